From an optimization exercise on the open Yosys and OpenROAD flow, aimed at small area; shortcuts taken in it are not production practice. Function was checked by simulation only, so behaviour that the tests miss may differ from the original. Order is by start time. A run may have started before the one above it ended, and the first run may already hold edits. Not every run is shown, and edits may drop behaviour that the tests do not exercise. Power and IR drop assume default switching activity.

$ cat config.mk
export PLATFORM = sky130hd
export DESIGN_NAME = gray_window_3x3
export DESIGN_NICKNAME = gray_window_3x3
export VERILOG_FILES = /design/flow/design.v
export SDC_FILE = /design/flow/constraint.sdc
export NUM_CORES = 4
export LEC_CHECK = 0
export CAP_MARGIN = 20
export CORE_MARGIN = 2
export CORE_UTILIZATION = 40
export SLEW_MARGIN = 20
$ cat constraint.sdc
create_clock -name core_clock -period 10.0 [get_ports {clk}]
set_input_delay 2.0000 -clock core_clock [delete_from_list [all_inputs] [get_ports {clk}]]
set_output_delay 2.0000 -clock core_clock [all_outputs]
set_load 0.01 [all_outputs]
$ cat design.v
module gray_window_3x3 #(
  parameter int unsigned WIDTH  = 100,
  parameter int unsigned HEIGHT = 100
) (
  input  logic                      clk,
  input  logic                      rst_n,
  input  logic                      pix_valid,
  input  logic [7:0]                pix_in,
  input  logic                      sof,
  output logic                      win_valid,
  output logic [71:0]               win,
  output logic [$clog2(WIDTH)-1:0]  win_x,
  output logic [$clog2(HEIGHT)-1:0] win_y,
  output logic                      frame_done
);
  localparam int unsigned XW  = $clog2(WIDTH);
  localparam int unsigned YW  = $clog2(HEIGHT);
  localparam int unsigned LEN = 2 * WIDTH + 3;
  logic [XW-1:0] xm1_q;
  logic [YW-1:0] ym1_q;
  logic          acc_q;    
  logic [7:0] chain [LEN];
  always_ff @(posedge clk or negedge rst_n) begin
    if (!rst_n) begin
      xm1_q <= XW'(WIDTH - 2);
      ym1_q <= YW'(HEIGHT - 2);
      acc_q <= 1'b0;
    end else begin
      acc_q <= pix_valid;
      if (pix_valid) begin
        if (sof) begin
          xm1_q <= '1;
          ym1_q <= '1;
        end else if (xm1_q == XW'(WIDTH - 2)) begin
          xm1_q <= '1;
          ym1_q <= (ym1_q == YW'(HEIGHT - 2)) ? '1 : ym1_q + YW'(1);
        end else begin
          xm1_q <= xm1_q + XW'(1);
        end
      end
    end
  end
  always_ff @(posedge clk) begin
    if (pix_valid) begin
      chain[0] <= pix_in;
      for (int i = 1; i < LEN; i++) chain[i] <= chain[i-1];
    end
  end
  for (genvar r = 0; r < 3; r++) begin : g_row
    for (genvar c = 0; c < 3; c++) begin : g_col
      assign win[8*(3*r+c) +: 8] = chain[(2-r)*WIDTH + (2-c)];
    end
  end
  assign win_x      = xm1_q;
  assign win_y      = ym1_q;
  assign win_valid  = acc_q && (xm1_q != '1) && (xm1_q != '0)
                            && (ym1_q != '1) && (ym1_q != '0);
  assign frame_done = acc_q && (xm1_q == XW'(WIDTH - 2)) && (ym1_q == YW'(HEIGHT - 2));
endmodule
$ cat run.sh
#!/bin/bash
# synth_recipe.tcl (not shown) runs the flow's synth.tcl, then flattens the netlist and writes it again
# the make line also repeats each setting of config.mk as NAME=value (left out here)
make -C /OpenROAD-flow-scripts/flow DESIGN_CONFIG=/design/flow/config.mk WORK_HOME=/design/flow/orfs CLKGATE_MAP_FILE= SYNTH_SCRIPT=/design/flow/synth_recipe.tcl finish
==> summary.md, run 1 <==
The run finished with no timing, DRC or antenna violations. The run gives 100 as the number of I/O pins. Dominant synthesized flop cell: edfxtp_1. The analysis attributes to cell leakage a power of 19.3 nW. Prior to clock tree synthesis, the placed netlist has a worst setup slack of 5.28 ns. The post-synthesis async set-or-reset flop share came out at 0.00915. The slew of the pin with the lowest slew margin came out at 1.06 ns.

Tightest slew margin relative to the limit: 0.290. Dividing the detail-routed wire length by the instance count gives 15.1 um. After synthesis, the cell types taking the most area are edfxtp_1 (98%), dfrtp_1 (0.45%), dfstp_2 (0.32%).

The tree is rooted in a clkbuf_16. The clock period minus worst slack is 4.84 ns, and the cell row count is 129. Delay of the slowest cell on the worst path: 0.58 ns. The path class of the lowest-slack min-delay path was reg2reg. The count of final hold-check violations was 0.

Derived from the worst setup path, the maximum achievable clock frequency is 0.207 GHz. The tools report the count of endpoints failing setup in the final report as 0. Critical path capture point type: a primary output. The part of the total power dissipated in combinational logic is 0.018. The logs give 0.0349 ns for the setup skew after layout and 0 for the number of max-slew violations in the final report. The post-synthesis register bit count is 1639. Most common cell after layout, fill and taps aside: edfxtp_1. After detailed routing, the number of vias per cell comes to 4.43. The biggest area contributor in the post-synthesis netlist is edfxtp_1. Post-CTS timing repair inserted 0 buffers for setup.

The multi-input combinational cell area was 547 sq um. Setup total negative slack on the finished layout was measured at 0 ns. For the via count of the first global-routing pass, the log shows 16900. After synthesis, the netlist uses 35 different library cells.

The floorplan die area was 127000 sq um. The run gives 57000 um as the total detailed-routing wirelength. At the end of routability-driven placement, the weighted congestion stood at 0.747. Area fraction of the dominant cell type after synthesis: 0.981. Synthesis produced a netlist with a net count of 1746. The logs give 49100 sq um for the footprint of the flip-flops and latches and 4 for the H-tree depth. In this design, the critical path's most frequently occurring cell is and3_1. For the worst setup path, the data arrival time is 2.84 ns. The post-synthesis instance total was 1728. Required time of the critical path: 8.00 ns. For the number of max-capacitance violations reported, the log shows 0.

The run gives 0.471 as the end-of-flow core utilization. For the internal power, the log shows 11.4 mW. Critical path's slowest cell: dfstp_2. The run gives 2021 as the number of nets in the layout. Register area share after synthesis: 0.988. The fraction of final layout cells with drive strength greater than 1 is 0.115, and the count of inserted antenna diode cells is 0. Compared with the post-synthesis result, the final layout area differs by 16.8%. The tree built by TritonCTS fans out to 1639 sinks. The count of nets left with antenna violations once routing finished came out at 0.

TritonCTS built the clock tree. The worst setup path is of the reg2out kind. Once routing completed, OpenROAD measured the worst setup slack at 5.16 ns. The y dimension of the die was 357 um. The filler cell count in the final layout came out at 9849. The power per cell area was 244 nW/um^2. The routed layout has 16700 vias.

The kind of cell with the highest combined delay along the critical path is simple AND/OR/NAND/NOR gates. Buffers inserted to repair hold after CTS numbered 0. The total clock buffers created by CTS is 163.

For the placeable core region, the log shows 123000 sq um. The flop-to-flop setup slack was 8.10 ns; the residual overflow from global routing was 0. The synthesized area per cell came out at 28.8 sq um.

After legalization and detailed placement, the total HPWL measured 23400 um. The switching share of power came out at 0.195. For the worst-skew pair, the clock arrives at the later sink with an insertion delay of 0.76 ns. The final critical-path share of the clock period works out to 0.484. Buffers placed on the I/O ports in this run total 99. The overall routing resource usage came out at 0.0910.

The tools report the maximum count of clock buffers along a single path as 3. The first global-routing pass estimated 93000 um of wire. From left edge to right edge, the die measures 357 um. Entering global routing, the biggest net connects 218 pins. The clock transition at the register clock pins on the worst setup and hold paths after CTS is 0.06 ns, and the DRC violations left is 0.

The relative contribution of the clock network to total power is 0.409, and the largest fanout on the critical path is 10. For this block, the initial DRC count from the detailed router was 1704. Leaving out fill and tap cells, the most frequent cells in the layout are edfxtp_1 (1624), clkbuf_16 (165), clkdlybuf4s50_1 (98).

Number of buffer and inverter instances along the worst setup path: 1. Kind of launch point of the worst setup path: a flop. The number of antenna violations at the first check in global routing was 0; the starting density of the core was 0.403. The overall power after layout was 14.2 mW; the part of the total power dissipated in sequential elements was 0.573. The synthesized area was 49700 sq um. The post-CTS resize count was 0.

In this run the power spent charging and discharging nets is 2.76 mW. For the total of warnings raised by yosys, the log shows 2. Yosys mapped a number of flops with a built-in enable equal to 1624. Setup repair after global routing left no endpoint under its margin. The worst ir drop on vdd came out at 0.000164 V. Walking the worst path, the cells encountered are ha_1 > and3_1 > and2_1 > and3_1 > clkdlybuf4s50_1. The first-pass detailed-route iteration total is 4.
==> synthesized netlist by cell type (2+ instances only) <==
master and count:
and3_1 3, and3_2 2, o31a_1 3, inv_1 5, and2_1 2, o21ai_0 6
nand3_1 9, a21oi_1 6, a41oi_1 3, clkbuf_1 2, nor2_1 10, nand2_1 5
nand4_1 3, edfxtp_1 1624, dfstp_2 6, o22a_1 4, ha_1 6, o22ai_1 3
dfrtp_1 9, a21boi_0 2
==> layout make-up <==
class,count,area share
Timing Repair Buffer,114,0.0213
Multi-Input combinational cell,80,0.00941
Clock buffer,200,0.0733
Sequential cell,1639,0.846
Clock inverter,86,0.0146
Tap cell,1637,0.0352
Inverter,5,0.000323
==> power groups by stage <==
| stage | logic (mW) | clock network, mW | registers [mW] |
|---|---|---|---|
| 2_1_floorplan | 0.0368 | 0 | 8.22 |
| 5_1_grt | 0.277 | 6.29 | 8.16 |
| 4_1_cts | 0.255 | 6.01 | 8.14 |
| 3_5_place_dp | 0.256 | 0 | 8.26 |
| 6_report | 0.253 | 5.79 | 8.12 |
| 3_3_place_gp | 0.239 | 0 | 8.26 |
==> sequential cells by signal, summed over array words and instances, names as in the netlist <==
register  flops
acc_q         1
chain      1624
xm1_q         7
ym1_q         7
==> cell families after synthesis <==
group           share of synthesized area
fa+ha+maj                         0.00151
simple gates                      0.00460
buf+inv                          0.000704
flops                               0.988
mux                              0.000428
compound gates                    0.00445
==> stage by stage <==
step                cell area [sq um]  hold WS, ns  instances
floorplan                       49700        0.400       1728
global route                    58100        0.377       3761
global placement                52900        0.401       3473
finish                          58100        0.386       3761
CTS                             58100        0.383       3759
detailed placement              52900        0.405       3473
==> routing by layer <==
metal	up-vias	wire (um)	global-route usage
met4	0	1990	0.0456
met2	323	23800	0.119
met5	-	0	0
li1	7626	-	-
met3	174	3130	0.0323
met1	8529	28000	0.134
==> path summary, 6_finish.rpt <==
kind | startpoint | to | depth (start not counted)
max | xm1_q[1] | frame_done | 5
min in group asynchronous | rst_n | xm1_q[4] | 1
max in group asynchronous | rst_n | ym1_q[4] | 1
min reg2reg | chain[41][3] | chain[42][3] | 0
max reg2reg | xm1_q[0] | xm1_q[0] | 6
min | chain[41][3] | chain[42][3] | 0
==> run 2, diff against run 1 <==
==> flow/run.sh (new file) <==
#!/bin/bash
# Standard layout, with a lighter clock tree (no dummy loads, one buffer
# type, larger sink clusters) and the smallest buffer on each port.
set -euo pipefail
export CTS_ARGS="-sink_clustering_enable -repair_clock_nets -dont_use_dummy_load -buf_list sky130_fd_sc_hd__clkbuf_8 -sink_clustering_size 20 -sink_clustering_max_diameter 50"
export BUFFER_PORTS_ARGS="-buffer_cell sky130_fd_sc_hd__buf_1"
bash standard.sh > standard_flow.log 2>&1
==> standard.sh (new file) <==
#!/bin/bash
# synth_recipe.tcl (not shown) runs the flow's synth.tcl, then flattens the netlist and writes it again
# the make line also repeats each setting of config.mk as NAME=value (left out here)
make -C /OpenROAD-flow-scripts/flow DESIGN_CONFIG=/design/flow/config.mk WORK_HOME=/design/flow/orfs CLKGATE_MAP_FILE= SYNTH_SCRIPT=/design/flow/synth_recipe.tcl "${@:-finish}"
--- a/config.mk
+++ b/config.mk
@@ -9,3 +9,3 @@
 export CORE_MARGIN = 2
-export CORE_UTILIZATION = 40
+export CORE_UTILIZATION = 60
 export SLEW_MARGIN = 20
removed: run.sh
==> run 2 against run 1 <==
  * Combinational power fell by 18%
  * Worst hold slack lost 0.017 ns
  * Maximum frequency rose by 9.3%
  * Final area decreased by 7.8%
  * Power down 19%
  * Largest cell class unchanged
  * Clock power down 46%
  * Global-route usage up 3.7 points
  * Cell count shrank 19%
  * Sequential cell count stayed put
==> summary.md, run 2 <==
The flow ran to the end and the layout has no timing, DRC or antenna violations. In this run the deepest clock path goes through 3 buffers. Across all register-to-register paths, the minimum setup slack is 8.18 ns. In this run the count of I/O pins placed on the die edge is 100. The tools report the origin of the critical flop-to-flop path as xm1_q[0]. The post-synthesis async set-or-reset flop share is 0.00915. Counting flops per register, the top entry is chain.

In the layout the commonest cells are edfxtp_1 (1624), clkbuf_8 (140), buf_1 (98). For the tightest slew margin relative to the limit, the log shows 0.224. Traced cell by cell, the critical path runs through ha_1 > and3_1 > and2_1 > and3_1 > buf_1. Area fraction of the dominant cell type after synthesis: 0.981.

The register with the most flip-flops in the layout has 1624 of them. The post-CTS resize count was 0. The tree is rooted in a clkbuf_8. The logs give 0.606 for the starting density of the core and 0 for the count of endpoints failing setup in the final report. The final layout contains 1996 nets.

The largest fanout on the critical path was 10; the arrival time at the worst endpoint was 2.42 ns. Dividing the detail-routed via count by the number of cells gives 5.28. After legalization and detailed placement, the total HPWL measured 22400 um. The category of cells accounting for the largest share of critical-path delay was simple AND/OR/NAND/NOR gates. The run gives 1 as the number of antenna violations at the first check in global routing.

TritonCTS built the clock tree. The run gives 16100 as the total vias in the final route. Leaving out fill and tap cells, the most frequent cell in the layout is edfxtp_1. The path with the worst hold slack has its endpoint at chain[137][2]. For the synthesized area, the log shows 49700 sq um. The final routed wire length divided by cell count works out to 17.5 um. The number of nets handed over by synthesis was 1746. The run gives 0 as the number of max-slew violations in the final report. The run gives 1728 as the post-synthesis instance total.

Setup repair after global routing left no endpoint under its margin. The startpoint identified for the worst hold timing path is chain[136][2]. The analysis attributes to cell leakage a power of 17.5 nW.

The critical path's slowest cell is dfstp_2. Clock period minus worst slack: 4.42 ns. Along the worst hold path, the cell count comes to 0. Entering global routing, the biggest net connects 215 pins. Yosys attributes the largest share of cell area to edfxtp_1 (98%), dfrtp_1 (0.45%), dfstp_2 (0.32%).

The power per cell area works out to 214 nW/um^2. The slew of the pin with the lowest slew margin was 1.16 ns. The fraction of final layout cells with drive strength greater than 1 works out to 0.0840. Input and output buffers added on the ports amount to 99.

Critical path capture point type: a primary output. The overall routing resource usage is 0.128, and the number of cells on the worst reg-to-reg path is 6. For the residual overflow from global routing, the log shows 0.

The worst setup path is of the reg2out kind. Static timing analysis puts the maximum clock frequency at 0.226 GHz. In this design, the critical path's most frequently occurring cell is and3_1. The y dimension of the die is 292 um, and the via count of the first global-routing pass is 15800.

The floorplan die area came out at 85200 sq um. The routed design has 53300 um of wire. The post-route setup TNS was 0 ns; the register area share after synthesis was 0.988. The tools report the number of library cell types mapped by synthesis as 35. Floorplan die width: 292 um.

After clock tree synthesis, the setup repair step added 0 buffers. For this run, the detailed router's first-pass iteration total came to 4. The largest registers in the layout are chain x1624, xm1_q x7, ym1_q x7. Endpoint of the worst-slack reg-to-reg timing path: xm1_q[0]. The final weighted congestion in routability-driven placement was 0.712. For the clock latency on the worst-skew pair, the log shows 0.78 ns. The placeable core region was 82100 sq um. The clock net in this run drives a total of 1639 sinks. Compared with the post-synthesis result, the final layout area differs by 7.68%. Once detail routing completed, the nets flagged for antenna violations numbered 0. After detailed routing, the number of remaining DRC violations is 0. Summed over all instances, the cell type with the most area after synthesis is edfxtp_1. The final critical-path share of the clock period was 0.442; the total clock buffers created by CTS was 140. The tools report the wire length of the first global-routing pass as 86200 um. The tools report the kind of launch point of the worst setup path as a flop. The delay of the slowest cell on the worst path came out at 0.60 ns. The worst hold path belongs to the class reg2reg. The commonest cells after synthesis are edfxtp_1 (1624), nor2_1 (10), dfrtp_1 (9), nand3_1 (9). Yosys instantiated no cell more often than edfxtp_1. In this run, post-CTS hold repair placed 0 buffers.

The synthesized area per cell is 28.8 sq um, and the final worst setup slack is 5.58 ns. The number of buffer and inverter instances along the worst setup path came out at 1. In the synthesized netlist the dominant register cell turns out to be edfxtp_1. After floorplanning, the core was divided into 105 placement rows. The clock arrives with 0.0509 ns of skew. For this block, the initial DRC count from the detailed router was 1439. The number of max-capacitance violations reported is 0, and the required time of the critical path is 8.00 ns.

The run gives 5.02 ns as the worst slack at placement. Clock-pin slew was measured on the worst setup and hold paths at 0.10 ns. IR analysis of the VDD net gives a maximum drop of 0.000124 V.

Number of enable flip-flop cells after synthesis: 1624. The tools report the count of final hold-check violations as 0. The total of warnings raised by yosys was 2; the H-tree depth was 4. The post-synthesis register bit count was 1639.
[run 2: cell counts after synthesis]
No cell type changed its count.
[run 2: cell families (layout without fill, tap and decap cells)]
family	after synthesis	after routing	synth area share
fa+ha+maj	6	6	0.00151
flops	1639	1639	0.988
other cells	0	1	0
compound gates	32	32	0.00445
mux	2	2	0.000428
buf+inv	9	257	0.000704
simple gates	40	40	0.00460
[run 2: layer usage]
metal | GRT usage | vias up | routed length, um
met3 | 0.0317 | 122 | 2220
met2 | 0.158 | 263 | 21600
met5 | 0 | - | 0
met1 | 0.216 | 8278 | 28000
li1 | - | 7410 | -
met4 | 0.0567 | 0 | 1550
[run 2: stage by stage]
step | instance area, sq um | instances | util | hold WS [ns] | total power [mW]
2_1_floorplan | 49700 | 1728 | - | 0.400 | 8.26
3_3_place_gp | 51600 | 2905 | 0.628 | 0.401 | 8.46
5_1_grt | 53600 | 3047 | 0.652 | 0.371 | 11.9
6_report | 53600 | 3047 | 0.652 | 0.369 | 11.4
4_1_cts | 53500 | 3045 | 0.652 | 0.367 | 11.6
3_5_place_dp | 51600 | 2905 | 0.628 | 0.405 | 8.48
[run 2: report_power, final]
group / internal [mW] / leakage [nW] / switching [mW]
combinational: 0.0399 / 0.466 / 0.168
sequential: 7.99 / 16.0 / 0.123
clock: 1.25 / 1.01 / 1.87
total: 9.28 / 17.5 / 2.16
[run 2: worst max path at each step]
stage	startpoint	end	slack, ns	cells past startpoint
after floorplan	ym1_q[2]	win_valid	6.56	4
after global placement	pix_valid	chain[150][5]	5.16	3
after detailed placement	pix_valid	chain[36][0]	5.02	3
after CTS	xm1_q[1]	frame_done	5.46	5
after global routing	xm1_q[1]	frame_done	5.42	5
final	xm1_q[1]	frame_done	5.58	5
[run 2: area by class of cell]
class	count	area, sq um
clock buffers	140	1930
flip-flops and latches	1639	49100
well taps	1070	1340
multi-input cells	80	547
fillers	5127	28600
repair buffers	112	568
inverters	5	18.8
diodes	1	2.50
==> run 3, diff against run 2 <==
==> flow/run.sh (replaced) <==
#!/bin/bash
# Standard layout, with a lighter clock tree (no dummy loads, one buffer
# type, larger sink clusters) and the smallest buffer on each port.
set -euo pipefail
export CTS_ARGS="-sink_clustering_enable -repair_clock_nets -dont_use_dummy_load -buf_list sky130_fd_sc_hd__clkbuf_16 -sink_clustering_size 30 -sink_clustering_max_diameter 60"
export BUFFER_PORTS_ARGS="-buffer_cell sky130_fd_sc_hd__buf_1"
bash standard.sh > standard_flow.log 2>&1
==> run 3 against run 2 <==
  * Final area increased by 0.51%
  * Register-to-register slack about the same
  * Cell count decreased by 1.7%
  * Synthesized area unchanged
  * Maximum frequency increased by 3.1%
  * Die area unchanged
  * Wire length decreased by 1.9%
  * Sequential share of layout area decreased by 0.47 points
  * First-iteration DRC count increased by 7.5%
  * Critical endpoint is now chain[29][7]
==> summary.md, run 3 <==
The tools report the post-CTS resize count as 0. The synthesized area was 49700 sq um; the final worst setup slack was 5.71 ns. The register area share after synthesis is 0.988, and the routed via count divided by cell count is 5.31. The worst slack at placement is 5.02 ns.

The number of enable flip-flop cells after synthesis was 1624; the number of antenna violations at the first check in global routing was 0. Counting instances in the post-synthesis netlist gives the leading cell types as edfxtp_1 (1624), nor2_1 (10), dfrtp_1 (9), nand3_1 (9). The tools report the placeable core region as 82100 sq um. Critical path capture point type: a flop.

TritonCTS created 88 clock buffers. The flip-flop count of the largest register after layout was 1624; the number of clock sinks was 1639. The completed layout was analyzed and its total power is 11.8 mW. The area fraction of the dominant cell type after synthesis was 0.981; the starting density of the core was 0.606. The first detailed-routing pass took 5 iterations.

The number of antenna diodes in the final layout is 0. The detailed router placed 15900 vias in this run. After detailed placement, the total cell area comes to 51600 sq um. The slew of the pin with the lowest slew margin was 1.21 ns. The final critical-path share of the clock period is 0.429. The delay of the slowest cell on the worst path was 0.90 ns. The path class of the lowest-slack min-delay path was reg2reg. In the final routing, the length of wire on met1 measures 27700 um. The library cell used most frequently in the layout, excluding fill and tap cells, is edfxtp_1. The clock reaches the later pin of the worst-skew pair after 0.65 ns. The number of buffers and inverters on the critical path is 3. Layout overhead on the synthesized area: 8.23%. The final layout contains routed wiring with a total length of 52300 um. A synthesized cell averages 28.8 sq um. The filler cell count in the final layout is 5081, and the clock period minus worst slack is 4.29 ns.

The power per cell area was 218 nW/um^2; the cell row count was 105. Dominant synthesized flop cell: edfxtp_1. Net count after synthesis: 1746.

For the final database, setup skew stands at 0.0487 ns. The die is 292 um tall. The maximum count of clock buffers along a single path is 3. The number of DRC violations after detailed-routing iteration 0 is 1547. The largest fanout on the critical path was 91; the largest net degree at the start of global routing was 215. The run gives 0 as the number of max-capacitance violations reported. For the finished layout cell area, the log shows 53800 sq um. The clock transition at the register clock pins on the worst setup and hold paths after CTS was 0.08 ns. The most numerous cell type found on the critical path is buf_4.

The post-route setup TNS was 0 ns. Sorting the synthesized cells by area gives the leading types as edfxtp_1 (98%), dfrtp_1 (0.45%), dfstp_2 (0.32%). The category of cells accounting for the largest share of critical-path delay is buffers and inverters. Cell type with the largest total area after synthesis: edfxtp_1. The library cells used most frequently in the layout, excluding fill and tap cells, are edfxtp_1 (1624), buf_1 (98), clkbuf_16 (88). The post-synthesis async set-or-reset flop share is 0.00915, and the count of final hold-check violations is 0. Counting flops per register, the top entry is chain. The critical path depth in cells is 3.

Setup repair after global routing left no endpoint under its margin. The floorplan die area came out at 85200 sq um. The logs give 0.124 for the overall routing resource usage and 0 for the residual overflow from global routing.

Wire segments on met3 add up to 1770 um in the final route. Counting cells, the worst reg-to-reg path comes to 6. The H-tree depth was 3. The root buffer cell was clkbuf_16. After detailed routing, no signal wire sits above met4.

The arrival time at the worst endpoint was 4.52 ns. TritonCTS built the clock tree. After clock tree synthesis, the setup repair step added 0 buffers. The worst setup path is of the in2reg kind. The critical path goes through clkbuf_4 > buf_4 > buf_4. The largest registers in the layout are chain x1624, xm1_q x7, ym1_q x7.

The cell count after synthesis came out at 1728. For this design, the slowest cell found on the critical path is buf_4. The number of max-slew violations in the final report came out at 0. The Yosys step of the flow raised 2 warnings. At the end of routability-driven placement, the weighted congestion stood at 0.712.

In the final design database the tool counted 1944 nets. The detail route stage leaves a number of antenna-violating nets equal to 0. The worst hold path was traced through 0 stages.

Cell with the most instances after synthesis: edfxtp_1. The run gives 35 as the number of library cell types mapped by synthesis. The fraction of final layout cells with drive strength greater than 1 works out to 0.0593. The post-synthesis register bit count is 1639, and the via count of the first global-routing pass is 15200. Static timing analysis puts the maximum clock frequency at 0.233 GHz. The die is 292 um wide.

In the routed design, unresolved DRC markers number 0. The tightest slew margin relative to the limit was 0.197; the number of I/O port buffers was 99. In this run the count of I/O pins placed on the die edge is 100. The final routed wire length divided by cell count came out at 17.5 um. The end-of-flow core utilization came out at 0.656. The count of endpoints failing setup in the final report was 0. The run finished with no timing, DRC or antenna violations. For the non-filler instance count after layout, the log shows 2994. Once detailed placement completed, the half-perimeter wirelength came to 22400 um. The worst setup path is launched from a primary input. The run gives 2905 as the post-placement cell count.

After detailed routing, the met2 layer carries 21400 um of wire. Buffers inserted to repair hold after CTS numbered 0. Across all hold checks on the routed design, the worst slack comes to 0.376 ns. The sequential cells in the finished layout cover a total of 49100 sq um.

At the worst endpoint, the required time is 10.23 ns. The static power due to leakage was 17.6 nW; the worst ir drop on vdd was 0.000151 V. The multi-input combinational cell area is 547 sq um. The wire length of the first global-routing pass is 84300 um.
[run 3: cell counts after synthesis]
Identical to the previous run, type by type.
[run 3: cell families after synthesis]
family,synth area share
compound gates,0.00445
mux,0.000428
flops,0.988
buf+inv,0.000704
simple gates,0.00460
fa+ha+maj,0.00151
[run 3: cell type report]
class,instances,share of cell area
flip-flops and latches,1639,0.913
repair buffers,112,0.0106
well taps,1070,0.0249
inverters,5,0.000349
clock buffers,88,0.0409
multi-input cells,80,0.0102
[run 3: final timing paths]
path / end / start / slack (ns)
max: chain[29][7] / pix_valid / 5.71
min: chain[132][4] / chain[131][4] / 0.38
max reg2reg: xm1_q[0] / xm1_q[0] / 8.17
min reg2reg: chain[132][4] / chain[131][4] / 0.38
max in group asynchronous: acc_q / rst_n / 7.99
min in group asynchronous: xm1_q[0] / rst_n / 1.48
[run 3: power by group]
group	switching, mW	total [mW]	internal, mW
clock network	1.87	3.43	1.57
logic	0.169	0.208	0.0399
registers	0.122	8.11	7.99
[run 3: routing by layer]
| layer | GRT usage | up-vias |
|---|---|---|
| met5 | 0 | - |
| met2 | 0.157 | 221 |
| li1 | - | 7331 |
| met4 | 0.0417 | 0 |
| met1 | 0.214 | 8252 |
| met3 | 0.0261 | 101 |
[run 3: worst reg2reg max path: stages, from the launching register on]
cell and delay (ns):
dfrtp_1 0.44, inv_1 0.10, ha_1 0.22, and3_1 0.18, a21oi_1 0.23, nand2_1 0.18, mux2_2 0.36
==> run 4, diff against run 3 <==
==> flow/run.sh (replaced) <==
#!/bin/bash
# Standard layout, with a lighter clock tree (no dummy loads, one buffer
# type, larger sink clusters) and the smallest buffer on each port.
set -euo pipefail
export CTS_ARGS="-sink_clustering_enable -repair_clock_nets -dont_use_dummy_load -buf_list sky130_fd_sc_hd__clkbuf_8 -sink_clustering_size 20 -sink_clustering_max_diameter 50"
export BUFFER_PORTS_ARGS="-buffer_cell sky130_fd_sc_hd__buf_1"
bash standard.sh > standard_flow.log 2>&1
--- a/config.mk
+++ b/config.mk
@@ -9,3 +9,3 @@
 export CORE_MARGIN = 2
-export CORE_UTILIZATION = 60
+export CORE_UTILIZATION = 75
 export SLEW_MARGIN = 20
==> run 4 against run 3 <==
  * Utilization up 15 points
  * Non-clock buffer count up 4
  * Still clean
  * Wire length about the same
  * Sequential power about the same
  * Clock skew down 0.012 ns
  * Critical path type is now reg2out
  * Sequential cell count unchanged
==> summary.md, run 4 <==
The routed via count divided by cell count works out to 5.62. The placeable core region was 65700 sq um. The post-synthesis register bit count was 1639.

After synthesis, the cell types taking the most area are edfxtp_1 (98%), dfrtp_1 (0.45%), dfstp_2 (0.32%). For the count of endpoints failing setup in the final report, the log shows 0. Internal power comes to 9.02 mW. The tools report the synthesized area as 49700 sq um. Once detailed placement completed, the half-perimeter wirelength came to 23900 um.

The DRC violations left is 0. From left edge to right edge, the die measures 262 um. The largest registers in the layout are chain x1624, xm1_q x7, ym1_q x7.

The first global-routing pass estimated 80800 um of wire. The static power due to leakage came out at 17.3 nW. STA classifies the critical path endpoint as a primary output. The maximum count of clock buffers along a single path was 3; the total vias in the final route was 15800. For this run, the leading register cell type out of synthesis is edfxtp_1. The H-tree was split into 3 levels. The post-CTS setup buffer count is 0. The count of final hold-check violations is 0, and the final routed wire length divided by cell count is 18.6 um. The post-synthesis async set-or-reset flop share is 0.00915, and the largest net degree at the start of global routing is 206. The first-pass detailed-route iteration total came out at 5. In this run the core area contains 94 standard-cell rows. The fraction of final layout cells with drive strength greater than 1 was 0.0723; the number of I/O pins was 100. The synthesized netlist contains 35 unique library cells. Among cell families on the critical path, the largest total delay comes from simple AND/OR/NAND/NOR gates.

In this run the vertical extent of the chip is 262 um. The tools report the hold slack as 0.387 ns. Setup skew after layout: 0.0365 ns. The tools report the total detailed-routing wirelength as 52300 um. Start-to-end type of the worst setup path: reg2out.

The path class of the lowest-slack min-delay path was reg2reg. Setup repair after global routing left no endpoint under its margin. The run gives 0.732 as the part of the total power dissipated in sequential elements. At the pin with the least slew margin, the transition time is 1.05 ns. The cell occurring most often along the worst timing path was and3_1. The switching share of power was 0.186.

The run gives 0.756 as the starting density of the core. For the tightest slew margin relative to the limit, the log shows 0.300. The critical path's slowest cell is dfstp_2. For the global-route met3 utilization, the log shows 0.0328. The clock latency on the worst-skew pair came out at 0.71 ns. At the worst endpoint, the required time is 8.00 ns.

The switching power was 2.06 mW. Register containing the most flip-flops in the final layout: chain. The tool flagged a number of max-cap violations equal to 0. The worst ir drop on vdd is 0.000168 V. Summed over all layers, the global routing overflow is 0. The overall routing resource usage is 0.154. For the total clock buffers created by CTS, the log shows 111.

The final weighted congestion in routability-driven placement is 0.748, and the number of buffer and inverter instances along the worst setup path is 1. The final critical-path share of the clock period came out at 0.438. The flow ran to the end and the layout has no timing, DRC or antenna violations. For the floorplan die area, the log shows 68400 sq um.

The register area share after synthesis is 0.988, and the clock period minus worst slack is 4.38 ns. In this run the most used layer during global routing was met1. The run gives 1469 as the number of DRC violations after detailed-routing iteration 0. The kind of launch point of the worst setup path is a flop. In this run the clock root is driven by a clkbuf_8.

Hold repair after CTS inserted 0 buffers. The flip-flop count of the largest register after layout was 1624. The delay of the slowest cell on the worst path works out to 0.59 ns. The relative contribution of the clock network to total power is 0.249.

The met2 demand-to-capacity share in global routing is 0.200, and the post-route setup TNS is 0 ns. The synthesized area per cell came out at 28.8 sq um. TritonCTS built the clock tree.

The library cells used most frequently in the layout, excluding fill and tap cells, are edfxtp_1 (1624), clkbuf_8 (111), buf_1 (98). The clock transition at the register clock pins on the worst setup and hold paths after CTS was 0.11 ns; the met1 demand-to-capacity share in global routing was 0.270. Largest fanout on the critical path: 10.

Data arrives at the worst endpoint at 2.38 ns. In this run the cell area measured after placement is 51400 sq um. Yosys instantiated no cell more often than edfxtp_1.

After routing the design area is 52900 sq um. The net count after synthesis is 1746, and the layout overhead on the synthesized area is 6.36%. Leaving out fill and tap cells, the most frequent cell in the layout is edfxtp_1.

Walking the worst path, the cells encountered are ha_1 > and3_1 > and2_1 > and3_1 > buf_1. The number of nets in the layout is 1971, and the total of warnings raised by yosys is 2. Synthesis handed over a netlist of 1728 instances. Dividing total power by cell area gives a power density of 209 nW/um^2.

For the number of clock sinks, the log shows 1639. In this run the tool buffered the top-level ports with 99 buffer cells. The cell type with the largest total area after synthesis is edfxtp_1.

The tools report the part of the total power dissipated in combinational logic as 0.019. The run gives 15000 as the via count of the first global-routing pass. Counting flops with a built-in enable in the synthesized netlist gives 1624. After clock tree synthesis, the repair step resized 0 gates. For this run, the top clock speed supported by timing is 0.228 GHz. In this run the remaining antenna-violating nets after routing total 0. The area fraction of the dominant cell type after synthesis is 0.981. The tools report the number of max-slew violations in the final report as 0.

The run gives 2 as the number of antenna violations at the first check in global routing. Sorting the synthesized cells by how often they occur yields edfxtp_1 (1624), nor2_1 (10), dfrtp_1 (9), nand3_1 (9).
## run 4: cell counts after synthesis
No cell type changed its count.
## run 4: final timing paths
kind	start	cells after the start	slack, ns	end
worst max-delay path	xm1_q[1]	5	5.62	frame_done
worst min-delay path	chain[198][6]	0	0.39	chain[199][6]
worst max register to register	xm1_q[0]	6	8.15	xm1_q[2]
worst min register to register	chain[198][6]	0	0.39	chain[199][6]
max in group asynchronous	rst_n	1	8.10	ym1_q[4]
min in group asynchronous	rst_n	1	1.35	ym1_q[0]
## run 4: layout make-up
class / count / area [sq um]
Tap cell: 864 / 1080
Inverter: 5 / 18.8
Fill cell: 2854 / 12900
Clock buffer: 111 / 1530
Multi-Input combinational cell: 80 / 547
Sequential cell: 1639 / 49100
Antenna cell: 2 / 5.00
Timing Repair Buffer: 116 / 566
## run 4: per-layer routing
metal  routed length (um)  part of all wire
met1                26700              0.51
met5                    0                 0
met2                22200              0.43
met3                 2070             0.040
met4                 1270             0.024
## run 4: cell families after synthesis
family	count (synthesis)	synth area share
flip-flops	1639	0.988
AND/OR/NAND/NOR	40	0.00460
AO/OA/AOI/OAI	32	0.00445
buffers and inverters	9	0.000704
adder cells (fa/ha/maj)	6	0.00151
multiplexers	2	0.000428
## run 4: stage by stage
step                 util  power, mW  instances  worst slack (ns)
global placement    0.781       8.46       2704              5.37
CTS                 0.804       11.2       2815              5.56
floorplan               -       8.26       1728              6.56
detailed placement  0.781       8.48       2704              5.28
global route        0.805       11.5       2817              5.39
finish              0.805       11.1       2817              5.62
## run 4: power groups by stage
stage	Sequential, mW	Combinational [mW]	Clock [mW]
2_1_floorplan	8.22	0.0368	0
3_3_place_gp	8.26	0.200	0
3_5_place_dp	8.26	0.213	0
4_1_cts	8.13	0.209	2.88
5_1_grt	8.16	0.232	3.08
6_report	8.12	0.207	2.76
==> run 5, diff against run 4 <==
==> flow/run.sh (replaced) <==
#!/bin/bash
# Standard layout, with a lighter clock tree (no dummy loads, one buffer
# type, larger sink clusters) and the smallest buffer on each port.
set -euo pipefail
export CTS_ARGS="-sink_clustering_enable -repair_clock_nets -dont_use_dummy_load -buf_list sky130_fd_sc_hd__clkbuf_8 -sink_clustering_size 25 -sink_clustering_max_diameter 45"
export BUFFER_PORTS_ARGS="-buffer_cell sky130_fd_sc_hd__buf_1"
bash standard.sh > standard_flow.log 2>&1
--- a/config.mk
+++ b/config.mk
@@ -9,3 +9,3 @@
 export CORE_MARGIN = 2
-export CORE_UTILIZATION = 75
+export CORE_UTILIZATION = 60
 export SLEW_MARGIN = 20
==> run 5 against run 4 <==
  * Worst hold slack worse by 0.017 ns
  * Maximum frequency fell by 1.3%
  * Sequential power hardly changed
  * Clock skew increased by 0.021 ns
  * Sequential cell count did not move
  * Critical endpoint unchanged
  * Largest power group unchanged
  * Highest routed layer unchanged
==> summary.md, run 5 <==
From synthesis to final layout, the design area changed by 7.85%. In the final layout, the registers with the most flip-flops are chain x1624, xm1_q x7, ym1_q x7. The top cell types in the final layout, fill and taps aside, are edfxtp_1 (1624), clkbuf_8 (144), buf_1 (98). The final critical-path share of the clock period came out at 0.444.

The library cell used most frequently in the layout, excluding fill and tap cells, is edfxtp_1. The later pin in the worst-skew pair is clocked with a latency of 0.78 ns. Across all layers, the routed design uses 16100 vias. Clock tree synthesis found a total of 1639 sinks. The detailed router finished its first iteration with 1327 violations. edfxtp_1 is the most common cell in the netlist.

The fraction of final layout cells with drive strength greater than 1 is 0.0863, and the count of endpoints failing setup in the final report is 0. The startpoint identified for the worst hold timing path is chain[65][2]. Overall power consumption after layout is estimated at 11.5 mW. The internal power was 9.32 mW; the tightest slew margin relative to the limit was 0.248.

The register containing the most flip-flops in the final layout is chain. The flow ran to the end and the layout has no timing, DRC or antenna violations. The die covers 85200 sq um. Number of library cell types mapped by synthesis: 35.

Counting the buffers created by CTS gives 144. The number of max-capacitance violations reported is 0. The non-filler instance count after layout is 3052.

The relative contribution of the clock network to total power is 0.275. The overall routing resource usage came out at 0.127. The most heavily used metal layer in global routing is met1. Largest fanout on the critical path: 10.

The origin of the critical flop-to-flop path was xm1_q[0]. The largest net degree at the start of global routing is 215. The tools report the kind of launch point of the worst setup path as a flop. The clock transition at the register clock pins on the worst setup and hold paths after CTS is 0.09 ns, and the first-pass detailed-route iteration total is 4.

Path class of the lowest-slack min-delay path: reg2reg. The residual overflow from global routing was 0. Tracing the worst setup path back leads to its startpoint at xm1_q[1]. Dominant synthesized flop cell: edfxtp_1. The maximum count of clock buffers along a single path is 3. The tools report the post-route setup TNS as 0 ns. TritonCTS built the clock tree. Gates resized during post-CTS repair numbered 0. The via count of the first global-routing pass is 15800. 100 I/O pins were placed.

The synthesized area per cell works out to 28.8 sq um. The placeable core region was 82100 sq um; the clock period minus worst slack was 4.44 ns. STA classifies the critical path endpoint as a primary output. Dividing the detail-routed wire length by the instance count gives 17.5 um.

The post-synthesis async set-or-reset flop share was 0.00915; the synthesized area was 49700 sq um. The floorplan die width is 292 um. The end-of-flow core utilization is 0.653. The number of antenna-violating nets in the routed design was 0; the cts-stage hold buffer count was 0. In this run the power density over the cells is 214 nW/um^2. Across all setup checks in the final design, the least slack found is 5.56 ns. Between clock sinks in the finished design, the worst skew comes to 0.0575 ns. The logs give 0.158 for the met2 demand-to-capacity share in global routing and 0.215 for the met1 demand-to-capacity share in global routing. The DRC violations left is 0. Total of warnings raised by yosys: 2. Area fraction of the dominant cell type after synthesis: 0.981. For this design the total switching power over the nets is 2.17 mW.

By area the synthesized netlist is led by edfxtp_1 (98%), dfrtp_1 (0.45%), dfstp_2 (0.32%). The logs give 0 for the number of max-slew violations in the final report and 105 for the cell row count. For this run, the top clock speed supported by timing is 0.225 GHz. The number of I/O port buffers came out at 99. After legalization and detailed placement, the total HPWL measured 22400 um.

The part of the total power dissipated in sequential elements is 0.706. The run gives 0.018 as the part of the total power dissipated in combinational logic. The worst ir drop on vdd came out at 0.000131 V. The logs give 53300 um for the total detailed-routing wirelength and 0.712 for the final weighted congestion in routability-driven placement. The worst setup path is of the reg2out kind. The number of setup buffers added after CTS is 0. Routed via count divided by cell count: 5.29. The run gives 17.6 nW as the static power due to leakage. The logs give 0.988 for the register area share after synthesis and 5.02 ns for the worst slack at placement. The switching share of power works out to 0.189.

The count of final hold-check violations was 0. The global-route met3 utilization came out at 0.0309. The number of nets in the layout is 2001, and the slew of the pin with the lowest slew margin is 1.13 ns. The tree is rooted in a clkbuf_8. CTS built an H-tree with a depth of 4. Cell type with the largest total area after synthesis: edfxtp_1. The number of placed instances, taps included, is 2905. The wire length of the first global-routing pass was 85800 um; the required time of the critical path was 8.00 ns. Setup repair after global routing left no endpoint under its margin. By count the netlist is led by edfxtp_1 (1624), nor2_1 (10), dfrtp_1 (9), nand3_1 (9).

The flip-flop count of the largest register after layout was 1624; the post-synthesis instance total was 1728. The post-synthesis register bit count is 1639, and the net count after synthesis is 1746. The run gives 1 as the number of antenna violations at the first check in global routing.

The die is 292 um tall. The synthesized design contains 1624 enable-type register cells. The logs give 0.606 for the starting density of the core and 2.44 ns for the arrival time at the worst endpoint.
[run 5: cell counts after synthesis]
No cell type changed its count.
[run 5: area by class of cell]
| type | instances | area (sq um) |
|---|---|---|
| clock buffer | 144 | 1980 |
| inverter | 5 | 18.8 |
| sequential | 1639 | 49100 |
| antenna | 1 | 2.50 |
| tap | 1070 | 1340 |
| timing repair buffer | 113 | 596 |
| multi-input combinational | 80 | 547 |
| fill | 5122 | 28500 |
[run 5: final timing paths]
kind	slack [ns]	depth (start not counted)	end
min reg2reg	0.37	0	chain[66][2]
max in group asynchronous	8.12	1	ym1_q[4]
min in group asynchronous	1.31	1	xm1_q[4]
min	0.37	0	chain[66][2]
max	5.56	5	frame_done
max reg2reg	8.18	6	xm1_q[0]
[run 5: power groups by stage]
stage	logic, mW	clock network [mW]	registers (mW)
after global routing	0.234	3.58	8.16
after CTS	0.211	3.34	8.13
final	0.210	3.16	8.11
after detailed placement	0.213	0	8.26
after floorplan	0.0368	0	8.22
after global placement	0.202	0	8.26
[run 5: worst max-delay path, stage by stage, from the launching register on]
cell	delay (ns)
dfstp_2	0.59
ha_1	0.17
and3_1	0.21
and2_1	0.35
and3_1	0.21
buf_1	0.15
[run 5: cells by family after synthesis]
kind of cell,Yosys count,share of synthesized area
DFF,1639,0.988
and+or+nand+nor,40,0.00460
AOI/OAI and AO/OA,32,0.00445
buffers and inverters,9,0.000704
adders and majority gates,6,0.00151
muxes,2,0.000428
[run 5: layer usage]
layer | up-vias | wire (um)
met3 | 128 | 2220
met4 | 0 | 1550
met2 | 276 | 21700
li1 | 7427 | -
met1 | 8317 | 27900
met5 | - | 0
[run 5: through the flow]
step	hold WS, ns	instance area [sq um]
floorplan	0.400	49700
global placement	0.401	51600
detailed placement	0.405	51600
CTS	0.368	53600
global route	0.373	53600
finish	0.370	53600
==> run 6, diff against run 5 <==
==> flow/run.sh (replaced) <==
#!/bin/bash
# Standard layout, with a lighter clock tree (no dummy loads, one buffer
# type, larger sink clusters) and the smallest buffer on each port.
set -euo pipefail
export CTS_ARGS="-sink_clustering_enable -repair_clock_nets -dont_use_dummy_load -buf_list sky130_fd_sc_hd__clkbuf_8 -sink_clustering_size 20 -sink_clustering_max_diameter 50"
export BUFFER_PORTS_ARGS="-buffer_cell sky130_fd_sc_hd__buf_1"
bash standard.sh > standard_flow.log 2>&1
--- a/config.mk
+++ b/config.mk
@@ -9,3 +9,3 @@
 export CORE_MARGIN = 2
-export CORE_UTILIZATION = 60
+export CORE_UTILIZATION = 85
 export SLEW_MARGIN = 20
==> run 6 against run 5 <==
  * The flow now stops in detailed placement (3_5_place_dp)
  * Synthesized area stayed put
  * Synthesized cell count stayed put
==> summary.md, run 6 <==
The run stopped with a tool error. The tools report the halt point of the flow as detailed placement (3_5_place_dp). The tool reported: "Error: detail_place.tcl, 38 bad optional access". edfxtp_1 is the most common cell in the netlist.

Synthesized area per cell: 28.8 sq um. The floorplan step set the die height to 246 um. By count the netlist is led by edfxtp_1 (1624), nor2_1 (10), dfrtp_1 (9), nand3_1 (9). The total of warnings raised by yosys came out at 2. The logs give 35 for the number of library cell types mapped by synthesis and 0.988 for the register area share after synthesis.

Post-synthesis instance total: 1728. The synthesized design spends more area on one cell type than any other, namely edfxtp_1. The most used flip-flop cell after synthesis is edfxtp_1. The post-synthesis async set-or-reset flop share works out to 0.00915.

In the post-synthesis netlist, the biggest area contributors are edfxtp_1 (98%), dfrtp_1 (0.45%), dfstp_2 (0.32%). The post-synthesis register bit count is 1639. The cell row count came out at 88. The floorplan die width came out at 246 um. Buffers placed on the I/O ports in this run total 99.

Yosys mapped a number of flops with a built-in enable equal to 1624. After synthesis the cells add up to 49700 sq um. 100 I/O pins were placed. The starting density of the core is 0.860, and the net count after synthesis is 1746. The final weighted congestion in routability-driven placement came out at 0.754.

The area fraction of the dominant cell type after synthesis came out at 0.981.
run 6: power by group through the flow:
stage          sequential (mW)  combinational [mW]  clock, mW
3_3_place_gp              8.26               0.198          0
2_1_floorplan             8.22              0.0368          0
run 6: cell families after synthesis:
group | after synthesis | share of synthesized area
mux | 2 | 0.000428
flops | 1639 | 0.988
fa+ha+maj | 6 | 0.00151
buf+inv | 9 | 0.000704
simple gates | 40 | 0.00460
compound gates | 32 | 0.00445
run 6: stage by stage:
stage	instance area (sq um)	hold slack, ns	setup WS, ns	instances
floorplan	49700	0.400	6.56	1728
global placement	51200	0.402	5.39	2603
run 6: worst max-delay path by stage:
stage / to / depth (start not counted) / startpoint
global placement: chain[160][2] / 3 / pix_valid
floorplan: win_valid / 4 / ym1_q[2]
==> run 7, diff against run 6 <==
==> flow/run.sh (replaced) <==
#!/bin/bash
# Standard layout, with a lighter clock tree (no dummy loads, one buffer
# type, larger sink clusters) and the smallest buffer on each port.
set -euo pipefail
export CTS_ARGS="-sink_clustering_enable -repair_clock_nets -dont_use_dummy_load -buf_list sky130_fd_sc_hd__clkbuf_8 -sink_clustering_size 28 -sink_clustering_max_diameter 40"
export BUFFER_PORTS_ARGS="-buffer_cell sky130_fd_sc_hd__buf_1"
bash standard.sh > standard_flow.log 2>&1
--- a/config.mk
+++ b/config.mk
@@ -9,3 +9,3 @@
 export CORE_MARGIN = 2
-export CORE_UTILIZATION = 85
+export CORE_UTILIZATION = 80
 export SLEW_MARGIN = 20
==> run 7 against run 6 <==
  * Synthesized area did not move
  * Synthesized cell count unchanged
  * The flow again stops in detailed placement (3_5_place_dp)
==> summary.md, run 7 <==
The cell with the most instances after synthesis is edfxtp_1. The floorplan die width is 253 um. The post-synthesis async set-or-reset flop share is 0.00915. The y dimension of the die is 253 um. The synthesized netlist contains 35 unique library cells. During I/O placement, the number of pins put on the boundary was 100. Progress stopped at detailed placement (3_5_place_dp). The number of enable flip-flop cells after synthesis was 1624. Synthesis produced 1728 cells. The run gives 0.807 as the starting density of the core. The synthesized design spends more area on one cell type than any other, namely edfxtp_1.

Detailed placement ended at an HPWL of 34900 um. The run stopped with a tool error. The run gives 1746 as the net count after synthesis.

Port buffering added 99 buffers. The tools report the total of warnings raised by yosys as 2. After floorplanning, the core was divided into 91 placement rows.

The area fraction of the dominant cell type after synthesis works out to 0.981. In the synthesized netlist the dominant register cell turns out to be edfxtp_1. The register area share after synthesis was 0.988; the synthesized area was 49700 sq um. The tools report the final weighted congestion in routability-driven placement as 0.774.

The first error in the log reads "[ERROR DPL-0033] detailed placement checks failed during check placement". Synthesis inferred 1639 register bits. By count the netlist is led by edfxtp_1 (1624), nor2_1 (10), dfrtp_1 (9), nand3_1 (9). Synthesized area per cell: 28.8 sq um. Ranked by total cell area, the synthesized netlist is headed by edfxtp_1 (98%), dfrtp_1 (0.45%), dfstp_2 (0.32%).
run 7: power by group through the flow:
stage	clock (mW)	combinational (mW)	sequential, mW
2_1_floorplan	0	0.0368	8.22
3_3_place_gp	0	0.199	8.26
run 7: worst max-delay path by stage:
| stage | to | slack, ns |
|---|---|---|
| floorplan | win_valid | 6.56 |
| global placement | chain[201][7] | 5.51 |
run 7: logic make-up after synthesis:
family / count (synthesis) / share of synthesized area
and+or+nand+nor: 40 / 0.00460
DFF: 1639 / 0.988
buffers and inverters: 9 / 0.000704
muxes: 2 / 0.000428
adders and majority gates: 6 / 0.00151
AOI/OAI and AO/OA: 32 / 0.00445
run 7: stage by stage:
stage                   cell area (sq um)  power [mW]  hold slack (ns)  cells
after floorplan                     49700        8.26            0.400   1728
after global placement              51300        8.45            0.401   2673
==> run 8, diff against run 7 <==
==> flow/run.sh (replaced) <==
#!/bin/bash
# Standard layout, with a lighter clock tree (no dummy loads, one buffer
# type, larger sink clusters) and the smallest buffer on each port.
set -euo pipefail
export CTS_ARGS="-sink_clustering_enable -repair_clock_nets -dont_use_dummy_load -buf_list sky130_fd_sc_hd__clkbuf_8 -sink_clustering_size 20 -sink_clustering_max_diameter 80"
export BUFFER_PORTS_ARGS="-buffer_cell sky130_fd_sc_hd__buf_1"
bash standard.sh > standard_flow.log 2>&1
--- a/config.mk
+++ b/config.mk
@@ -9,3 +9,3 @@
 export CORE_MARGIN = 2
-export CORE_UTILIZATION = 80
+export CORE_UTILIZATION = 75
 export SLEW_MARGIN = 20
==> run 8 against run 7 <==
  * Now clean on timing, DRC and antenna
  * Synthesized cell count did not move
  * Synthesized area did not move
==> summary.md, run 8 <==
The run finished with no timing, DRC or antenna violations. Counting buffers and inverters, the worst setup path is 5 cells deep. Summed over all layers, the routed wires come to 51500 um.

Clock latency on the worst-skew pair, taken at its later pin, is 0.70 ns. The number of buffer and inverter instances along the worst setup path was 1; the starting density of the core was 0.756. The final weighted congestion in routability-driven placement is 0.748. The net count of the finished layout is 1951. The analysis attributes to cell leakage a power of 17.2 nW.

The number of antenna violations at the first check in global routing is 1, and the clock period minus worst slack is 4.39 ns. After detailed routing, the number of vias per cell comes to 5.58. The logs give 206 for the largest net degree at the start of global routing and 23900 um for the half-perimeter wire length of the detailed placement result. Number of enable flip-flop cells after synthesis: 1624. The tools report the highest attainable clock frequency as 0.228 GHz. The dominant synthesized flop cell is edfxtp_1.

Clock tree synthesis selected as its root buffer the cell clkbuf_8. The top cell types in the final layout, fill and taps aside, are edfxtp_1 (1624), buf_1 (98), clkbuf_8 (91). For the number of library cell types mapped by synthesis, the log shows 35.

On the worst path, the slowest cell contributes a delay of 0.60 ns. The critical path is of the reg2out type. Counting instances, the worst hold path has a depth of 0.

Fraction of final layout cells with drive strength greater than 1: 0.0627. For this design, the CTS-stage hold fixing added 0 buffers. The tools report the critical path capture point type as a primary output. Setup repair after global routing left no endpoint under its margin. Sorting the synthesized cells by area gives the leading types as edfxtp_1 (98%), dfrtp_1 (0.45%), dfstp_2 (0.32%). Counting the fill cells in the layout gives 2902.

The critical path's slowest cell was dfstp_2. The overall routing resource usage is 0.152. The total vias in the final route is 15600, and the worst ir drop on vdd is 0.000170 V. The number of cells on the worst reg-to-reg path is 6. Multiplexer share of the synthesized area: 0.000428.

Prior to clock tree synthesis, the placed netlist has a worst setup slack of 5.28 ns. The die covers 68400 sq um. The count of final hold-check violations was 0; the y dimension of the die was 262 um.

The synthesized design spends more area on one cell type than any other, namely edfxtp_1. The overall power after layout came out at 10.9 mW. The logs give 0.800 for the end-of-flow core utilization and 1639 for the number of clock sinks. The most common cell after layout, fill and taps aside was edfxtp_1.

Among the stages of the critical path, the cell type that occurs most often is and3_1. The tools report the non-filler instance count after layout as 2796. By instance count, the leading cell after synthesis is edfxtp_1.

The post-synthesis share of cell area spent on and, or, nand and nor gates was 0.00460. The post-placement cell count is 2704, and the layout overhead on the synthesized area is 5.80%. The path class of the lowest-slack min-delay path is reg2reg. The post-synthesis async set-or-reset flop share came out at 0.00915. Walking the worst path, the cells encountered are ha_1 > and3_1 > and2_1 > and3_1 > buf_1.

The number of max-slew violations in the final report is 0. Area fraction of the dominant cell type after synthesis: 0.981. The number of clock buffers added by TritonCTS is 91. The tools report the H-tree depth as 3. For the number of I/O pins, the log shows 100.

The mapped netlist covers 49700 sq um. Xor/xnor cell area share of the yosys netlist: 0. The flip-flop count of the largest register after layout is 1624. The number of max-capacitance violations reported is 0, and the post-synthesis register bit count is 1639. Area share of fa/ha/maj cells after synthesis: 0.00151. The tools report the post-synthesis instance total as 1728.

The commonest cells after synthesis are edfxtp_1 (1624), nor2_1 (10), dfrtp_1 (9), nand3_1 (9). For this run, design rule violations remaining after detail routing come to 0. The fraction of the mapped netlist area in compound gates was 0.00445; the post-CTS setup buffer count was 0. The register area share after synthesis is 0.988. In the final layout, the registers with the most flip-flops are chain x1624, xm1_q x7, ym1_q x7.

The clock transition at the register clock pins on the worst setup and hold paths after CTS was 0.10 ns. The register containing the most flip-flops in the final layout is chain. Clock skew on the completed layout was measured at 0.0285 ns. The required time of the critical path was 8.00 ns.

The average instance in the mapped netlist occupies 28.8 sq um. In this run, the number of DRC markers left after iteration 0 of detailed routing was 1542. Dividing the detail-routed wire length by the instance count gives 18.4 um. The core region is 65700 sq um. For the via count of the first global-routing pass, the log shows 14800.

For the first-pass detailed-route iteration total, the log shows 5. The count of endpoints failing setup in the final report is 0. Power spread over the standard cell area amounts to 206 nW/um^2. The cell row count came out at 94. The final worst setup slack came out at 5.61 ns. Among cell families on the critical path, the largest total delay comes from simple AND/OR/NAND/NOR gates.

For the tightest slew margin relative to the limit, the log shows 0.305. The slew of the pin with the lowest slew margin was 1.04 ns; the wire length of the first global-routing pass was 79700 um. Summed over all layers, the global routing overflow is 0.

Input and output buffers added on the ports amount to 99. Synthesis produced a netlist with a net count of 1746. The logs give 0 for the post-CTS resize count and 2 for the total of warnings raised by yosys. The kind of launch point of the worst setup path was a flop. The maximum count of clock buffers along a single path was 3; the floorplan die width was 262 um. The largest fanout on the critical path works out to 10. The largest family of logic cells by synthesized area is simple AND/OR/NAND/NOR gates. Adding up every negative setup slack in the final design gives 0 ns.

TritonCTS built the clock tree. The number of antenna-violating nets in the routed design was 0. The final critical-path share of the clock period is 0.439. The tools report the arrival time at the worst endpoint as 2.39 ns.
## run 8: cell counts after synthesis
No cell type changed its count.
## run 8: final cells by class
class	count	area (sq um)	area share
flip-flops and latches	1639	49100	0.934
repair buffers	116	566	0.0107
clock buffers	91	1250	0.0238
diodes	1	2.50	0.0000476
inverters	5	18.8	0.000357
multi-input cells	80	547	0.0104
well taps	864	1080	0.0205
## run 8: through the flow
step	hold slack [ns]	area (sq um)
after floorplan	0.400	49700
after global placement	0.401	51400
final	0.405	52600
after CTS	0.402	52600
after detailed placement	0.405	51400
after global routing	0.408	52600
## run 8: cells by family after synthesis
family | Yosys count
AND/OR/NAND/NOR | 40
buffers and inverters | 9
AO/OA/AOI/OAI | 32
multiplexers | 2
adder cells (fa/ha/maj) | 6
flip-flops | 1639
## run 8: path summary, 6_finish.rpt
kind	startpoint	end	slack, ns
max	xm1_q[1]	frame_done	5.61
min	chain[161][7]	chain[162][7]	0.40
max reg2reg	xm1_q[0]	xm1_q[2]	8.16
min reg2reg	chain[161][7]	chain[162][7]	0.40
max in group asynchronous	rst_n	ym1_q[2]	8.11
min in group asynchronous	rst_n	xm1_q[2]	1.36
## run 8: report_power, final
part	internal [mW]	switching [mW]	total, mW
sequential	7.99	0.127	8.11
combinational	0.0396	0.167	0.207
clock	0.825	1.71	2.53
total	8.85	2.00	10.9
## run 8: metal layers
layer | share of wire | global-route usage
met5 | 0 | 0
met2 | 0.43 | 0.200
met3 | 0.038 | 0.0316
met1 | 0.51 | 0.267
met4 | 0.022 | 0.0453
==> run 9, diff against run 8 <==
--- a/design.v
+++ b/design.v
@@ -21,3 +21,8 @@
   logic          acc_q;    
-  logic [7:0] chain [LEN];
+  logic x_last, y_last;
+  assign x_last = xm1_q[6] & xm1_q[5] & xm1_q[1] & ~xm1_q[0];
+  assign y_last = ym1_q[6] & ym1_q[5] & ym1_q[1] & ~ym1_q[0];
+  logic x_neg, y_neg;
+  assign x_neg = xm1_q[6] & xm1_q[5] & xm1_q[4];
+  assign y_neg = ym1_q[6] & ym1_q[5] & ym1_q[4];
   always_ff @(posedge clk or negedge rst_n) begin
@@ -30,11 +35,5 @@
       if (pix_valid) begin
-        if (sof) begin
-          xm1_q <= '1;
-          ym1_q <= '1;
-        end else if (xm1_q == XW'(WIDTH - 2)) begin
-          xm1_q <= '1;
-          ym1_q <= (ym1_q == YW'(HEIGHT - 2)) ? '1 : ym1_q + YW'(1);
-        end else begin
-          xm1_q <= xm1_q + XW'(1);
-        end
+        xm1_q <= (sof || x_last) ? '1 : xm1_q + XW'(1);
+        if (sof || (x_last && y_last)) ym1_q <= '1;
+        else if (x_last)               ym1_q <= ym1_q + YW'(1);
       end
@@ -42,2 +41,3 @@
   end
+  logic [7:0] chain [LEN];
   always_ff @(posedge clk) begin
@@ -55,5 +55,4 @@
   assign win_y      = ym1_q;
-  assign win_valid  = acc_q && (xm1_q != '1) && (xm1_q != '0)
-                            && (ym1_q != '1) && (ym1_q != '0);
-  assign frame_done = acc_q && (xm1_q == XW'(WIDTH - 2)) && (ym1_q == YW'(HEIGHT - 2));
+  assign win_valid  = acc_q && !x_neg && (xm1_q != '0) && !y_neg && (ym1_q != '0);
+  assign frame_done = acc_q && x_last && y_last;
 endmodule
==> run 9 against run 8 <==
  * Still clean
  * Global-route usage grew 0.79 points
  * Sequential share of layout area increased by 0.14 points
  * Sequential cell count unchanged
  * Synthesized cell count is 0.93% lower
  * Clock power about the same
  * Critical endpoint unchanged
==> summary.md, run 9 <==
For this run, the number of Yosys warnings is 2. The run finished with no timing, DRC or antenna violations. The number of clock sinks was 1639; the floorplan die width was 261 um. The run gives 0 as the number of max-capacitance violations reported. The tools report the kind of launch point of the worst setup path as a flop. The placeable core region came out at 65600 sq um.

The final layout contains routed wiring with a total length of 53500 um. Sorting the synthesized cells by area gives the leading types as edfxtp_1 (98%), dfrtp_1 (0.45%), dfstp_2 (0.32%). The H-tree was split into 3 levels. When the netlist entered floorplanning its net count stood at 1728.

The half-perimeter wire length of the detailed placement result was 25900 um. The first routing iteration left 1500 violations. Residual overflow from global routing: 0. The number of enable flip-flop cells after synthesis was 1624; the maximum count of clock buffers along a single path was 3. In this run the tool buffered the top-level ports with 99 buffer cells.

Compared with the post-synthesis result, the final layout area differs by 5.83%. The starting density of the core was 0.756. The cell type with the largest total area after synthesis is edfxtp_1.

Entering global routing, the biggest net connects 208 pins. Routability-driven placement finished with a final weighted congestion of 0.733. The arrival time at the worst endpoint is 2.06 ns. The switching share of power is 0.187. At the pin with the least slew margin, the transition time is 1.07 ns.

In the synthesized netlist the dominant register cell turns out to be edfxtp_1. The cell with the most instances after synthesis was edfxtp_1. The register with the most flip-flops in the final layout is chain. The part of the total power dissipated in combinational logic is 0.023, and the worst ir drop on vdd is 0.000156 V. The post-CTS setup buffer count was 0; the register area share after synthesis was 0.990.

The clock latency on the worst-skew pair is 0.70 ns. The launch instance of the worst min-delay path was chain[199][5]. The area fraction of the dominant cell type after synthesis works out to 0.982. The wire length of the first global-routing pass came out at 83000 um. The worst setup path is captured at a primary output. The startpoint identified for the worst register-to-register timing path is xm1_q[5]. Overall routing resource usage: 0.160. The first detailed-routing pass took 6 iterations. Data on the critical path is required at its endpoint by 8.00 ns.

Sorting the synthesized cells by how often they occur yields edfxtp_1 (1624), nand2_1 (13), dfrtp_1 (9). The via count of the first global-routing pass came out at 15100. The post-CTS resize count was 0. For the cts-stage hold buffer count, the log shows 0. Critical path's slowest cell: dfstp_2. In the final layout, the registers with the most flip-flops are chain x1624, xm1_q x7, ym1_q x7. Counting the fill cells in the layout gives 2893. Synthesis inferred 1639 register bits.

Traced cell by cell, the critical path runs through inv_1 > nor4_1 > and2_1 > buf_1. The DRC violations left is 0. Dividing the detail-routed wire length by the instance count gives 19.3 um. The cell count after synthesis came out at 1712.

The tools report the setup skew after layout as 0.0495 ns. The largest fanout on the critical path came out at 5. Most common cell after layout, fill and taps aside: edfxtp_1.

In the routed layout, each cell is associated on average with a via count of 5.58. Derived from the worst setup path, the maximum achievable clock frequency is 0.246 GHz. The hold slack is 0.382 ns, and the synthesized area is 49600 sq um.

The run gives 0 as the number of max-slew violations in the final report. The post-synthesis async set-or-reset flop share works out to 0.00915. The register with the most flip-flops in the layout has 1624 of them.

The clock period minus worst slack is 4.06 ns, and the synthesized area per cell is 29.0 sq um. The tightest slew margin relative to the limit was 0.284. The logs give 0.230 for the relative contribution of the clock network to total power and 15500 for the total vias in the final route. The count of final hold-check violations was 0; the number of antenna violations at the first check in global routing was 2. On the critical path the largest part of the delay comes from flip-flops. The fraction of final layout cells with drive strength greater than 1 is 0.0606. Tracing the worst setup path back leads to its startpoint at xm1_q[1].

Setup violations remaining at the end of the flow were counted as 0. In this run the core area contains 94 standard-cell rows. In this design, the stage delay of the slowest critical-path cell is 0.59 ns. TritonCTS built the clock tree. The root buffer cell was clkbuf_8.

Path class of the lowest-slack min-delay path: reg2reg. In this run the vertical extent of the chip is 261 um. The switching power was 2.04 mW; the power per cell area was 208 nW/um^2.

In the final timing run, aggregate negative setup slack is 0 ns. The start-to-end type of the worst setup path was reg2out. The tools report the floorplan die area as 68300 sq um. The run gives 0 as the number of antenna-violating nets in the routed design. The top cell types in the final layout, fill and taps aside, are edfxtp_1 (1624), buf_1 (98), clkbuf_8 (91). Setup repair after global routing left no endpoint under its margin.

The total clock buffers created by CTS is 91, and the number of buffer and inverter instances along the worst setup path is 2. The final critical-path share of the clock period is 0.406, and the clock transition at the register clock pins on the worst setup and hold paths after CTS is 0.12 ns. The internal power was 8.89 mW; the number of nets in the layout was 1931.

For this design the top-level I/O count stands at 100. For the number of library cell types mapped by synthesis, the log shows 31. The logs give 0.746 for the part of the total power dissipated in sequential elements and 17.1 nW for the static power due to leakage.
run 9: per-layer routing:
metal  wire [um]  global-route usage
met5           0                   0
met4        1060              0.0515
met3        1770              0.0255
met2       24000               0.223
met1       26700               0.272
run 9: layout make-up:
| type | count | area, sq um | area share |
|---|---|---|---|
| Inverter | 4 | 15.0 | 0.000286 |
| Antenna cell | 1 | 2.50 | 0.0000476 |
| Multi-Input combinational cell | 66 | 455 | 0.00867 |
| Tap cell | 864 | 1080 | 0.0206 |
| Timing Repair Buffer | 113 | 581 | 0.0111 |
| Clock buffer | 91 | 1250 | 0.0238 |
| Sequential cell | 1639 | 49100 | 0.936 |
run 9: cells by family after synthesis:
kind of cell / Yosys count / synth area share
compound gates: 17 / 0.00275
simple gates: 37 / 0.00401
fa+ha+maj: 4 / 0.00101
xor+xnor: 8 / 0.00141
flops: 1639 / 0.990
buf+inv: 7 / 0.000731
run 9: path summary, 6_finish.rpt:
kind / to / slack [ns] / cells after the start
max in group asynchronous: xm1_q[2] / 8.14 / 1
max: frame_done / 5.94 / 4
min: chain[200][5] / 0.38 / 0
min reg2reg: chain[200][5] / 0.38 / 0
max reg2reg: ym1_q[1] / 8.19 / 3
min in group asynchronous: ym1_q[2] / 1.36 / 1
run 9: worst reg2reg max path: stages, from the launching register on:
cell     delay [ns]
dfstp_2        0.61
and4b_1        0.51
o21ai_0        0.33
a32oi_1        0.28
run 9: stage by stage:
stage | area [sq um] | utilization | power, mW | worst slack [ns] | std cells
after detailed placement | 51300 | 0.781 | 8.56 | 5.69 | 2685
after global placement | 51300 | 0.781 | 8.53 | 5.78 | 2685
final | 52500 | 0.801 | 10.9 | 5.94 | 2778
after global routing | 52500 | 0.801 | 11.3 | 5.83 | 2778
after CTS | 52500 | 0.800 | 11.1 | 5.88 | 2776
after floorplan | 49600 | - | 8.32 | 6.74 | 1712
run 9: power by group through the flow:
stage | combinational, mW | clock, mW | sequential (mW)
2_1_floorplan | 0.0644 | 0 | 8.26
3_3_place_gp | 0.245 | 0 | 8.29
3_5_place_dp | 0.257 | 0 | 8.31
4_1_cts | 0.254 | 2.64 | 8.17
5_1_grt | 0.283 | 2.84 | 8.20
6_report | 0.254 | 2.52 | 8.15
==> run 10, diff against run 9 <==
--- a/config.mk
+++ b/config.mk
@@ -7,5 +7,5 @@
 export LEC_CHECK = 0
-export CAP_MARGIN = 20
+export CAP_MARGIN = 5
 export CORE_MARGIN = 2
 export CORE_UTILIZATION = 75
-export SLEW_MARGIN = 20
+export SLEW_MARGIN = 5
==> run 10 against run 9 <==
  * Sequential cell count is the same
  * Still clean on timing, DRC and antenna
  * First-iteration DRC count grew 1.6%
  * Clock skew grew 0.00089 ns
  * Wire length is essentially flat
  * Critical endpoint unchanged
  * Maximum frequency is essentially flat
==> summary.md, run 10 <==
Summing all flip-flop and latch instances after layout gives 49100 sq um. The routed via count divided by cell count works out to 5.58. The total of warnings raised by yosys was 2. The logs give 65600 sq um for the placeable core region and 0 for the number of max-capacitance violations reported. Sorting the synthesized cells by how often they occur yields edfxtp_1 (1624), nand2_1 (13), dfrtp_1 (9). The count of final hold-check violations is 0, and the relative contribution of the clock network to total power is 0.230. For this design the static power due to leakage is 17.1 nW.

For this design, the CTS-stage hold fixing added 0 buffers. The post-CTS setup buffer count is 0. The area fraction of the dominant cell type after synthesis was 0.982; the synthesized area per cell was 29.0 sq um. Clock tree synthesis inserted a total of 91 buffers.

Summed over all layers, the global routing overflow is 0. By instance count, the leading cell after synthesis is edfxtp_1. TritonCTS built the clock tree. At the end of routability-driven placement, the weighted congestion stood at 0.733.

The filler cells instantiated in the layout total 2895. The post-synthesis async set-or-reset flop share is 0.00915. The cell sitting at the root of the clock tree is a clkbuf_8. The synthesized area was 49600 sq um. The tightest slew margin relative to the limit was 0.298. The largest net degree at the start of global routing was 208; the floorplan die width was 261 um. In the layout the commonest cells are edfxtp_1 (1624), buf_1 (98), clkbuf_8 (91). After clock tree synthesis, the clock-pin slew on the worst setup and hold paths is 0.12 ns. In this run the vertical extent of the chip is 261 um. The largest total area in the synthesized netlist belongs to edfxtp_1. Once layout is complete, the cells apart from fillers number 2777. Synthesis produced a netlist with a net count of 1728. The number of max-slew violations in the final report came out at 0.

In this run the deepest clock path goes through 3 buffers. The tools report the half-perimeter wire length of the detailed placement result as 25900 um. Starting density of the core: 0.756. The worst setup path is of the reg2out kind.

Pin placement for this block handled 100 I/O pins. The first-pass detailed-route iteration total is 4, and the highest attainable clock frequency is 0.246 GHz. For the part of the total power dissipated in sequential elements, the log shows 0.747.

The min-delay analysis places its worst path in the category reg2reg. Buffers placed on the I/O ports in this run total 99. The post-synthesis instance total was 1712; the wire length of the first global-routing pass was 83000 um. The switching share of power is 0.187.

The tools report the kind of launch point of the worst setup path as a flop. Data on the critical path is required at its endpoint by 8.00 ns. In this run the power spent charging and discharging nets is 2.04 mW. The netlist uses 31 different library cells. The layout overhead on the synthesized area is 5.79%, and the number of DRC violations after detailed-routing iteration 0 is 1524. The number of nets in the layout was 1930; the overall routing resource usage was 0.160. The flow ran to the end and the layout has no timing, DRC or antenna violations. After floorplanning, the core was divided into 94 placement rows.

The multi-input combinational cells in the finished layout cover a total of 455 sq um. The register with the most flip-flops in the layout has 1624 of them. The fraction of final layout cells with drive strength greater than 1 was 0.0601. The detailed router placed 15500 vias in this run. Once detail routing completed, the nets flagged for antenna violations numbered 0. Counting flops and latches in the post-synthesis netlist gives 1639. The delay of the slowest cell on the worst path was 0.59 ns.

Walking the worst path, the cells encountered are inv_1 > nor4_1 > and2_1 > buf_1. Setup repair after global routing left no endpoint under its margin. The floorplan die area came out at 68300 sq um.

The worst setup path is captured at a primary output. Internal power comes to 8.89 mW. Wires add up to 53500 um.

Data arrives at the worst endpoint at 2.06 ns. The part of the total power dissipated in combinational logic is 0.023, and the count of endpoints failing setup in the final report is 0. The clock period minus worst slack works out to 4.06 ns. The number of antenna violations at the first check in global routing came out at 2. Dividing the detail-routed wire length by the instance count gives 19.3 um. The tools report the overall power after layout as 10.9 mW.

For the post-CTS resize count, the log shows 0. Leaving out fill and tap cells, the most frequent cell in the layout is edfxtp_1. chain holds more flip-flops than any other register. The DRC violations left is 0.

For the post-route setup TNS, the log shows 0 ns. Number of clock sinks: 1639. The tools report the worst ir drop on vdd as 0.000156 V.

Final critical-path share of the clock period: 0.406. In the final layout, the registers with the most flip-flops are chain x1624, xm1_q x7, ym1_q x7. The setup skew after layout was 0.0504 ns; the clock latency on the worst-skew pair was 0.70 ns. Along the worst path, the maximum fanout reaches 5. The number of enable flip-flop cells after synthesis works out to 1624. The critical path's slowest cell was dfstp_2.

For the post-placement cell count, the log shows 2685. The via count of the first global-routing pass is 15100, and the end-of-flow core utilization is 0.800. The power per cell area is 208 nW/um^2. Among all flip-flop cells after synthesis, the most frequent one is edfxtp_1. Slew of the pin with the lowest slew margin: 1.05 ns. Ranked by total cell area, the synthesized netlist is headed by edfxtp_1 (98%), dfrtp_1 (0.45%), dfstp_2 (0.32%). The H-tree depth is 3, and the register area share after synthesis is 0.990.
-- run 10: changes by cell type in the layout (fill, tap and decap cells not counted), sizes merged --
cell / delta
buf: -1
-- run 10: area by class of cell --
| cell class | count | share of cell area |
|---|---|---|
| Antenna cell | 1 | 0.0000476 |
| Clock buffer | 91 | 0.0238 |
| Inverter | 4 | 0.000286 |
| Multi-Input combinational cell | 66 | 0.00867 |
| Sequential cell | 1639 | 0.936 |
| Tap cell | 864 | 0.0206 |
| Timing Repair Buffer | 112 | 0.0107 |
-- run 10: power by group through the flow --
stage / logic, mW / clock network [mW] / registers (mW)
final: 0.253 / 2.52 / 8.15
after global routing: 0.282 / 2.84 / 8.20
after CTS: 0.254 / 2.64 / 8.17
after detailed placement: 0.257 / 0 / 8.31
after global placement: 0.245 / 0 / 8.29
after floorplan: 0.0644 / 0 / 8.26
-- run 10: path summary, 6_finish.rpt --
path,from,endpoint,slack (ns),depth (start not counted)
worst min-delay path,chain[199][5],chain[200][5],0.38,0
min in group asynchronous,rst_n,ym1_q[2],1.35,1
worst max-delay path,xm1_q[1],frame_done,5.94,4
worst max register to register,xm1_q[5],ym1_q[1],8.19,3
max in group asynchronous,rst_n,xm1_q[2],8.14,1
worst min register to register,chain[199][5],chain[200][5],0.38,0
-- run 10: logic make-up after synthesis --
kind of cell / Yosys count / synth area share
flops: 1639 / 0.990
simple gates: 37 / 0.00401
compound gates: 17 / 0.00275
xor+xnor: 8 / 0.00141
buf+inv: 7 / 0.000731
fa+ha+maj: 4 / 0.00101
-- run 10: per-stage QoR --
| step | setup slack (ns) | hold WS [ns] | instance area, sq um |
|---|---|---|---|
| 6_report | 5.94 | 0.378 | 52500 |
| 5_1_grt | 5.83 | 0.390 | 52500 |
| 4_1_cts | 5.88 | 0.366 | 52500 |
| 3_5_place_dp | 5.69 | 0.405 | 51300 |
| 3_3_place_gp | 5.78 | 0.401 | 51300 |
| 2_1_floorplan | 6.74 | 0.400 | 49600 |
-- run 10: metal layers --
layer	GRT usage	wire length [um]	part of all wire	vias up
met2	0.223	24100	0.45	239
li1	-	-	-	7227
met1	0.272	26600	0.50	7963
met5	0	0	0	-
met4	0.0515	1050	0.020	0
met3	0.0255	1790	0.033	77
-- run 10: worst max-delay path: cells and delay by family, from the launching register on --
family | cells | cell delay, ns
buf+inv | 2 | 0.23
simple gates | 2 | 0.56
flops | 1 | 0.59
==> run 11, diff against run 10 <==
--- a/design.v
+++ b/design.v
@@ -27,14 +27,19 @@
   assign y_neg = ym1_q[6] & ym1_q[5] & ym1_q[4];
+  logic restart_q;
+  logic start;
+  assign start = sof || restart_q;
   always_ff @(posedge clk or negedge rst_n) begin
     if (!rst_n) begin
-      xm1_q <= XW'(WIDTH - 2);
-      ym1_q <= YW'(HEIGHT - 2);
-      acc_q <= 1'b0;
+      restart_q <= 1'b1;
+      acc_q     <= 1'b0;
     end else begin
       acc_q <= pix_valid;
-      if (pix_valid) begin
-        xm1_q <= (sof || x_last) ? '1 : xm1_q + XW'(1);
-        if (sof || (x_last && y_last)) ym1_q <= '1;
-        else if (x_last)               ym1_q <= ym1_q + YW'(1);
-      end
+      if (pix_valid) restart_q <= 1'b0;
+    end
+  end
+  always_ff @(posedge clk) begin
+    if (pix_valid) begin
+      xm1_q <= (start || x_last) ? '1 : xm1_q + XW'(1);
+      if (start || (x_last && y_last)) ym1_q <= '1;
+      else if (x_last)                 ym1_q <= ym1_q + YW'(1);
     end
==> flow/run.sh (replaced) <==
#!/bin/bash
# Standard layout, with a lighter clock tree (no dummy loads, one buffer
# type, larger sink clusters) and the smallest buffer on each port.
set -euo pipefail
export CTS_ARGS="-sink_clustering_enable -repair_clock_nets -dont_use_dummy_load -buf_list sky130_fd_sc_hd__clkbuf_8 -sink_clustering_size 22 -sink_clustering_max_diameter 80"
export BUFFER_PORTS_ARGS="-buffer_cell sky130_fd_sc_hd__buf_1"
bash standard.sh > standard_flow.log 2>&1
--- a/config.mk
+++ b/config.mk
@@ -7,5 +7,5 @@
 export LEC_CHECK = 0
-export CAP_MARGIN = 5
+export CAP_MARGIN = 20
 export CORE_MARGIN = 2
 export CORE_UTILIZATION = 75
-export SLEW_MARGIN = 5
+export SLEW_MARGIN = 20
==> run 11 against run 10 <==
  * The flow now stops in detailed placement (3_5_place_dp)
  * Synthesized cell count fell by 0.82%
  * Synthesized area barely moved
==> summary.md, run 11 <==
The net count after synthesis is 1714, and the y dimension of the die is 261 um. For this run, the number of Yosys warnings is 2. Number of enable flip-flop cells after synthesis: 1638. The number of library cell types mapped by synthesis is 22, and the post-synthesis register bit count is 1640.

The tools report the half-perimeter wire length of the detailed placement result as 25200 um. Port buffering added 99 buffers. The flow stopped in detailed placement (3_5_place_dp).

During I/O placement, the number of pins put on the boundary was 100. Post-synthesis instance total: 1698. Of all cell types, the one taking the most synthesized area is edfxtp_1. By area the synthesized netlist is led by edfxtp_1 (99%), ha_1 (0.10%), nand3_1 (0.091%). Starting density of the core: 0.756. The run gives 0.993 as the register area share after synthesis.

Synthesized area: 49600 sq um. Cell with the most instances after synthesis: edfxtp_1. The run stopped with a tool error. The die is 261 um wide. After floorplanning, the core was divided into 94 placement rows. The post-synthesis async set-or-reset flop share is 0.00122. The area fraction of the dominant cell type after synthesis works out to 0.992. The tool reported: "[ERROR DPL-0033] detailed placement checks failed during check placement". Routability-driven placement finished with a final weighted congestion of 0.703.

The commonest cells after synthesis are edfxtp_1 (1638), nand2_1 (12), nand3_1 (9). Each instance of the synthesized netlist takes up on average 29.2 sq um. The most used flip-flop cell after synthesis is edfxtp_1.
## run 11: cell count changes after synthesis, sizes merged, moves of 4 or more
cell and delta:
edfxtp +14, dfrtp -8, dfstp -5, xor2 -4, nand3 +6
## run 11: through the flow
stage | setup slack, ns | total power [mW] | area [sq um] | instances
global placement | 5.36 | 8.41 | 51300 | 2675
floorplan | 6.57 | 8.22 | 49600 | 1698
## run 11: power by group through the flow
stage	Combinational, mW	Clock, mW	Sequential (mW)
global placement	0.159	0	8.25
floorplan	0.00902	0	8.21
## run 11: cells by family after synthesis
family,count (synthesis),synth area share
AOI/OAI and AO/OA,7,0.000908
xor gates and xnor gates,6,0.00106
adders and majority gates,4,0.00101
buffers and inverters,4,0.000303
DFF,1640,0.993
and+or+nand+nor,37,0.00414
## run 11: worst min path at each step
| stage | start | endpoint |
|---|---|---|
| 2_1_floorplan | chain[99][0] | chain[100][0] |
| 3_3_place_gp | chain[159][7] | chain[160][7] |
==> run 12, diff against run 11 <==
==> flow/run.sh (replaced) <==
#!/bin/bash
# Standard layout, with a lighter clock tree (no dummy loads, one buffer
# type, larger sink clusters) and the smallest buffer on each port.
set -euo pipefail
export CTS_ARGS="-sink_clustering_enable -repair_clock_nets -dont_use_dummy_load -buf_list sky130_fd_sc_hd__clkbuf_8 -sink_clustering_size 20 -sink_clustering_max_diameter 80"
export BUFFER_PORTS_ARGS="-buffer_cell sky130_fd_sc_hd__buf_1"
bash standard.sh > standard_flow.log 2>&1
==> run 12 against run 11 <==
  * The flow again stops in detailed placement (3_5_place_dp)
  * Synthesized area did not move
  * Synthesized cell count did not move
==> summary.md, run 12 <==
The tool reported: "[ERROR DPL-0033] detailed placement checks failed during check placement". The floorplan step set the die height to 261 um. Synthesis produced a netlist with a net count of 1714.

The cell with the most instances after synthesis is edfxtp_1. Yosys mapped a number of flops with a built-in enable equal to 1638. The area fraction of the dominant cell type after synthesis was 0.992. The tools report the register area share after synthesis as 0.993. For this run, the number of Yosys warnings is 2. Among all flip-flop cells after synthesis, the most frequent one is edfxtp_1. Summing every instance area after synthesis gives 49600 sq um. The run stopped with a tool error.

The post-synthesis async set-or-reset flop share was 0.00122. The biggest area contributor in the post-synthesis netlist is edfxtp_1. Counting instances in the post-synthesis netlist gives the leading cell types as edfxtp_1 (1638), nand2_1 (12), nand3_1 (9).

The logs give 0.756 for the starting density of the core and 100 for the number of I/O pins. Detailed placement finished with a half-perimeter wire length of 25200 um. The synthesized area per cell came out at 29.2 sq um.

Sorting the synthesized cells by area gives the leading types as edfxtp_1 (99%), ha_1 (0.10%), nand3_1 (0.091%). In this run the horizontal extent of the chip is 261 um. The final weighted congestion in routability-driven placement was 0.703; the number of library cell types mapped by synthesis was 22.

The cell row count was 94. The post-synthesis register bit count is 1640, and the number of I/O port buffers is 99. The tools report the halt point of the flow as detailed placement (3_5_place_dp).

Post-synthesis instance total: 1698.
==> run 12: power groups by stage <==
| stage | Clock, mW | Combinational [mW] | Sequential [mW] |
|---|---|---|---|
| 3_3_place_gp | 0 | 0.159 | 8.25 |
| 2_1_floorplan | 0 | 0.00902 | 8.21 |
==> run 12: through the flow <==
stage	total power [mW]	area (sq um)	std cells	hold slack, ns
after floorplan	8.22	49600	1698	0.400
after global placement	8.41	51300	2675	0.401
==> run 12: how the worst max path moves through the flow <==
stage | cells past startpoint | slack (ns) | start | end
global placement | 3 | 5.36 | pix_valid | chain[173][1]
floorplan | 5 | 6.57 | xm1_q[0] | win_valid
==> run 12: kinds of logic after synthesis <==
kind of cell | share of synthesized area
DFF | 0.993
adders and majority gates | 0.00101
buffers and inverters | 0.000303
and+or+nand+nor | 0.00414
xor gates and xnor gates | 0.00106
AOI/OAI and AO/OA | 0.000908
==> run 13, diff against run 12 <==
==> flow/run.sh (replaced) <==
#!/bin/bash
# Standard layout, with a lighter clock tree (no dummy loads, one buffer
# type, larger sink clusters) and the smallest buffer on each port.
set -euo pipefail
export CTS_ARGS="-sink_clustering_enable -repair_clock_nets -dont_use_dummy_load -buf_list sky130_fd_sc_hd__clkbuf_8 -sink_clustering_size 22 -sink_clustering_max_diameter 80"
export BUFFER_PORTS_ARGS="-buffer_cell sky130_fd_sc_hd__buf_1"
bash standard.sh > standard_flow.log 2>&1
--- a/config.mk
+++ b/config.mk
@@ -9,3 +9,3 @@
 export CORE_MARGIN = 2
-export CORE_UTILIZATION = 75
+export CORE_UTILIZATION = 70
 export SLEW_MARGIN = 20
==> run 13 against run 12 <==
  * The run now finishes clean
  * Synthesized area is the same
  * Synthesized cell count unchanged
==> summary.md, run 13 <==
The via count of the first global-routing pass came out at 14700. After clock tree synthesis, the clock-pin slew on the worst setup and hold paths is 0.12 ns. For the worst setup path, the data required time is 8.00 ns. Entering global routing, the biggest net connects 211 pins.

The register area share after synthesis is 0.993, and the part of the total power dissipated in sequential elements is 0.755. Among all flip-flop cells after synthesis, the most frequent one is edfxtp_1. For the pin with the worst max-slew slack, the measured transition is 1.06 ns.

The DRC violations left is 0. The total detailed-routing wirelength is 50100 um. For the cell row count, the log shows 97. The tightest slew margin relative to the limit is 0.292, and the half-perimeter wire length of the detailed placement result is 22100 um. The clock net in this run drives a total of 1640 sinks. The logs give 22 for the number of library cell types mapped by synthesis and 3 for the H-tree depth. The count of final hold-check violations is 0, and the power per cell area is 204 nW/um^2.

The worst hold path begins at chain[21][4]. Counting I/O delays and the setup requirement, the final critical path takes 4.43 ns. The origin of the critical flop-to-flop path is xm1_q[0]. The clock latency on the worst-skew pair came out at 0.68 ns.

Counting flops with a built-in enable in the synthesized netlist gives 1638. In this run the standard cell core region covers 70100 sq um. More flip-flops sit in one register than any other, and that register is chain.

The worst setup path is launched from a flop. Counting the buffers created by CTS gives 84. The number of DRC violations after detailed-routing iteration 0 is 1378, and the first-pass detailed-route iteration total is 4.

Part of the total power dissipated in combinational logic: 0.015. The final critical-path share of the clock period works out to 0.443. The cell type with the largest total area after synthesis was edfxtp_1.

The run gives 0.0365 ns as the setup skew after layout. Counting every instance in the synthesized netlist gives 1698. The delay of the slowest cell on the worst path is 0.47 ns, and the post-synthesis async set-or-reset flop share is 0.00122. Switching share of power: 0.182. The tools report the endpoint of the worst-slack reg-to-reg timing path as ym1_q[5]. TritonCTS built the clock tree.

The number of setup buffers added after CTS is 0. The placed instances occupy a cell area of 51300 sq um. During I/O placement, the number of pins put on the boundary was 100. Relative contribution of the clock network to total power: 0.230.

Setup repair after global routing left no endpoint under its margin. Buffers inserted to repair hold after CTS numbered 0. For the overall routing resource usage, the log shows 0.139.

The worst-case IR drop observed on VDD is 0.000149 V. The number of max-slew violations in the final report was 0; the arrival time at the worst endpoint was 2.43 ns. For the static power due to leakage, the log shows 17.0 nW.

Max-cap violations in this run came to 0. For this run the aggregate overflow at the end of global routing stands at 0. Hold is met by 0.380 ns.

Counting cells, the worst reg-to-reg path comes to 3. The final weighted congestion in routability-driven placement was 0.715; the layout overhead on the synthesized area was 5.82%. Most common cell after layout, fill and taps aside: edfxtp_1. Count of cells along the worst hold path: 0.

The register with the most flip-flops in the layout has 1624 of them. The run finished with no timing, DRC or antenna violations. Dividing the detail-routed wire length by the instance count gives 17.7 um. For the number of nets in the layout, the log shows 1914. The post-synthesis register bit count works out to 1640. The number of I/O port buffers came out at 99.

The total of warnings raised by yosys came out at 2. Setup violations remaining at the end of the flow were counted as 0. The net count after synthesis was 1714. In this run the worst path has a maximum fanout of 5.

Wire length of the first global-routing pass: 80100 um. For the total vias in the final route, the log shows 15500. After synthesis, the cell types taking the most area are edfxtp_1 (99%), ha_1 (0.10%), nand3_1 (0.091%).

Walking the worst path, the cells encountered are inv_1 > ha_1 > or4b_1 > o311ai_1 > a311oi_1 > buf_1. The fraction of final layout cells with drive strength greater than 1 is 0.0538. The finished layout cell area came out at 52500 sq um.

For hold timing, the worst endpoint is chain[22][4]. The tools report the critical path capture point type as a primary output. Cell internal power was estimated by the tool at 8.77 mW.

In the final layout, the registers with the most flip-flops are chain x1624, xm1_q x7, ym1_q x7. The maximum count of clock buffers along a single path is 3. The run gives 73000 sq um as the floorplan die area.

The area fraction of the dominant cell type after synthesis was 0.992; the post-route setup TNS was 0 ns. The starting density of the core is 0.707. The worst hold path belongs to the class reg2reg. By count the netlist is led by edfxtp_1 (1638), nand2_1 (12), nand3_1 (9). Derived from the worst setup path, the maximum achievable clock frequency is 0.226 GHz.

Among all stages on the critical path, the largest delay is contributed by edfxtp_1. The detail route stage leaves a number of antenna-violating nets equal to 0. Each instance of the synthesized netlist takes up on average 29.2 sq um.

The post-CTS resize count is 0. From bottom edge to top edge, the die measures 270 um. The cell area that synthesis handed to floorplanning was 49600 sq um. The root buffer cell was clkbuf_8. Setup slack on the worst reg-to-reg path comes out at 8.27 ns.

Dividing the detail-routed via count by the number of cells gives 5.45. The start-to-end type of the worst setup path was reg2out. Yosys instantiated no cell more often than edfxtp_1.

The floorplan die width is 270 um. In the layout the commonest cells are edfxtp_1 (1638), buf_1 (98), clkbuf_8 (84). The tools report the switching power as 1.96 mW.

The number of antenna violations at the first check in global routing was 1.
-- run 13: cell counts after synthesis --
No cell type changed its count.
-- run 13: how the worst max path moves through the flow --
stage                    from             to  slack, ns  depth (start not counted)
floorplan            xm1_q[0]      win_valid       6.57                          5
global placement    pix_valid  chain[200][2]       5.40                          3
detailed placement  pix_valid  chain[197][4]       5.25                          3
CTS                  xm1_q[1]      win_valid       5.48                          6
global route         xm1_q[1]      win_valid       5.40                          6
finish               xm1_q[1]      win_valid       5.57                          6
-- run 13: worst max-delay path: cells and delay by family (launching register included) --
kind | cells | cell delay, ns
AOI/OAI and AO/OA | 2 | 0.42
adders and majority gates | 1 | 0.15
buffers and inverters | 2 | 0.26
DFF | 1 | 0.47
and+or+nand+nor | 1 | 0.45
-- run 13: layout make-up --
type / count / area (sq um)
sequential: 1640 / 49200
fill: 3756 / 17700
tap: 940 / 1180
clock buffer: 84 / 1160
timing repair buffer: 114 / 554
multi-input combinational: 54 / 353
inverter: 4 / 15.0
antenna: 1 / 2.50
-- run 13: power by group through the flow --
stage               clock network [mW]  logic (mW)  registers, mW
floorplan                            0     0.00902           8.21
global placement                     0       0.160           8.25
detailed placement                   0       0.168           8.25
CTS                               2.61       0.165           8.11
global route                      2.81       0.181           8.14
finish                            2.47       0.162           8.10
-- run 13: kinds of logic (layout without fill, tap and decap cells) --
family          count (synthesis)  after routing  synth area share
fa+ha+maj                       4              4           0.00101
xor+xnor                        6              6           0.00106
simple gates                   37             37           0.00414
compound gates                  7              7          0.000908
flops                        1640           1640             0.993
buf+inv                         4            202          0.000303
other cells                     0              1                 0
-- run 13: metal layers --
metal	vias up	GRT usage	part of all wire
li1	7184	-	-
met1	8003	0.248	0.53
met2	189	0.178	0.41
met3	90	0.0281	0.030
met4	0	0.0432	0.026
met5	-	0	0
-- run 13: through the flow --
stage	cells	power, mW	setup WS (ns)	util
floorplan	1698	8.22	6.57	-
global placement	2752	8.41	5.40	0.732
detailed placement	2752	8.42	5.25	0.732
CTS	2836	10.9	5.48	0.748
global route	2837	11.1	5.40	0.748
finish	2837	10.7	5.57	0.748
==> run 14, diff against run 13 <==
==> flow/run.sh (replaced) <==
#!/bin/bash
# Standard layout, with a lighter clock tree (no dummy loads, one buffer
# type, larger sink clusters) and the smallest buffer on each port.
set -euo pipefail
export CTS_ARGS="-sink_clustering_enable -repair_clock_nets -dont_use_dummy_load -buf_list sky130_fd_sc_hd__clkbuf_8 -sink_clustering_size 20 -sink_clustering_max_diameter 80"
export BUFFER_PORTS_ARGS="-buffer_cell sky130_fd_sc_hd__buf_1"
bash standard.sh > standard_flow.log 2>&1
==> run 14 against run 13 <==
  * Still clean
  * Synthesized cell count did not move
  * Via count fell by 0.12%
  * Synthesized area did not move
  * Critical path depth did not move
  * Critical path type unchanged
  * Critical endpoint unchanged
  * Largest cell class unchanged
==> summary.md, run 14 <==
For hold timing, the worst endpoint is chain[45][7]. The final worst setup slack was 5.56 ns; the maximum count of clock buffers along a single path was 3. Path class of the lowest-slack min-delay path: reg2reg.

For this block, the initial DRC count from the detailed router was 1366. At the worst endpoint, the arrival time is 2.44 ns. The register containing the most flip-flops in the final layout was chain. In this run the critical register-to-register path is launched from xm1_q[0]. Cell type with the largest total area after synthesis: edfxtp_1. Yosys mapped the design onto 22 distinct sky130hd cell types.

The area fraction of the dominant cell type after synthesis was 0.992. The H-tree depth came out at 3. For the end-of-flow core utilization, the log shows 0.750. Detailed placement ended at an HPWL of 22100 um.

Setup violations remaining at the end of the flow were counted as 0. The post-synthesis instance total was 1698; the number of nets in the layout was 1921. TritonCTS built the clock tree.

The worst hold path was traced through 0 stages. The fraction of final layout cells with drive strength greater than 1 came out at 0.0573. After synthesis the cells add up to 49600 sq um. The endpoint of the worst-slack reg-to-reg timing path was ym1_q[3].

The switching share of power is 0.182. The count of final hold-check violations came out at 0. In the layout the commonest cells are edfxtp_1 (1638), buf_1 (98), clkbuf_8 (91).

The tools report the post-CTS setup buffer count as 0. The setup check on the worst reg-to-reg path leaves a slack of 8.24 ns. Leaving out fill and tap cells, the most frequent cell in the layout is edfxtp_1. The Yosys step of the flow raised 2 warnings. In this run the power spent charging and discharging nets is 1.96 mW. The net count after synthesis is 1714, and the required time of the critical path is 8.00 ns. Cell internal power was estimated by the tool at 8.83 mW. The y dimension of the die works out to 270 um. The worst setup path is of the reg2out kind. Once the clock tree was built, the resizer swapped 0 gates to a different size. The part of the total power dissipated in sequential elements is 0.750.

The final routed wire length divided by cell count is 17.6 um, and the DRC violations left is 0. The register area share after synthesis is 0.993. The largest fanout on the critical path came out at 5.

The clock net in this run drives a total of 1640 sinks. Ranked by instance count, the synthesized netlist is headed by edfxtp_1 (1638), nand2_1 (12), nand3_1 (9). In this run the power density over the cells is 205 nW/um^2. Setup repair after global routing left no endpoint under its margin. The wire length of the first global-routing pass came out at 80000 um.

The congestion estimate from routability-driven global placement came to 0.715. The tools report the via count of the first global-routing pass as 14800. The worst setup path is captured at a primary output. The kind of launch point of the worst setup path is a flop. Entering global routing, the biggest net connects 211 pins. The synthesized design contains 1638 enable-type register cells. For the starting density of the core, the log shows 0.707. edfxtp_1 is the most common cell in the netlist. The dominant synthesized flop cell is edfxtp_1. Hold repair after CTS inserted 0 buffers.

The overall routing resource usage came out at 0.139. The flow ran to the end and the layout has no timing, DRC or antenna violations. Slew of the pin with the lowest slew margin: 1.12 ns.

For the worst slack at placement, the log shows 5.25 ns. The largest registers in the layout are chain x1624, xm1_q x7, ym1_q x7. The post-synthesis async set-or-reset flop share was 0.00122.

Dividing the detail-routed via count by the number of cells gives 5.43. For the worst flop-to-flop path, the logic depth is 3. Across the VDD grid, the largest voltage drop is 0.000156 V. The tightest slew margin relative to the limit is 0.254, and the floorplan die width is 270 um. Sorting the synthesized cells by area gives the leading types as edfxtp_1 (99%), ha_1 (0.10%), nand3_1 (0.091%).

Detailed routing inserted a total of 15400 vias. The clock latency on the worst-skew pair was 0.71 ns. The placeable core region was 70100 sq um.

The number of max-capacitance violations reported is 0. The residual overflow from global routing is 0, and the first-pass detailed-route iteration total is 4. The logs give 0.015 for the part of the total power dissipated in combinational logic and 97 for the cell row count. The final critical-path share of the clock period is 0.444. The synthesized area per cell is 29.2 sq um, and the number of I/O pins is 100.

For the final routed database, the setup TNS stands at 0 ns. The number of I/O port buffers came out at 99. The relative contribution of the clock network to total power was 0.235. Once detail routing completed, the nets flagged for antenna violations numbered 0. The total clock buffers created by CTS is 91. The run gives 0 as the number of max-slew violations in the final report. After synthesis the netlist holds a flip-flop and latch count of 1640.

The launch instance of the worst min-delay path is chain[44][7]. The final layout contains routed wiring with a total length of 50000 um. The die covers 73000 sq um.

The tools report the number of antenna violations at the first check in global routing as 1. Compared with the post-synthesis result, the final layout area differs by 6.02%. Setup skew after layout: 0.0194 ns. The clock transition at the register clock pins on the worst setup and hold paths after CTS is 0.11 ns, and the static power due to leakage is 17.1 nW.

The tools report the highest attainable clock frequency as 0.225 GHz. After layout, the minimum clock period comes to 4.44 ns. The root buffer cell is clkbuf_8.

The register with the most flip-flops in the layout has 1624 of them.
[run 14: cell type report]
cell class                 instances  area [sq um]
sequential                      1640         49200
fill                            3755         17600
clock buffer                      91          1250
tap                              940          1180
timing repair buffer             114           554
multi-input combinational         54           353
inverter                           4          15.0
antenna                            1          2.50
[run 14: power by group through the flow]
stage          Clock (mW)  Combinational [mW]  Sequential [mW]
4_1_cts              2.68               0.165             8.11
5_1_grt              2.88               0.181             8.14
2_1_floorplan           0             0.00902             8.21
3_3_place_gp            0               0.160             8.25
3_5_place_dp            0               0.168             8.25
6_report             2.54               0.161             8.10
[run 14: metal layers]
| layer | part of all wire | track usage | vias up | wire [um] |
|---|---|---|---|---|
| met5 | 0 | 0 | - | 0 |
| met4 | 0.026 | 0.0452 | 0 | 1290 |
| met3 | 0.036 | 0.0306 | 99 | 1820 |
| met2 | 0.41 | 0.177 | 190 | 20500 |
| met1 | 0.53 | 0.245 | 7956 | 26400 |
| li1 | - | - | 7202 | - |
[run 14: through the flow]
| stage | total power, mW | cell area [sq um] | hold slack, ns | std cells |
|---|---|---|---|---|
| CTS | 11.0 | 52600 | 0.407 | 2843 |
| detailed placement | 8.42 | 51300 | 0.405 | 2752 |
| global route | 11.2 | 52600 | 0.417 | 2844 |
| finish | 10.8 | 52600 | 0.413 | 2844 |
| floorplan | 8.22 | 49600 | 0.400 | 1698 |
| global placement | 8.41 | 51300 | 0.400 | 2752 |
[run 14: worst max path at each step]
| stage | startpoint | end | slack, ns |
|---|---|---|---|
| after floorplan | xm1_q[0] | win_valid | 6.57 |
| final | xm1_q[1] | win_valid | 5.56 |
| after global routing | xm1_q[1] | win_valid | 5.40 |
| after detailed placement | pix_valid | chain[197][4] | 5.25 |
| after global placement | pix_valid | chain[200][2] | 5.40 |
| after CTS | xm1_q[1] | win_valid | 5.47 |
[run 14: logic make-up (layout without fill, tap and decap cells)]
logic type | after synthesis | count (layout) | share of synthesized area
AND/OR/NAND/NOR | 37 | 37 | 0.00414
flip-flops | 1640 | 1640 | 0.993
other | 0 | 1 | 0
AO/OA/AOI/OAI | 7 | 7 | 0.000908
buffers and inverters | 4 | 209 | 0.000303
XOR/XNOR | 6 | 6 | 0.00106
adder cells (fa/ha/maj) | 4 | 4 | 0.00101
[run 14: critical path: stages, from the launching register on]
cell and delay, ns:
edfxtp_1 0.47, inv_1 0.11, ha_1 0.15, or4b_1 0.45, o311ai_1 0.33, a311oi_1 0.09
buf_1 0.15
==> run 15, diff against run 14 <==
--- a/design.v
+++ b/design.v
@@ -50,5 +50,6 @@
       chain[0] <= pix_in;
-      for (int i = 1; i < LEN; i++) chain[i] <= chain[i-1];
+      for (int i = 1; i < LEN - 1; i++) chain[i] <= chain[i-1];
     end
   end
+  always_ff @(posedge clk) chain[LEN-1] <= chain[LEN-2];
   for (genvar r = 0; r < 3; r++) begin : g_row
==> run 15 against run 14 <==
  * Synthesized area decreased by 0.16%
  * Largest power group unchanged
  * Clock skew increased by 0.0017 ns
  * Critical path depth unchanged
  * Maximum frequency increased by 0.45%
  * Clock power about the same
  * Critical endpoint unchanged
  * Sequential share of layout area about the same
  * Wire length decreased by 0.64%
  * Sequential power about the same
  * Power about the same
  * Combinational power about the same
  * Still clean
==> summary.md, run 15 <==
The run finished with no timing, DRC or antenna violations. The post-synthesis async set-or-reset flop share works out to 0.00122. The slowest stage of the critical path belongs to the cell edfxtp_1.

After clock tree synthesis, the repair step resized 0 gates. The tools report the switching power as 1.97 mW. The fraction of final layout cells with drive strength greater than 1 came out at 0.0568. The maximum count of clock buffers along a single path is 3, and the slew of the pin with the lowest slew margin is 1.12 ns. TritonCTS built the clock tree. After detailed routing, the number of remaining DRC violations is 0. The synthesized area was 49500 sq um; the layout overhead on the synthesized area was 6.04%. The power per cell area was 206 nW/um^2.

The number of nets in the layout is 1920, and the post-route setup TNS is 0 ns. The tools report the part of the total power dissipated in sequential elements as 0.749. In the routed layout, each cell is associated on average with a via count of 5.40. The global-route met3 utilization came out at 0.0258. Clock transition at the register clock pins on the worst setup and hold paths after CTS: 0.11 ns. The cell type with the largest total area after synthesis is edfxtp_1. The number of clock sinks is 1640, and the y dimension of the die is 270 um.

Entering global routing, the biggest net connects 220 pins. For the count of final hold-check violations, the log shows 0. In the layout the commonest cells are edfxtp_1 (1630), buf_1 (98), clkbuf_8 (91).

STA classifies the critical path startpoint as a flop. The most common cell after layout, fill and taps aside is edfxtp_1. 100 I/O pins were placed. The worst ir drop on vdd was 0.000184 V; the number of antenna-violating nets in the routed design was 0. The detailed router finished its first iteration with 1312 violations. Setup violations remaining at the end of the flow were counted as 0.

The cell count after synthesis came out at 1698. The met2 demand-to-capacity share in global routing is 0.176. The dominant synthesized flop cell was edfxtp_1. For the starting density of the core, the log shows 0.707. The total overflow left after global routing is 0. The static power due to leakage came out at 17.1 nW. When the netlist entered floorplanning its net count stood at 1714. The number of antenna violations at the first check in global routing came out at 1. Met1 demand-to-capacity share in global routing: 0.243. Number of max-slew violations in the final report: 0. The most heavily used metal layer in global routing is met1. Yosys printed 2 warnings.

The cts-stage hold buffer count is 0. For the number of max-capacitance violations reported, the log shows 0. The switching share of power came out at 0.182.

The final critical-path share of the clock period came out at 0.442. In the final layout, the registers with the most flip-flops are chain x1624, xm1_q x7, ym1_q x7. In the post-synthesis netlist, the cell with the most instances is edfxtp_1. The cell row count is 97. The overall routing resource usage is 0.138. Traced cell by cell, the critical path runs through inv_1 > ha_1 > or4b_1 > o311ai_1 > a311oi_1 > buf_1.

Setup repair after global routing left no endpoint under its margin. The part of the total power dissipated in combinational logic was 0.015. The critical path capture point type is a primary output. The required time of the critical path is 8.00 ns, and the number of library cell types mapped by synthesis is 23.

In the synthesized netlist, the cells that appear most often are edfxtp_1 (1630), nand2_1 (12), nand3_1 (9). On the worst path, the slowest cell contributes a delay of 0.49 ns. The area fraction of the dominant cell type after synthesis is 0.988. Relative contribution of the clock network to total power: 0.236. The region available for standard cell placement spans 70000 sq um.

For the wire length of the first global-routing pass, the log shows 79000 um. The root buffer cell chosen for the clock tree is clkbuf_8. The final weighted congestion in routability-driven placement came out at 0.735.

The tightest slew margin relative to the limit came out at 0.251. In this run the horizontal extent of the chip is 270 um. Summed over all layers, the routed wires come to 49700 um. The logs give 14600 for the via count of the first global-routing pass and 5 for the first-pass detailed-route iteration total.

Dividing the synthesized area by the synthesized cell count gives 29.2 sq um. The later pin in the worst-skew pair is clocked with a latency of 0.71 ns. The layout has 3687 filler cells. Data on the critical path arrives at its endpoint at 2.42 ns. Worst slack at placement: 5.19 ns. Clock skew on the completed layout was measured at 0.0212 ns. Start-to-end type of the worst setup path: reg2out. The register with the most flip-flops in the layout has 1624 of them. The register area share after synthesis was 0.993; the half-perimeter wire length of the detailed placement result was 21600 um.

The internal portion of the total power is 8.83 mW. The post-CTS setup buffer count is 0. The path class of the lowest-slack min-delay path was reg2reg. The post-synthesis register bit count works out to 1640.

More flip-flops sit in one register than any other, and that register is chain. H-tree depth: 3. Setup slack on the critical path of the routed design comes to 5.58 ns. The detailed router placed 15400 vias in this run. Across the whole layout, storage elements account for 49200 sq um.

Timing would allow up to 0.226 GHz. The synthesized design contains 1630 enable-type register cells. The final routed wire length divided by cell count is 17.5 um. The floorplan step defined a die boundary enclosing 72900 sq um.

During placement, the flow inserted port buffers numbering 99. In this run the worst path has a maximum fanout of 6. After synthesis, the cell types taking the most area are edfxtp_1 (99%), dfxtp_1 (0.32%), ha_1 (0.10%). After layout, the minimum clock period comes to 4.42 ns. TritonCTS created 91 clock buffers. The multi-input combinational cells in the finished layout cover a total of 353 sq um.
[run 15: cell types whose count changed after synthesis, sizes merged]
cell    before   now
dfxtp        0     8
edfxtp    1638  1630
[run 15: cell type report]
class	count	share of cell area
sequential	1640	0.936
antenna	1	0.0000476
timing repair buffer	113	0.0106
tap	940	0.0224
multi-input combinational	54	0.00672
clock buffer	91	0.0238
inverter	4	0.000286
[run 15: final timing paths]
kind,startpoint,end,slack (ns),cells past startpoint
worst max-delay path,xm1_q[0],win_valid,5.58,6
worst min-delay path,chain[201][1],chain[202][1],0.38,0
worst max register to register,xm1_q[0],ym1_q[6],8.24,3
worst min register to register,chain[201][1],chain[202][1],0.38,0
max in group asynchronous,rst_n,restart_q,8.71,1
min in group asynchronous,rst_n,acc_q,1.08,1
[run 15: kinds of logic after synthesis]
logic type | synth area share
DFF | 0.993
and+or+nand+nor | 0.00414
AOI/OAI and AO/OA | 0.000910
xor gates and xnor gates | 0.00106
buffers and inverters | 0.000303
adders and majority gates | 0.00101
[run 15: worst max-delay path, delay by kind of cell (launching register included)]
kind                       cells  cell delay (ns)
buffers and inverters          2             0.26
AOI/OAI and AO/OA              2             0.41
adders and majority gates      1             0.14
and+or+nand+nor                1             0.42
DFF                            1             0.49
[run 15: power groups by stage]
stage | registers [mW] | clock network, mW | logic [mW]
detailed placement | 8.24 | 0 | 0.166
finish | 8.09 | 2.55 | 0.160
floorplan | 8.21 | 0 | 0.00902
global route | 8.14 | 2.90 | 0.179
CTS | 8.10 | 2.69 | 0.163
global placement | 8.24 | 0 | 0.158
[run 15: layer usage]
layer | vias to the layer above | part of all wire | wire (um)
li1 | 7190 | - | -
met1 | 7862 | 0.53 | 26200
met2 | 210 | 0.41 | 20600
met3 | 91 | 0.033 | 1640
met4 | 0 | 0.026 | 1320
met5 | - | 0 | 0
[run 15: stage by stage]
step	hold slack (ns)	instance area (sq um)	cells	utilization	total power [mW]
floorplan	0.400	49500	1698	-	8.21
global placement	0.348	51300	2751	0.732	8.40
detailed placement	0.356	51300	2751	0.732	8.41
CTS	0.382	52500	2842	0.750	11.0
global route	0.401	52500	2843	0.750	11.2
finish	0.379	52500	2843	0.750	10.8
==> run 16, diff against run 15 <==
--- a/design.v
+++ b/design.v
@@ -39,8 +39,8 @@
   end
+  logic x_step, y_step;
+  assign x_step = pix_valid;
+  assign y_step = pix_valid && x_last;
   always_ff @(posedge clk) begin
-    if (pix_valid) begin
-      xm1_q <= (start || x_last) ? '1 : xm1_q + XW'(1);
-      if (start || (x_last && y_last)) ym1_q <= '1;
-      else if (x_last)                 ym1_q <= ym1_q + YW'(1);
-    end
+    xm1_q <= (pix_valid && (start || x_last))            ? '1 : xm1_q + XW'(x_step);
+    ym1_q <= (pix_valid && (start || (x_last && y_last))) ? '1 : ym1_q + YW'(y_step);
   end
==> run 16 against run 15 <==
  * Combinational power grew 52%
  * Wire length grew 0.22%
  * Non-clock buffer count grew 1
  * Sequential share of layout area shrank 0.062 points
  * Highest routed layer unchanged
==> summary.md, run 16 <==
For this design the top-level I/O count stands at 100. Ranked by instance count, the synthesized netlist is headed by edfxtp_1 (1616), dfxtp_1 (22), nand3_1 (11). The first detailed-routing pass ran for 6 iterations. The run gives 0 as the count of endpoints failing setup in the final report. The post-synthesis instance total came out at 1696.

STA classifies the critical path startpoint as a primary input. Data arrives at the worst endpoint at 4.75 ns. The run gives 79100 um as the wire length of the first global-routing pass. The flow ran to the end and the layout has no timing, DRC or antenna violations. For the worst setup path, the data required time is 10.32 ns. The path class of the lowest-slack min-delay path is reg2reg. Dividing the detail-routed wire length by the instance count gives 17.5 um.

Measured along the x axis, the die boundary spans 270 um. The end-of-flow core utilization came out at 0.750. Summed over all layers, the global routing overflow is 0. The register with the most flip-flops in the layout has 1624 of them. In the post-synthesis netlist, the cell with the most instances is edfxtp_1.

The total detailed-routing wirelength was 49800 um. The met2 demand-to-capacity share in global routing was 0.176. CTS built an H-tree with a depth of 3. In the final timing run, aggregate negative setup slack is 0 ns. The clock transition at the register clock pins on the worst setup and hold paths after CTS works out to 0.11 ns. Dominant synthesized flop cell: edfxtp_1. The routed layout has 15400 vias. The filler cell count in the final layout was 3713; the post-synthesis async set-or-reset flop share was 0.00122. The number of DRC violations after detailed-routing iteration 0 was 1382; the clock period minus worst slack was 4.42 ns.

VDD sags by at most 0.000160 V. The HPWL after detailed placement is 21700 um. The tools report the global-route met3 utilization as 0.0282. At the pin with the least slew margin, the transition time is 1.05 ns. The top cell types in the final layout, fill and taps aside, are edfxtp_1 (1616), buf_1 (98), clkbuf_8 (91). A synthesized cell averages 29.1 sq um. Summing all flip-flop and latch instances after layout gives 49000 sq um.

The Yosys step of the flow raised 2 warnings. Clock latency on the worst-skew pair, taken at its later pin, is 0.69 ns. OpenSTA, run right after detailed placement, puts the worst setup slack at 4.84 ns. The clock net in this run drives a total of 1640 sinks. For this run, design rule violations remaining after detail routing come to 0. The largest registers in the layout are chain x1624, xm1_q x7, ym1_q x7. The tools report the non-filler instance count after layout as 2842. In the final design database the tool counted 1919 nets. At the end of routability-driven placement, the weighted congestion stood at 0.734. The routed via count divided by cell count came out at 5.42. The most common cell after layout, fill and taps aside is edfxtp_1. The logs give 97 for the cell row count and 0 for the post-CTS setup buffer count. The static power due to leakage is 17.0 nW, and the starting density of the core is 0.707. The count of final hold-check violations is 0. From bottom edge to top edge, the die measures 270 um.

The area fraction of the dominant cell type after synthesis is 0.982. Dividing total power by cell area gives a power density of 208 nW/um^2. The final critical-path share of the clock period was 0.442. Entering global routing, the biggest net connects 229 pins.

The number of nets in the synthesized netlist is 1712. met1 is the most crowded layer. The largest fanout on the critical path was 196; the total clock buffers created by CTS was 91.

Once routing completed, OpenROAD measured the worst setup slack at 5.58 ns. For the register area share after synthesis, the log shows 0.992. The die covers 72700 sq um. The tightest hold path in the finished design has a slack of 0.375 ns. The post-CTS resize count was 0. The worst setup path is of the in2reg kind. The maximum count of clock buffers along a single path is 3.

The worst setup path is captured at a flop. The post-synthesis register bit count is 1640, and the multi-input combinational cell area is 378 sq um. The netlist uses 22 different library cells. The number of placed instances, taps included, is 2749. The register containing the most flip-flops in the final layout was chain. In this run the standard cell core region covers 69900 sq um. The fraction of final layout cells with drive strength greater than 1 is 0.0589, and the highest attainable clock frequency is 0.226 GHz. Setup repair after global routing left no endpoint under its margin.

The number of antenna violations at the first check in global routing was 2. The number of I/O port buffers is 99. The tightest slew margin relative to the limit was 0.300. In this run the remaining antenna-violating nets after routing total 0. The number of enable flip-flop cells after synthesis was 1616. The overall routing resource usage is 0.138, and the number of max-slew violations in the final report is 0.

The synthesized area was 49400 sq um. Yosys attributes the largest share of cell area to edfxtp_1 (98%), dfxtp_1 (0.89%), nand3_1 (0.11%). The cts-stage hold buffer count was 0; the layout overhead on the synthesized area was 6.08%. The number of max-capacitance violations reported was 0; the met1 demand-to-capacity share in global routing was 0.245.

On the final layout, the worst clock skew is 0.0219 ns. TritonCTS built the clock tree. For the via count of the first global-routing pass, the log shows 14600.

The tools report the root buffer cell as clkbuf_8. Cell type with the largest total area after synthesis: edfxtp_1.
run 16: cell count changes after synthesis, moves of 2 or more:
cell / previous run / this run
nor4_2: 0 / 2
nand2b_1: 2 / 4
edfxtp_1: 1630 / 1616
inv_1: 4 / 0
or4_1: 0 / 2
nand3_1: 9 / 11
or4b_1: 2 / 0
dfxtp_1: 8 / 22
nand2_1: 12 / 10
run 16: power by group:
part / internal [mW] / leakage [nW] / total (mW) / switching, mW
Clock: 0.825 / 0.654 / 2.55 / 1.73
Sequential: 7.99 / 16.0 / 8.13 / 0.136
Combinational: 0.0555 / 0.370 / 0.243 / 0.187
run 16: path summary, 6_finish.rpt:
kind                                 endpoint  depth (start not counted)  slack, ns     startpoint
worst max-delay path            chain[171][1]                          4       5.58      pix_valid
worst min-delay path            chain[202][1]                          0       0.38  chain[201][1]
worst max register to register       ym1_q[6]                          7       8.02       xm1_q[5]
worst min register to register  chain[202][1]                          0       0.38  chain[201][1]
max in group asynchronous           restart_q                          1       8.72          rst_n
min in group asynchronous               acc_q                          1       1.07          rst_n
run 16: kinds of logic (layout without fill, tap and decap cells):
group,count (synthesis),after routing,synth area share
other,0,1,0
buffers and inverters,0,205,0
AND/OR/NAND/NOR,39,39,0.00458
AO/OA/AOI/OAI,7,7,0.000988
flip-flops,1640,1640,0.992
adder cells (fa/ha/maj),4,4,0.00101
XOR/XNOR,6,6,0.00106
run 16: per-layer routing:
metal  share of wire  vias up
met5               0        -
met2            0.41      180
li1                -     7173
met3           0.030       91
met1            0.53     7952
met4           0.025        0
run 16: final cells by class:
| class | instances | area share |
|---|---|---|
| antenna | 1 | 0.0000478 |
| clock buffer | 91 | 0.0239 |
| multi-input combinational | 56 | 0.00721 |
| sequential | 1640 | 0.935 |
| tap | 940 | 0.0224 |
| timing repair buffer | 114 | 0.0110 |
run 16: per-stage QoR:
stage / power (mW) / area (sq um)
3_3_place_gp: 8.51 / 51100
4_1_cts: 11.1 / 52400
6_report: 10.9 / 52400
5_1_grt: 11.3 / 52400
2_1_floorplan: 8.30 / 49400
3_5_place_dp: 8.53 / 51100
run 16: critical path, stage by stage:
cell and delay, ns:
clkbuf_4 0.68, buf_12 0.75, buf_12 0.43, buf_16 0.51
==> run 17, diff against run 16 <==
==> flow/run.sh (replaced) <==
#!/bin/bash
# Standard layout, with a lighter clock tree (no dummy loads, one buffer
# type, larger sink clusters) and the smallest buffer on each port.
set -euo pipefail
export CTS_ARGS="-sink_clustering_enable -repair_clock_nets -dont_use_dummy_load -buf_list {sky130_fd_sc_hd__clkbuf_4 sky130_fd_sc_hd__clkbuf_8} -sink_clustering_size 20 -sink_clustering_max_diameter 80"
export BUFFER_PORTS_ARGS="-buffer_cell sky130_fd_sc_hd__buf_1"
bash standard.sh > standard_flow.log 2>&1
==> run 17 against run 16 <==
  * Die area is the same
  * Critical path depth is the same
  * Sequential power is essentially flat
  * Global-route usage is the same
  * Sequential share of layout area is the same
  * Critical endpoint unchanged
  * Highest routed layer unchanged
==> summary.md, run 17 <==
The flow ran to the end and the layout has no timing, DRC or antenna violations. The post-synthesis async set-or-reset flop share works out to 0.00122. The worst path in the final design needs a cycle of 4.42 ns, including I/O delays and setup. The y dimension of the die is 270 um. Along the worst path, the maximum fanout reaches 196. Entering global routing, the biggest net connects 229 pins. The logs give 6 for the first-pass detailed-route iteration total and 10.32 ns for the required time of the critical path. Once detailed placement completed, the half-perimeter wirelength came to 21700 um. The synthesized design contains 1616 enable-type register cells. After filler insertion, the fill cell instance count of the layout stands at 3713. The total detailed-routing wirelength came out at 49800 um.

The starting density of the core is 0.707, and the arrival time at the worst endpoint is 4.75 ns. The run gives 14600 as the via count of the first global-routing pass. The die is 270 um wide. By area, the combinational part of the netlist is dominated by simple AND/OR/NAND/NOR gates. A synthesized cell averages 29.1 sq um. Yosys attributes the largest share of cell area to edfxtp_1 (98%), dfxtp_1 (0.89%), nand3_1 (0.11%).

By startpoint and endpoint, the worst setup path is classified as in2reg. For this run, the number of Yosys warnings is 2. After clock tree synthesis, the repair step resized 0 gates. In the final layout, flip-flops and latches occupy 49000 sq um. Setup repair after global routing left no endpoint under its margin. Timing analysis after detailed placement gives a worst setup slack of 4.84 ns. The number of antenna-violating nets in the routed design was 0; the area share of fa/ha/maj cells after synthesis was 0.00101. The number of cells on the worst reg-to-reg path is 7. chain holds more flip-flops than any other register.

Max-cap violations in this run came to 0. In this run the static leakage power is 17.0 nW. Highest attainable clock frequency: 0.226 GHz. Clock latency on the worst-skew pair, taken at its later pin, is 0.69 ns. The flip-flop count of the largest register after layout is 1624, and the power per cell area is 208 nW/um^2. The count of final hold-check violations is 0. The most common cell after layout, fill and taps aside is edfxtp_1. The first global-routing pass estimated 79100 um of wire.

The post-synthesis register bit count came out at 1640. In the synthesized netlist, the cells that appear most often are edfxtp_1 (1616), dfxtp_1 (22), nand3_1 (11). After detailed placement, the design holds a cell count of 2749. The synthesized area came out at 49400 sq um.

The number of antenna violations at the first check in global routing came out at 2. The fraction of the mapped netlist area in compound gates is 0.000988, and the non-filler instance count after layout is 2842. The final worst setup slack was 5.58 ns; the layout overhead on the synthesized area was 6.08%. Setup violations remaining at the end of the flow were counted as 0. The register area share after synthesis was 0.992.

In the layout the commonest cells are edfxtp_1 (1616), buf_1 (98), clkbuf_8 (91). For the number of DRC violations after detailed-routing iteration 0, the log shows 1382. The run gives 0 as the cts-stage hold buffer count.

Summed over all failing endpoints, the final setup total negative slack is 0 ns. The tools report the cell row count as 97. The floorplan die area was 72700 sq um; the DRC violations left was 0. Across all hold checks on the routed design, the worst slack comes to 0.375 ns. The number of I/O pins was 100. The fraction of final layout cells with drive strength greater than 1 works out to 0.0589. The slew of the pin with the lowest slew margin was 1.05 ns.

The setup skew after layout is 0.0219 ns, and the multi-input combinational cell area is 378 sq um. After floorplanning, the core was sized to cover 69900 sq um. The cell type with the largest total area after synthesis was edfxtp_1. The clock net in this run drives a total of 1640 sinks. In the final layout, the registers with the most flip-flops are chain x1624, xm1_q x7, ym1_q x7. The final critical-path share of the clock period is 0.442, and the total clock buffers created by CTS is 91. The logs give 1696 for the post-synthesis instance total and 0 for the number of max-slew violations in the final report. After clock tree synthesis, the clock-pin slew on the worst setup and hold paths is 0.11 ns. The routed via count divided by cell count came out at 5.42. The residual overflow from global routing was 0; the number of I/O port buffers was 99. The post-synthesis share of cell area spent on and, or, nand and nor gates came out at 0.00458. Post-CTS timing repair inserted 0 buffers for setup. The overall routing resource usage is 0.138. Counting instances, the worst hold path has a depth of 0. TritonCTS built the clock tree.

The tightest slew margin relative to the limit is 0.300. The xor/xnor cell area share of the yosys netlist came out at 0.00106. VDD sags by at most 0.000160 V.

In this run the clock root is driven by a clkbuf_8. The cell with the most instances after synthesis was edfxtp_1. The number of nets in the layout is 1919, and the total vias in the final route is 15400.

STA classifies the critical path endpoint as a flop. The net count after synthesis is 1712, and the final routed wire length divided by cell count is 17.5 um. The worst setup path is launched from a primary input. The maximum count of clock buffers along a single path was 3. The synthesized netlist contains 22 unique library cells. The worst hold path belongs to the class reg2reg. CTS built an H-tree with a depth of 3. The final weighted congestion in routability-driven placement is 0.734.

The area fraction of the dominant cell type after synthesis came out at 0.982. The multiplexer share of the synthesized area works out to 0. The most used flip-flop cell after synthesis is edfxtp_1.
-- run 17: cell counts in the layout (fill, tap and decap cells not counted) --
Identical to the previous run, type by type.
-- run 17: final cells by class --
| cell class | instances | area share |
|---|---|---|
| antenna | 1 | 0.0000478 |
| clock buffer | 91 | 0.0239 |
| multi-input combinational | 56 | 0.00721 |
| sequential | 1640 | 0.935 |
| tap | 940 | 0.0224 |
| timing repair buffer | 114 | 0.0110 |
-- run 17: worst max-delay path, cell delays in order --
cell and delay, ns:
clkbuf_4 0.68, buf_12 0.75, buf_12 0.43, buf_16 0.51
-- run 17: cell families after synthesis --
| family | count (synthesis) |
|---|---|
| compound gates | 7 |
| xor+xnor | 6 |
| fa+ha+maj | 4 |
| flops | 1640 |
| simple gates | 39 |
-- run 17: where the power goes --
part	internal [mW]	leakage [nW]	switching (mW)
sequential	7.99	16.0	0.136
clock	0.825	0.654	1.73
combinational	0.0555	0.370	0.187
-- run 17: worst paths after layout --
path | slack, ns | startpoint | end
worst min-delay path | 0.38 | chain[201][1] | chain[202][1]
worst max-delay path | 5.58 | pix_valid | chain[171][1]
worst min register to register | 0.38 | chain[201][1] | chain[202][1]
max in group asynchronous | 8.72 | rst_n | restart_q
worst max register to register | 8.02 | xm1_q[5] | ym1_q[6]
min in group asynchronous | 1.07 | rst_n | acc_q
-- run 17: through the flow --
| stage | util | total power [mW] | cell area [sq um] |
|---|---|---|---|
| floorplan | - | 8.30 | 49400 |
| global route | 0.750 | 11.3 | 52400 |
| global placement | 0.731 | 8.51 | 51100 |
| detailed placement | 0.731 | 8.53 | 51100 |
| finish | 0.750 | 10.9 | 52400 |
| CTS | 0.749 | 11.1 | 52400 |
-- run 17: metal layers --
layer / global-route usage / vias up / routed length [um]
met1: 0.245 / 7952 / 26500
met2: 0.176 / 180 / 20600
li1: - / 7173 / -
met5: 0 / - / 0
met3: 0.0282 / 91 / 1480
met4: 0.0424 / 0 / 1270
==> run 18, diff against run 17 <==
==> flow/run.sh (replaced) <==
#!/bin/bash
# Standard layout, with a lighter clock tree (no dummy loads, one buffer
# type, larger sink clusters) and the smallest buffer on each port.
set -euo pipefail
export CTS_ARGS="-sink_clustering_enable -repair_clock_nets -dont_use_dummy_load -buf_list sky130_fd_sc_hd__clkbuf_8 -sink_clustering_size 20 -sink_clustering_max_diameter 80"
export BUFFER_PORTS_ARGS="-buffer_cell sky130_fd_sc_hd__buf_1"
bash standard.sh > standard_flow.log 2>&1
--- a/config.mk
+++ b/config.mk
@@ -9,3 +9,3 @@
 export CORE_MARGIN = 2
-export CORE_UTILIZATION = 70
+export CORE_UTILIZATION = 65
 export SLEW_MARGIN = 20
==> run 18 against run 17 <==
  * Non-clock buffer count is 2 lower
  * Via count hardly changed
  * Clock power hardly changed
  * Power is 0.25% higher
==> summary.md, run 18 <==
The run gives 0 ns as the post-route setup TNS. For the synthesized area, the log shows 49400 sq um. The cell with the most instances after synthesis was edfxtp_1. Net count after synthesis: 1712. Derived from the worst setup path, the maximum achievable clock frequency is 0.247 GHz. 100 I/O pins were placed. Counting the fill cells in the layout gives 4413.

First-pass detailed-route iteration total: 4. The start-to-end type of the worst setup path was reg2out. After clock tree synthesis, the clock-pin slew on the worst setup and hold paths is 0.12 ns. In the final layout, the registers with the most flip-flops are chain x1624, xm1_q x7, ym1_q x7. Yosys mapped the design onto 22 distinct sky130hd cell types. After detailed routing, the total wire length is 51100 um. Counting every sink on the clock net gives 1640. The area fraction of the dominant cell type after synthesis works out to 0.982. The post-synthesis async set-or-reset flop share is 0.00122, and the number of antenna-violating nets in the routed design is 0. Summing all flip-flop and latch instances after layout gives 49000 sq um.

Register containing the most flip-flops in the final layout: chain. By count the netlist is led by edfxtp_1 (1616), dfxtp_1 (22), nand3_1 (11). The cell row count was 101; the y dimension of the die was 280 um. The routed via count divided by cell count was 5.35; the fraction of final layout cells with drive strength greater than 1 was 0.0579.

The cell count after synthesis came out at 1696. The total clock buffers created by CTS is 91. The count of final hold-check violations is 0, and the worst ir drop on vdd is 0.000133 V. The core region is 75600 sq um.

STA classifies the critical path startpoint as a flop. For the overall routing resource usage, the log shows 0.131. Each instance of the synthesized netlist takes up on average 29.1 sq um. The floorplan die width is 280 um. In this run the deepest clock path goes through 3 buffers. At the end of routability-driven placement, the weighted congestion stood at 0.704. Overall power after layout: 11.0 mW. The run finished with no timing, DRC or antenna violations.

For this run, design rule violations remaining after detail routing come to 0. Wire length of the first global-routing pass: 80300 um. The synthesized design contains 1616 enable-type register cells. Yosys printed 2 warnings. The tools report the terminating pin of the worst hold path as chain[202][5].

The tools report the setup skew after layout as 0.0229 ns. The endpoint of the worst-slack reg-to-reg timing path is ym1_q[6]. The post-synthesis register bit count came out at 1640. The number of antenna violations at the first check in global routing is 3. Max-cap violations in this run came to 0.

The number of cells on the worst reg-to-reg path is 7. The end-of-flow core utilization is 0.694. In this run, the number of DRC markers left after iteration 0 of detailed routing was 1541. The post-placement cell count was 2786; the half-perimeter wire length of the detailed placement result was 22100 um. Excluding fillers, the count of instances in the completed layout stands at 2879. Count of cells along the worst hold path: 0. The smallest clock period supported by the final layout is computed as 4.05 ns. The starting density of the core was 0.654. The number of max-slew violations in the final report came out at 0. The total vias in the final route came out at 15400. The worst register-to-register path begins at xm1_q[5]. The register with the most flip-flops in the layout has 1624 of them. After clock tree synthesis, the repair step resized 0 gates.

The cell type with the largest total area after synthesis is edfxtp_1. After synthesis, the cell types taking the most area are edfxtp_1 (98%), dfxtp_1 (0.89%), nand3_1 (0.11%). The final critical-path share of the clock period came out at 0.405. The root buffer cell was clkbuf_8. The startpoint identified for the worst hold timing path is chain[201][5].

The tightest slew margin relative to the limit was 0.245. In the layout the commonest cells are edfxtp_1 (1616), buf_1 (98), clkbuf_8 (91). The critical path's slowest cell is or4_1. Setup repair after global routing left no endpoint under its margin. The logs give 0 for the residual overflow from global routing and 2.05 ns for the arrival time at the worst endpoint.

The critical path goes through or4_1 > nor4_2 > nor3_1 > buf_1. Of all nets on the critical path, the largest fanout is 6. STA classifies the critical path endpoint as a primary output. The delay of the slowest cell on the worst path came out at 0.57 ns. The dominant synthesized flop cell is edfxtp_1. The logs give 17.0 nW for the static power due to leakage and 0.992 for the register area share after synthesis. TritonCTS built the clock tree. Port buffering added 99 buffers. The floorplan step defined a die boundary enclosing 78200 sq um.

At the pin with the least slew margin, the transition time is 1.13 ns. The layout overhead on the synthesized area works out to 6.13%. The logs give 0 for the post-CTS setup buffer count and 3 for the H-tree depth. The most common cell after layout, fill and taps aside was edfxtp_1. The tightest min-delay check is of the reg2reg type. Entering global routing, the biggest net connects 218 pins. Across all register-to-register paths, the minimum setup slack is 8.02 ns. For the via count of the first global-routing pass, the log shows 14600. For the worst setup path, the data required time is 8.00 ns.

The final routed wire length divided by cell count is 17.8 um, and the cts-stage hold buffer count is 0. The count of endpoints failing setup in the final report is 0. Dividing total power by cell area gives a power density of 209 nW/um^2.

The clock latency on the worst-skew pair was 0.71 ns. For this run, the post-layout net count is 1917. The multi-input combinational cells in the finished layout cover a total of 378 sq um.
run 18: worst max-delay path by stage:
stage               endpoint       from
6_report           win_valid   xm1_q[4]
5_1_grt            win_valid   xm1_q[4]
4_1_cts            win_valid   xm1_q[4]
3_5_place_dp   chain[200][3]  pix_valid
3_3_place_gp   chain[199][3]  pix_valid
2_1_floorplan      win_valid   ym1_q[4]
run 18: report_power, final:
part	internal, mW	switching, mW	total (mW)
registers	7.99	0.136	8.13
clock network	0.825	1.76	2.58
logic	0.0543	0.188	0.243
total	8.87	2.08	11.0
run 18: layer usage:
layer,GRT usage,part of all wire,wire (um)
met1,0.230,0.52,26800
met2,0.165,0.41,20900
met3,0.0287,0.038,1940
met4,0.0431,0.029,1460
met5,0,0,0
run 18: critical path, delay by kind of cell (launching register included):
kind | cells | cell delay (ns)
buffers and inverters | 1 | 0.13
DFF | 1 | 0.39
and+or+nand+nor | 3 | 0.84
run 18: cell families (layout without fill, tap and decap cells):
logic type      after synthesis  in the layout  share of synthesized area
xor+xnor                      6              6                    0.00106
fa+ha+maj                     4              4                    0.00101
other cells                   0              2                          0
flops                      1640           1640                      0.992
simple gates                 39             39                    0.00458
compound gates                7              7                   0.000988
buf+inv                       0            203                          0
run 18: stage by stage:
stage	setup slack (ns)	instance area (sq um)	hold slack (ns)
after floorplan	6.86	49400	0.400
after global placement	5.65	51200	0.350
after detailed placement	5.58	51200	0.358
after CTS	5.84	52400	0.385
after global routing	5.78	52400	0.406
final	5.95	52400	0.383
run 18: final cells by class:
type / instances / share of cell area
antenna: 2 / 0.0000955
clock buffer: 91 / 0.0239
multi-input combinational: 56 / 0.00721
sequential: 1640 / 0.935
tap: 978 / 0.0233
timing repair buffer: 112 / 0.0105
==> run 19, diff against run 18 <==
--- a/config.mk
+++ b/config.mk
@@ -9,3 +9,4 @@
 export CORE_MARGIN = 2
-export CORE_UTILIZATION = 65
+export CORE_UTILIZATION = 70
+export GPL_TIMING_DRIVEN = 0
 export SLEW_MARGIN = 20
==> run 19 against run 18 <==
  * Sequential cell count unchanged
  * Setup slack worse by 0.52 ns
  * Power barely moved
  * Critical path depth is 10 higher
  * Register-to-register slack improved by 0.07 ns
  * Die area is 7.0% lower
  * First-iteration DRC count is 18% lower
  * Clock power barely moved
  * Combinational power rose by 17%
  * Utilization is 6.8 points higher
  * Critical endpoint is now ym1_q[6]
  * Largest power group unchanged
==> summary.md, run 19 <==
The switching share of power was 0.187; the first-pass detailed-route iteration total was 4. Critical path capture point type: a flop. Counting tap cells, the placed design contains a total of 2785 instances. The number of nets in the synthesized netlist is 1712. In this run the count of I/O pins placed on the die edge is 100. chain holds more flip-flops than any other register. The core region is 69900 sq um. In the post-synthesis netlist, the biggest area contributors are edfxtp_1 (98%), dfxtp_1 (0.89%), nand3_1 (0.11%). After synthesis, the most frequently instantiated cells are edfxtp_1 (1616), dfxtp_1 (22), nand3_1 (11).

In this run the power spent charging and discharging nets is 2.05 mW. edfxtp_1 is the most common cell in the netlist. The maximum count of clock buffers along a single path came out at 3. The worst ir drop on vdd is 0.000165 V. Total detailed-routing wirelength: 50300 um.

Setup repair after global routing left no endpoint under its margin. The tools report the post-route setup TNS as 0 ns. After clock tree synthesis, the setup repair step added 0 buffers. The worst register-to-register path begins at xm1_q[5]. Required time of the critical path: 10.64 ns. Once the clock tree was built, the resizer swapped 0 gates to a different size. For the overall power after layout, the log shows 11.0 mW. The post-synthesis async set-or-reset flop share is 0.00122.

The slew of the pin with the lowest slew margin works out to 0.623 ns. The footprint of the flip-flops and latches is 49000 sq um, and the final critical-path share of the clock period is 0.457. The most common cell after layout, fill and taps aside is edfxtp_1. The via count of the first global-routing pass came out at 15300. For the final worst setup slack, the log shows 5.43 ns. Yosys mapped a number of flops with a built-in enable equal to 1616. The run gives 1 as the number of antenna violations at the first check in global routing. The most used flip-flop cell after synthesis is edfxtp_1.

Clock tree synthesis inserted a total of 91 buffers. The run gives 0.762 as the end-of-flow core utilization. Measured along the y axis, the die boundary spans 270 um. The logs give 0 for the number of antenna-violating nets in the routed design and 0 for the number of max-capacitance violations reported.

The logs give 0 for the number of max-slew violations in the final report and 2 for the total of warnings raised by yosys. The min-delay analysis places its worst path in the category reg2reg. The run gives 0.70 ns as the clock latency on the worst-skew pair. The fraction of final layout cells with drive strength greater than 1 was 0.0759; the synthesized area was 49400 sq um. The final routed wire length divided by cell count is 17.5 um, and the finished layout cell area is 53300 sq um. The tools report the overall routing resource usage as 0.141. The finished layout holds 2877 standard cells, fillers aside. Summed over all instances, the cell type with the most area after synthesis is edfxtp_1. The run gives 97 as the cell row count. After layout, the minimum clock period comes to 4.57 ns.

The half-perimeter wire length of the detailed placement result is 24600 um. The count of buffers added on input and output ports is 99. For hold timing, the worst endpoint is chain[202][6]. Tightest slew margin relative to the limit: 0.585. The first global-routing pass estimated 81600 um of wire. Register area share after synthesis: 0.992. The die is 270 um wide.

Entering global routing, the biggest net connects 42 pins. In this run the cell area measured after placement is 52000 sq um. The part of the total power dissipated in sequential elements is 0.741, and the residual overflow from global routing is 0. Start-to-end type of the worst setup path: in2reg.

In this run the mean area of a mapped cell was 29.1 sq um. The tools report the relative contribution of the clock network to total power as 0.233. The flow ran to the end and the layout has no timing, DRC or antenna violations.

Summed over all cells, the static leakage comes to 17.4 nW. The flip-flop count of the largest register after layout came out at 1624. After detailed routing, the number of remaining DRC violations is 0. The tools report the floorplan die area as 72700 sq um.

The routed via count divided by cell count was 5.40. STA puts the critical path data arrival time at 5.21 ns. Dividing total power by cell area gives a power density of 206 nW/um^2. Root buffer cell: clkbuf_8. The run gives 0.711 as the final weighted congestion in routability-driven placement. The H-tree was split into 3 levels. TritonCTS built the clock tree.

The tools report the launch instance of the worst min-delay path as chain[201][6]. The layout overhead on the synthesized area was 7.84%; the starting density of the core was 0.707. In this run, synthesis produced a sequential element count of 1640.

Summing all multi-input logic gate instances after layout gives 378 sq um. The number of cells on the worst reg-to-reg path works out to 7. After clock tree synthesis, the clock-pin slew on the worst setup and hold paths is 0.11 ns. The largest registers in the layout are chain x1624, xm1_q x7, ym1_q x7.

The total vias in the final route is 15500, and the largest fanout on the critical path is 33. After the first detailed-routing iteration, the DRC count stood at 1261. The area fraction of the dominant cell type after synthesis is 0.982. The count of endpoints failing setup in the final report was 0. The tools report the kind of launch point of the worst setup path as a primary input.

For this run, the post-layout net count is 1954. The logs give 0 for the cts-stage hold buffer count and 0.026 for the part of the total power dissipated in combinational logic. Fill cells in the final layout number 3551. After technology mapping, the gate count stands at 1696.

In this run the critical register-to-register path is captured at ym1_q[6]. The internal power was 8.90 mW; the count of cells along the worst hold path was 0. For flop-to-flop paths, the worst setup slack is 8.09 ns. Across the routed clock network, the largest skew measured is 0.0305 ns. Derived from the worst setup path, the maximum achievable clock frequency is 0.219 GHz. The tightest hold path in the finished design has a slack of 0.384 ns. In the layout the commonest cells are edfxtp_1 (1616), buf_1 (98), clkbuf_8 (91). Before CTS, the worst setup slack after placement is 4.65 ns. The logs give 1640 for the number of clock sinks and 22 for the number of library cell types mapped by synthesis. The run gives 0 as the count of final hold-check violations.
[run 19: kinds of logic after synthesis]
| group | share of synthesized area |
|---|---|
| flip-flops | 0.992 |
| AND/OR/NAND/NOR | 0.00458 |
| AO/OA/AOI/OAI | 0.000988 |
| XOR/XNOR | 0.00106 |
| adder cells (fa/ha/maj) | 0.00101 |
[run 19: layout make-up]
type,instances,area share
Timing Repair Buffer,149,0.0271
Clock buffer,91,0.0235
Multi-Input combinational cell,56,0.00709
Sequential cell,1640,0.920
Tap cell,940,0.0221
Antenna cell,1,0.0000470
[run 19: worst max-delay path, stage by stage]
cell and delay, ns:
buf_2 0.49, buf_12 0.27, buf_16 0.19, buf_12 0.21, buf_12 0.22, buf_12 0.24, buf_16 0.20, buf_12 0.21
and2_1 0.16, ha_1 0.16, ha_1 0.18, nand3_1 0.14, or3_1 0.38, nand3_1 0.08
[run 19: per-layer routing]
layer / wire length [um] / GRT usage
met1: 26400 / 0.245
met3: 1470 / 0.0272
met2: 21200 / 0.186
met4: 1270 / 0.0444
met5: 0 / 0
[run 19: worst max-delay path by stage]
stage          slack, ns  cells past startpoint      start   endpoint
2_1_floorplan       6.86                      3   ym1_q[4]  win_valid
3_3_place_gp      -55.61                      3  pix_valid   ym1_q[0]
3_5_place_dp        4.65                     14  pix_valid   ym1_q[6]
4_1_cts             5.48                     14  pix_valid   ym1_q[6]
5_1_grt             5.27                     14  pix_valid   ym1_q[6]
6_report            5.43                     14  pix_valid   ym1_q[6]
[run 19: power by group through the flow]
stage	Clock (mW)	Combinational [mW]	Sequential [mW]
6_report	2.55	0.284	8.12
5_1_grt	2.89	0.316	8.17
4_1_cts	2.68	0.290	8.14
3_5_place_dp	0	0.292	8.28
3_3_place_gp	0	0.224	9.04
2_1_floorplan	0	0.0552	8.25

## port drivers added, routing unchanged
The results above use ideal ports. As a check the final layouts listed here were re-extracted and re-timed, cells and wires unchanged. Step 1 assumes that a clkbuf_16 drives the clock port and a buf_2 every other input. Step 2 also shifts input and output timing later by t, the mid clock arrival at the registers, as if the neighbouring blocks saw the same clock. a / b / c = ideal ports / drivers / drivers and shift; a / b = the first two.
| run | shift t [ns] | slack for setup (ns) | pins driven straight from the clock port |
|---|---|---|---|
| run 1 | 0.807 | 5.163 / 5.101 / 5.153 | 1 |
| run 2 | 0.804 | 5.576 / 5.517 / 5.040 | 1 |
| run 3 | 0.685 | 5.710 / 5.660 / 5.059 | 1 |
| run 4 | 0.756 | 5.619 / 5.559 / 5.298 | 1 |
| run 5 | 0.814 | 5.562 / 5.504 / 4.998 | 1 |
| run 8 | 0.744 | 5.614 / 5.552 / 5.279 | 1 |
| run 9 | 0.736 | 5.936 / 5.880 / 5.677 | 1 |
| run 10 | 0.737 | 5.935 / 5.879 / 5.687 | 1 |
| run 13 | 0.738 | 5.569 / 5.505 / 5.319 | 1 |
| run 14 | 0.756 | 5.563 / 5.504 / 5.302 | 1 |
| run 15 | 0.754 | 5.583 / 5.523 / 5.212 | 1 |
| run 16 | 0.740 | 5.575 / 5.608 / 4.869 | 1 |
| run 17 | 0.740 | 5.575 / 5.608 / 4.869 | 1 |
| run 18 | 0.757 | 5.947 / 5.888 / 5.587 | 1 |
| run 19 | 0.742 | 5.425 / 5.465 / 4.723 | 1 |
After both steps setup and hold are still met in every run listed.
